This design comes from an exercise in tuning for small area on the open sky130 flow, not from production work. Function was checked by simulation only, so behaviour that the tests miss may differ from the original. The runs stand in the order in which they began. Some may have run side by side, so a run need not build on the results above it, and the first need not be the original design. Some runs may be left out. An edit can pass the tests and still lose a function that they never use. Power and IR drop assume default switching activity.

==> design/flow/design.v <==
`timescale 1ns / 1ps
package nsp_pkg;
  localparam int FIELD_SLOTS = 11;
  localparam int GGA_FIELDS  = 15;
  localparam int RMC_FIELDS  = 13;
  localparam int GSA_FIELDS  = 18;
  localparam int NUM_TYPES   = 3;
  localparam int MAX_GR      = (GGA_FIELDS > RMC_FIELDS) ? GGA_FIELDS : RMC_FIELDS;
  localparam int MAX_FIELDS  = (MAX_GR > GSA_FIELDS) ? MAX_GR : GSA_FIELDS;
  localparam int STORE_DEPTH = NUM_TYPES * MAX_FIELDS * FIELD_SLOTS;
  localparam int ADDR_W      = $clog2(STORE_DEPTH);
  localparam int FNUM_W      = $clog2(MAX_FIELDS + 1);
  localparam int POS_W       = $clog2(((FIELD_SLOTS > 3) ? FIELD_SLOTS : 3) + 1);
  localparam int ID_LEN      = 5;
  localparam int ID_CNT_W    = $clog2(ID_LEN + 1);
  localparam logic [8*ID_LEN-1:0] ID_GGA = "GPGGA";
  localparam logic [8*ID_LEN-1:0] ID_RMC = "GPRMC";
  localparam logic [8*ID_LEN-1:0] ID_GSA = "GPGSA";
  localparam logic [7:0] CH_DOLLAR  = 8'h24;
  localparam logic [7:0] CH_COMMA   = 8'h2C;
  localparam logic [7:0] CH_STAR    = 8'h2A;
  localparam logic [7:0] CH_ZERO    = 8'h30;
  localparam logic [7:0] CH_NINE    = 8'h39;
  localparam logic [7:0] HEX_DIGIT_BASE = 8'd48;
  localparam logic [7:0] HEX_ALPHA_BASE = 8'd55;
  localparam logic OP_RX   = 1'b0;
  localparam logic OP_READ = 1'b1;
  localparam logic [1:0] TYPE_GGA = 2'd0;
  localparam logic [1:0] TYPE_RMC = 2'd1;
  localparam logic [1:0] TYPE_GSA = 2'd2;
  localparam int FIFO_DEPTH = 4;
  localparam int FIFO_PTR_W = $clog2(FIFO_DEPTH);
  localparam int FIFO_CNT_W = $clog2(FIFO_DEPTH + 1);
  typedef enum logic [1:0] {
    PH_WAIT,
    PH_ID,
    PH_FIELDS,
    PH_SUM
  } phase_e;
  typedef struct packed {
    logic              wr_en;
    logic              rd_en;
    logic [ADDR_W-1:0] addr;
    logic [7:0]        wdata;
    logic              frame_valid;
    logic              done;
    logic [1:0]        done_type;
  } nsp_op_t;
  localparam int OP_W = ADDR_W + 14;
  function automatic integer fields_of(input logic [1:0] t);
    fields_of = GSA_FIELDS;
    if (t == TYPE_GGA) fields_of = GGA_FIELDS;
    else if (t == TYPE_RMC) fields_of = RMC_FIELDS;
  endfunction
  function automatic logic [ADDR_W-1:0] store_addr(input integer t, input integer f, input integer p);
    integer a;
    a = (t * MAX_FIELDS + f) * FIELD_SLOTS + p;
    store_addr = a[ADDR_W-1:0];
  endfunction
endpackage
`timescale 1ns / 1ps
module nsp_ram #(
  parameter int WIDTH = 8,
  parameter int DEPTH = 16
) (
  input  logic                     clk_i,
  input  logic                     we_i,
  input  logic                     re_i,
  input  logic [$clog2(DEPTH)-1:0] addr_i,
  input  logic [WIDTH-1:0]         wdata_i,
  output logic [WIDTH-1:0]         rdata_o
);
  logic [WIDTH-1:0] mem_q [DEPTH];
  logic [WIDTH-1:0] rdata_q;
  always_ff @(posedge clk_i) begin
    if (we_i) begin
      mem_q[addr_i] <= wdata_i;
    end
    if (re_i) begin
      rdata_q <= mem_q[addr_i];
    end
  end
  assign rdata_o = rdata_q;
endmodule
`timescale 1ns / 1ps
module nsp_fifo (
  input  logic             clk_i,
  input  logic             rst_ni,
  input  logic             push_i,
  input  nsp_pkg::nsp_op_t data_i,
  output logic             full_o,
  input  logic             pop_i,
  output logic             valid_o,
  output nsp_pkg::nsp_op_t data_o
);
  logic [nsp_pkg::OP_W-1:0] mem_q [nsp_pkg::FIFO_DEPTH];
  logic [nsp_pkg::FIFO_PTR_W-1:0]   wptr_q, wptr_d;
  logic [nsp_pkg::FIFO_PTR_W-1:0]   rptr_q, rptr_d;
  logic [nsp_pkg::FIFO_CNT_W-1:0]   cnt_q, cnt_d;
  logic                             do_push;
  logic                             do_pop;
  assign full_o  = (int'(cnt_q) == nsp_pkg::FIFO_DEPTH);
  assign valid_o = (cnt_q != '0);
  assign data_o  = mem_q[rptr_q];
  assign do_push = push_i && !full_o;
  assign do_pop  = pop_i && valid_o;
  always_comb begin
    wptr_d = wptr_q;
    rptr_d = rptr_q;
    cnt_d  = cnt_q;
    if (do_push) begin
      wptr_d = (int'(wptr_q) == nsp_pkg::FIFO_DEPTH - 1) ? '0 :
               wptr_q + nsp_pkg::FIFO_PTR_W'(1);
    end
    if (do_pop) begin
      rptr_d = (int'(rptr_q) == nsp_pkg::FIFO_DEPTH - 1) ? '0 :
               rptr_q + nsp_pkg::FIFO_PTR_W'(1);
    end
    if (do_push && !do_pop) begin
      cnt_d = cnt_q + nsp_pkg::FIFO_CNT_W'(1);
    end else if (do_pop && !do_push) begin
      cnt_d = cnt_q - nsp_pkg::FIFO_CNT_W'(1);
    end
  end
  always_ff @(posedge clk_i or negedge rst_ni) begin
    if (!rst_ni) begin
      wptr_q <= '0;
      rptr_q <= '0;
      cnt_q  <= '0;
    end else begin
      wptr_q <= wptr_d;
      rptr_q <= rptr_d;
      cnt_q  <= cnt_d;
    end
  end
  always_ff @(posedge clk_i) begin
    if (do_push) begin
      mem_q[wptr_q] <= data_i;
    end
  end
endmodule
`timescale 1ns / 1ps
module nsp_front (
  input  logic             clk_i,
  input  logic             rst_ni,
  input  logic             in_valid_i,
  output logic             in_stall_o,
  input  logic             opcode_i,
  input  logic [7:0]       rx_byte_i,
  input  logic [1:0]       read_type_i,
  input  logic [4:0]       read_field_i,
  input  logic [3:0]       read_pos_i,
  input  logic             fifo_full_i,
  output logic             push_o,
  output nsp_pkg::nsp_op_t op_o
);
  nsp_pkg::phase_e                 phase_q, phase_d;
  logic [8*nsp_pkg::ID_LEN-1:0]    id_q, id_d;
  logic [nsp_pkg::ID_CNT_W-1:0]    id_len_q, id_len_d;
  logic                            overlong_q, overlong_d;
  logic [1:0]                      type_q, type_d;
  logic [nsp_pkg::FNUM_W-1:0]      fnum_q, fnum_d;
  logic [nsp_pkg::POS_W-1:0]       pos_q, pos_d;
  logic [7:0]                      xor_q, xor_d;
  logic [7:0]                      sum_q, sum_d;
  logic [nsp_pkg::NUM_TYPES-1:0]   vflags_q, vflags_d;
  logic       accept;
  logic       put_en;
  logic [7:0] put_data;
  logic       put_ok;
  logic [7:0] hex_v;
  logic       sum_ok;
  assign accept     = in_valid_i && !fifo_full_i;
  assign in_stall_o = fifo_full_i;
  assign push_o     = accept;
  assign put_ok = (int'(fnum_q) < nsp_pkg::fields_of(type_q)) &&
                  (int'(pos_q) < nsp_pkg::FIELD_SLOTS);
  always_comb begin
    if (rx_byte_i >= nsp_pkg::CH_ZERO && rx_byte_i <= nsp_pkg::CH_NINE) begin
      hex_v = rx_byte_i - nsp_pkg::HEX_DIGIT_BASE;
    end else begin
      hex_v = rx_byte_i - nsp_pkg::HEX_ALPHA_BASE;
    end
    if (pos_q == '0) begin
      hex_v = {hex_v[3:0], 4'h0};
    end
  end
  assign sum_ok = (sum_q == xor_q);
  always_comb begin
    phase_d    = phase_q;
    id_d       = id_q;
    id_len_d   = id_len_q;
    overlong_d = overlong_q;
    type_d     = type_q;
    fnum_d     = fnum_q;
    pos_d      = pos_q;
    xor_d      = xor_q;
    sum_d      = sum_q;
    vflags_d   = vflags_q;
    put_en     = 1'b0;
    put_data   = 8'h00;
    op_o       = '0;
    if (accept) begin
      if (opcode_i == nsp_pkg::OP_READ) begin
        if (int'(read_type_i) < nsp_pkg::NUM_TYPES) begin
          op_o.frame_valid = vflags_q[read_type_i];
          op_o.rd_en = (read_field_i != 5'd0) &&
                       (int'(read_field_i) < nsp_pkg::fields_of(read_type_i)) &&
                       (int'(read_pos_i) < nsp_pkg::FIELD_SLOTS);
          op_o.addr  = nsp_pkg::store_addr(int'(read_type_i), int'(read_field_i),
                                           int'(read_pos_i));
        end
      end else begin
        unique case (phase_q)
          nsp_pkg::PH_WAIT: begin
            if (rx_byte_i == nsp_pkg::CH_DOLLAR) begin
              phase_d    = nsp_pkg::PH_ID;
              id_len_d   = '0;
              overlong_d = 1'b0;
              fnum_d     = nsp_pkg::FNUM_W'(1);
              pos_d      = '0;
              xor_d      = 8'h00;
              sum_d      = 8'h00;
            end
          end
          nsp_pkg::PH_ID: begin
            xor_d = xor_q ^ rx_byte_i;
            priority if (rx_byte_i == nsp_pkg::CH_COMMA) begin
              phase_d = nsp_pkg::PH_WAIT;
              pos_d   = '0;
              if (!overlong_q && int'(id_len_q) == nsp_pkg::ID_LEN) begin
                priority if (id_q == nsp_pkg::ID_GGA) begin
                  type_d  = nsp_pkg::TYPE_GGA;
                  phase_d = nsp_pkg::PH_FIELDS;
                end else if (id_q == nsp_pkg::ID_RMC) begin
                  type_d  = nsp_pkg::TYPE_RMC;
                  phase_d = nsp_pkg::PH_FIELDS;
                end else if (id_q == nsp_pkg::ID_GSA) begin
                  type_d  = nsp_pkg::TYPE_GSA;
                  phase_d = nsp_pkg::PH_FIELDS;
                end else begin
                  phase_d = nsp_pkg::PH_WAIT;
                end
              end
            end else if (int'(id_len_q) < nsp_pkg::ID_LEN) begin
              id_d     = {id_q[8*nsp_pkg::ID_LEN-9:0], rx_byte_i};
              id_len_d = id_len_q + nsp_pkg::ID_CNT_W'(1);
            end else begin
              overlong_d = 1'b1;
            end
          end
          nsp_pkg::PH_FIELDS: begin
            priority if (rx_byte_i == nsp_pkg::CH_COMMA) begin
              xor_d    = xor_q ^ rx_byte_i;
              put_en   = put_ok;
              put_data = 8'h00;
              if (int'(fnum_q) < nsp_pkg::fields_of(type_q)) begin
                fnum_d = fnum_q + nsp_pkg::FNUM_W'(1);
              end
              pos_d = '0;
            end else if (rx_byte_i == nsp_pkg::CH_STAR) begin
              put_en   = put_ok;
              put_data = 8'h00;
              pos_d    = '0;
              phase_d  = nsp_pkg::PH_SUM;
            end else begin
              xor_d = xor_q ^ rx_byte_i;
              if (int'(pos_q) < nsp_pkg::FIELD_SLOTS - 1) begin
                put_en   = put_ok;
                put_data = rx_byte_i;
                pos_d    = pos_q + nsp_pkg::POS_W'(1);
              end
            end
          end
          nsp_pkg::PH_SUM: begin
            if (int'(pos_q) >= 2) begin
              vflags_d[type_q] = sum_ok;
              op_o.frame_valid = sum_ok;
              op_o.done        = 1'b1;
              op_o.done_type   = type_q;
              phase_d          = nsp_pkg::PH_WAIT;
            end else begin
              sum_d = sum_q + hex_v;
              pos_d = pos_q + nsp_pkg::POS_W'(1);
            end
          end
          default: begin
            phase_d = nsp_pkg::PH_WAIT;
          end
        endcase
        op_o.wr_en = put_en;
        op_o.wdata = put_data;
        op_o.addr  = nsp_pkg::store_addr(int'(type_q), int'(fnum_q), int'(pos_q));
      end
    end
  end
  always_ff @(posedge clk_i or negedge rst_ni) begin
    if (!rst_ni) begin
      phase_q    <= nsp_pkg::PH_WAIT;
      id_q       <= '0;
      id_len_q   <= '0;
      overlong_q <= 1'b0;
      type_q     <= nsp_pkg::TYPE_GGA;
      fnum_q     <= nsp_pkg::FNUM_W'(1);
      pos_q      <= '0;
      xor_q      <= 8'h00;
      sum_q      <= 8'h00;
      vflags_q   <= '0;
    end else begin
      phase_q    <= phase_d;
      id_q       <= id_d;
      id_len_q   <= id_len_d;
      overlong_q <= overlong_d;
      type_q     <= type_d;
      fnum_q     <= fnum_d;
      pos_q      <= pos_d;
      xor_q      <= xor_d;
      sum_q      <= sum_d;
      vflags_q   <= vflags_d;
    end
  end
endmodule
`timescale 1ns / 1ps
module nsp_back (
  input  logic             clk_i,
  input  logic             rst_ni,
  input  logic             fifo_valid_i,
  input  nsp_pkg::nsp_op_t op_i,
  output logic             pop_o,
  output logic             out_valid_o,
  input  logic             out_stall_i,
  output logic [7:0]       read_char_o,
  output logic             frame_valid_o,
  output logic             sentence_done_o,
  output logic [1:0]       done_type_o
);
  logic             s1_valid_q, s1_valid_d;
  nsp_pkg::nsp_op_t s1_op_q;
  logic             out_valid_q, out_valid_d;
  logic [7:0]       rchar_q;
  logic             fv_q;
  logic             done_q;
  logic [1:0]       dtype_q;
  logic       out_load;
  logic       s1_move;
  logic [7:0] rdata;
  assign out_load = !out_valid_q || !out_stall_i;
  assign s1_move  = s1_valid_q && out_load;
  assign pop_o    = fifo_valid_i && (!s1_valid_q || out_load);
  nsp_ram #(
    .WIDTH (8),
    .DEPTH (nsp_pkg::STORE_DEPTH)
  ) u_store (
    .clk_i   (clk_i),
    .we_i    (pop_o && op_i.wr_en),
    .re_i    (pop_o && op_i.rd_en),
    .addr_i  (op_i.addr),
    .wdata_i (op_i.wdata),
    .rdata_o (rdata)
  );
  always_comb begin
    s1_valid_d = s1_valid_q;
    if (pop_o) begin
      s1_valid_d = 1'b1;
    end else if (s1_move) begin
      s1_valid_d = 1'b0;
    end
    out_valid_d = out_valid_q;
    if (out_load) begin
      out_valid_d = s1_valid_q;
    end
  end
  always_ff @(posedge clk_i or negedge rst_ni) begin
    if (!rst_ni) begin
      s1_valid_q  <= 1'b0;
      out_valid_q <= 1'b0;
    end else begin
      s1_valid_q  <= s1_valid_d;
      out_valid_q <= out_valid_d;
    end
  end
  always_ff @(posedge clk_i) begin
    if (pop_o) begin
      s1_op_q <= op_i;
    end
    if (s1_move) begin
      rchar_q <= s1_op_q.rd_en ? rdata : 8'h00;
      fv_q    <= s1_op_q.frame_valid;
      done_q  <= s1_op_q.done;
      dtype_q <= s1_op_q.done_type;
    end
  end
  assign out_valid_o     = out_valid_q;
  assign read_char_o     = rchar_q;
  assign frame_valid_o   = fv_q;
  assign sentence_done_o = done_q;
  assign done_type_o     = dtype_q;
endmodule
`timescale 1ns / 1ps
module nmea_sentence_parser (
  input  logic       clk_i,
  input  logic       rst_ni,
  input  logic       in_valid_i,
  output logic       in_stall_o,
  input  logic       opcode_i,
  input  logic [7:0] rx_byte_i,
  input  logic [1:0] read_type_i,
  input  logic [4:0] read_field_i,
  input  logic [3:0] read_pos_i,
  output logic       out_valid_o,
  input  logic       out_stall_i,
  output logic [7:0] read_char_o,
  output logic       frame_valid_o,
  output logic       sentence_done_o,
  output logic [1:0] done_type_o
);
  nsp_pkg::nsp_op_t push_op;
  nsp_pkg::nsp_op_t pop_op;
  logic             push;
  logic             pop;
  logic             fifo_full;
  logic             fifo_valid;
  nsp_front u_front (
    .clk_i        (clk_i),
    .rst_ni       (rst_ni),
    .in_valid_i   (in_valid_i),
    .in_stall_o   (in_stall_o),
    .opcode_i     (opcode_i),
    .rx_byte_i    (rx_byte_i),
    .read_type_i  (read_type_i),
    .read_field_i (read_field_i),
    .read_pos_i   (read_pos_i),
    .fifo_full_i  (fifo_full),
    .push_o       (push),
    .op_o         (push_op)
  );
  nsp_fifo u_fifo (
    .clk_i   (clk_i),
    .rst_ni  (rst_ni),
    .push_i  (push),
    .data_i  (push_op),
    .full_o  (fifo_full),
    .pop_i   (pop),
    .valid_o (fifo_valid),
    .data_o  (pop_op)
  );
  nsp_back u_back (
    .clk_i           (clk_i),
    .rst_ni          (rst_ni),
    .fifo_valid_i    (fifo_valid),
    .op_i            (pop_op),
    .pop_o           (pop),
    .out_valid_o     (out_valid_o),
    .out_stall_i     (out_stall_i),
    .read_char_o     (read_char_o),
    .frame_valid_o   (frame_valid_o),
    .sentence_done_o (sentence_done_o),
    .done_type_o     (done_type_o)
  );
endmodule
==> design/flow/run.sh <==
#!/bin/bash
# synth_recipe.tcl (not shown) runs the flow's synth.tcl, then flattens the netlist and writes it again
# the make line also repeats each setting of config.mk as NAME=value (left out here)
make -C /OpenROAD-flow-scripts/flow DESIGN_CONFIG=/design/flow/config.mk WORK_HOME=/design/flow/orfs CLKGATE_MAP_FILE= SYNTH_SCRIPT=/design/flow/synth_recipe.tcl finish
==> design/flow/config.mk <==
export PLATFORM = sky130hd
export DESIGN_NAME = nmea_sentence_parser
export DESIGN_NICKNAME = nmea_sentence_parser
export VERILOG_FILES = /design/flow/design.v
export SDC_FILE = /design/flow/constraint.sdc
export NUM_CORES = 4
export LEC_CHECK = 0
export CAP_MARGIN = 20
export CORE_MARGIN = 2
export CORE_UTILIZATION = 40
export SLEW_MARGIN = 20
export SYNTH_MEMORY_MAX_BITS = 8192
==> design/flow/constraint.sdc <==
create_clock -name core_clock -period 10.0 [get_ports {clk_i}]
set_input_delay 2.0000 -clock core_clock [delete_from_list [all_inputs] [get_ports {clk_i}]]
set_output_delay 2.0000 -clock core_clock [all_outputs]
set_load 0.01 [all_outputs]
==> results.toml, run 1 <==
[layout]
final_nets = 9628
fillCellCount = 40000
syn2layout_area_growth_pct = 12.3
drive_gt1_share_pct = 21.8
finalCoreUtilization_pct = 45.1
regArea_um2 = 148000
multi_input_comb_area_um2 = 41400

[drt]
viasPerCell = 5.93
post-route-drc-count = 0
vias = 96800
firstDrtPassIters = 8
routed_wirelength_um = 525000
antenna_left = 0
routedWlPerCell_um = 32.1
dr.first_iter.drc_count = 13100

[placed_design]
hpwl_um = 307000
gp_congestion = 0.831
numPortBuffers = 37

[timing]
hold_violations = 0
setup-tns-final_ns = 0
final-max-slew-violation-count = 0
rsz0062_at_grt = "no"
tightest_slew_ns = 1.40
slew_headroom_pct = 6.61
hold_slack_ns = 0.409
skew_ns = 0.0808
min_period_ns = 6.23
finalSetupViolations = 0
fmax_mhz = 161
min_period_over_period_pct = 62.3

[die]
die_w_um = 698
row_count = 254
io_pins = 38
core_um2 = 479000
dieHeight_um = 698
initial_core_util_pct = 40.2
die-area_um2 = 487000

[critical_path]
worstRegToRegCells = 11
cp-startpoint = "u_fifo.rptr_q[0]"
cp.required_ns = 10.67
cp_max_fo = 31
cp.depth = 11
reg2reg_to = "u_back.u_store.rdata_q[3]"
cp_top_family = "compound AO/OA/AOI/OAI gates"
r2r_start = "u_fifo.rptr_q[0]"
slowest_stage = "mux4_4"
worstPathCellList = "buf_4 > mux4_4 > buf_4 > buf_4 > mux4_2 > a22oi_1 > nand4_1 > a211oi_1 > nor3_1 > a31oi_1 > o2111ai_1"
start_kind = "flop"
slowest_delay_ns = 1.13
cp_common_cell = "buf_4"
path_buf_inv = 3
worstSetupPathType = "flop to flop"
reg2reg_setup_slack_ns = 3.77
arrival_ns = 6.90
endpoint_kind = "flop"

[synthesis]
synthTopCellsByArea = "edfxtp_1 (76%), mux4_2 (13%), a22oi_1 (1.3%)"
synth_warnings = 4
synthCells = 9303
synth.most_common_cell = "edfxtp_1"
synth_top_area_share_pct = 76.0
ys_async_sr_fraction_pct = 1.71
syn_area_um2 = 193000
synth_edf_count = 4873
yosys_most_used_dff = "edfxtp_1"
ys_seq_elements = 4958
syn_nets = 9436
ys_types = 67
yosysSeqAreaShare_pct = 77.1
synthTopCellsByCount = "edfxtp_1 (4,873), mux4_2 (1,117), nor2_1 (649)"
syn_area_per_cell_um2 = 20.7
synth_top_area_cell = "edfxtp_1"

[clock_tree]
cts_hold_buf = 0
clkTransAtPathRegs_ns = 0.06
clk_latency_ns = 1.04
clockBufferDepth = 4
post_cts_resized = 0
cts-root-buf = "clkbuf_16"
post_cts_buffers = 0
numClockSinks = 4958
htreeDepth = 5
cts_tree = "done"
cts_buffers = 484

[grt]
grt_max_degree = 190
gr-total-overflow = 0
antenna_found_initial = 17
track_usage_pct = 21.0
grt_pass1_vias = 96700
grt_pass1_wl_um = 743000

[pwr]
fin_total_pwr_w = 0.0719
p_per_area_nw_per_um2 = 332
leakage_nw = 66.7
vdd_drop_max_v = 0.000372

[hold_path]
min_to = "u_back.fv_q"
holdPathStages = 0
hp-class = "flop to flop"
hold_start = "u_back.s1_op_q[3]"

[run]
maxCapViolCount = 0

[outcome]
status = "no timing/DRC/antenna violations"
[flip-flops by register name, summed over array words and instances (netlist names), 4 cells and up, named ones only]
signal                  cells
u_back.rchar_q              8
u_back.s1_op_q              5
u_back.u_store.mem_q     4752
u_back.u_store.rdata_q      8
u_fifo.mem_q               96
u_front.fnum_q              5
u_front.id_q               40
u_front.pos_q               4
u_front.sum_q               8
u_front.xor_q               8
[worst reg2reg max path, cell delays in order, from the launching register on]
cell and delay, ns:
dfrtp_2 0.36, buf_4 0.48, mux4_4 1.14, buf_4 0.63, buf_4 0.53, mux4_2 0.44
a22oi_1 0.20, nand4_1 0.18, a211oi_1 0.58, nor3_1 0.36, a31oi_1 0.67, o2111ai_1 0.34
[power breakdown]
group / switching [W] / leakage (nW) / internal (W)
logic: 0.0179 / 14.2 / 0.00845
registers: 0.000240 / 44.9 / 0.0274
clock network: 0.00785 / 7.54 / 0.0101
total: 0.0259 / 66.7 / 0.0459
[layer usage]
metal | vias up | routed length, µm | global-route usage (%)
met5 | - | 49 | 0
met3 | 771 | 47800 | 4.20
met1 | 51900 | 210000 | 29.4
met2 | 5222 | 250000 | 33.4
li1 | 39000 | - | -
met4 | 8 | 16800 | 6.74
[how the worst max path moves through the flow]
stage | to | slack [ns]
2_1_floorplan | u_back.u_store.mem_q[0][0] | 3.43
3_3_place_gp | u_fifo.mem_q[0][21] | 3.28
3_5_place_dp | u_fifo.mem_q[1][21] | 3.35
4_1_cts | u_back.u_store.rdata_q[5] | 3.89
5_1_grt | u_back.u_store.rdata_q[5] | 3.76
6_report | u_back.u_store.rdata_q[3] | 3.77
[cell type report]
type	instances	area share, %
Multi-Input combinational cell	3706	19.1
Clock inverter	320	1.33
Tap cell	6400	3.70
Timing Repair Buffer	260	1.20
Clock buffer	577	5.86
Inverter	85	0.147
Antenna cell	23	0.0266
Sequential cell	4958	68.6
[cell families (layout without fill, tap and decap cells)]
| group | count (synthesis) | count (layout) | synth area share (%) |
|---|---|---|---|
| AO/OA/AOI/OAI | 890 | 890 | 3.24 |
| XOR/XNOR | 46 | 46 | 0.209 |
| adder cells (fa/ha/maj) | 109 | 109 | 0.786 |
| buffers and inverters | 639 | 1242 | 1.62 |
| flip-flops | 4958 | 4958 | 77.1 |
| multiplexers | 1287 | 1287 | 14.0 |
| other | 0 | 23 | 0 |
| AND/OR/NAND/NOR | 1374 | 1374 | 3.11 |
[layout by cell type (no fill, tap or decap), types with 39 or more instances in the layout]
master / netlist / layout
ha_1: 89 / 89
buf_4: 56 / 172
nand2_1: 366 / 331
mux2i_1: 121 / 121
clkbuf_1: 210 / 81
clkinv_1: 1 / 129
buf_12: 0 / 39
clkinv_2: 0 / 90
a22o_1: 106 / 106
mux4_2: 1117 / 1107
mux2_2: 49 / 47
inv_1: 84 / 84
nor2_1: 649 / 629
nand4_1: 129 / 129
a31oi_1: 72 / 72
clkbuf_16: 0 / 492
a21oi_1: 197 / 197
bufinv_16: 0 / 42
o21ai_0: 44 / 44
nand3_1: 98 / 98
a22oi_1: 330 / 330
edfxtp_1: 4873 / 4873
dfrtp_1: 84 / 83
[stage by stage]
stage,std cells,instance area (µm²),setup WS (ns)
2_1_floorplan,9303,193000,3.43
3_3_place_gp,15400,201000,3.28
3_5_place_dp,15400,201000,3.35
4_1_cts,16300,216000,3.89
5_1_grt,16300,216000,3.76
6_report,16300,216000,3.77
==> inputs of run 2 (changes only) <==
==> design/flow/design.v (replaced) <==
`timescale 1ns / 1ps
module nsp_ram #(
  parameter int RINGS = 10,
  parameter int DEPTH = 43
) (
  input  logic       clk_i,
  input  logic       we_i,
  input  logic [3:0] wring_i,
  input  logic [7:0] wdata_i,
  input  logic [3:0] rring_i,
  output logic [7:0] rdata_o
);
  logic [7:0] tap [RINGS];
  for (genvar r = 0; r < RINGS; r++) begin : g_ring
    logic [DEPTH*8-1:0] q;
    logic [7:0]         ins;
    assign tap[r] = q[DEPTH*8-1 -: 8];
    assign ins    = (we_i && wring_i == 4'(r)) ? wdata_i : tap[r];
    always_ff @(posedge clk_i) begin
      q <= {q[(DEPTH-1)*8-1:0], ins};
    end
  end
  always_comb begin
    rdata_o = 8'h00;
    for (int r = 0; r < RINGS; r++) begin
      if (rring_i == 4'(r)) rdata_o = tap[r];
    end
  end
endmodule
`timescale 1ns / 1ps
module nmea_sentence_parser (
  input  logic       clk_i,
  input  logic       rst_ni,
  input  logic       in_valid_i,
  output logic       in_stall_o,
  input  logic       opcode_i,
  input  logic [7:0] rx_byte_i,
  input  logic [1:0] read_type_i,
  input  logic [4:0] read_field_i,
  input  logic [3:0] read_pos_i,
  output logic       out_valid_o,
  input  logic       out_stall_i,
  output logic [7:0] read_char_o,
  output logic       frame_valid_o,
  output logic       sentence_done_o,
  output logic [1:0] done_type_o
);
  localparam int DEPTH = 43;   
  localparam logic [3:0] S_WAIT   = 4'd0;
  localparam logic [3:0] S_FIELDS = 4'd1;
  localparam logic [3:0] S_SUM    = 4'd2;
  localparam logic [3:0] S_DEAD   = 4'd3;    
  localparam logic [3:0] S_I0     = 4'd4;    
  localparam logic [3:0] S_I1     = 4'd5;    
  localparam logic [3:0] S_I2     = 4'd6;    
  localparam logic [3:0] S_I3G    = 4'd7;    
  localparam logic [3:0] S_I3R    = 4'd8;    
  localparam logic [3:0] S_I4GG   = 4'd9;    
  localparam logic [3:0] S_I4GS   = 4'd10;   
  localparam logic [3:0] S_I4RM   = 4'd11;   
  localparam logic [3:0] S_I5GGA  = 4'd12;   
  localparam logic [3:0] S_I5RMC  = 4'd13;   
  localparam logic [3:0] S_I5GSA  = 4'd14;   
  localparam logic [7:0] CH_DOLLAR = 8'h24;
  localparam logic [7:0] CH_COMMA  = 8'h2C;
  localparam logic [7:0] CH_STAR   = 8'h2A;
  function automatic logic [4:0] last_field(input logic [1:0] t);
    last_field = 5'd17;
    if (t == 2'd0) last_field = 5'd14;
    else if (t == 2'd1) last_field = 5'd12;
  endfunction
  logic        pend_q;         
  logic        ov_q;           
  logic        ib_op_q;        
  logic [10:0] ib_q;           
  logic [5:0]  tmr_q;          
  logic [7:0]  rchar_q;        
  logic [3:0]  st_q;
  logic [2:0]  vf_q;           
  logic [1:0]  ty_q;
  logic [4:0]  fn_q;
  logic [3:0]  ps_q;
  logic [7:0]  xr_q;           
  logic [1:0]  rot_t_q;        
  logic [4:0]  rot_f_q;        
  logic [7:0] b;
  logic [1:0] rt;
  logic [4:0] rf;
  logic [3:0] rp;
  assign b  = ib_q[7:0];
  assign rt = ib_q[10:9];
  assign rf = ib_q[8:4];
  assign rp = ib_q[3:0];
  logic is_comma, is_star, is_dollar;
  assign is_comma  = (b == CH_COMMA);
  assign is_star   = (b == CH_STAR);
  assign is_dollar = (b == CH_DOLLAR);
  logic rd_ok, wr_ok, kept, use_store, finish, accept, hit;
  assign kept      = (fn_q <= last_field(ty_q));
  assign rd_ok     = (rt != 2'd3) && (rf != 5'd0) && (rf <= last_field(rt)) && (rp < 4'd10);
  assign wr_ok     = (st_q == S_FIELDS) && kept && (ps_q < 4'd10);
  assign use_store = ib_op_q ? rd_ok : wr_ok;
  assign finish    = pend_q && (!use_store || tmr_q == 6'(DEPTH - 1));
  assign accept    = in_valid_i && !pend_q && !ov_q;
  assign in_stall_o = pend_q || ov_q;
  logic [1:0] tgt_t;
  logic [4:0] tgt_f;
  assign tgt_t = ib_op_q ? rt : ty_q;
  assign tgt_f = ib_op_q ? rf : fn_q;
  assign hit   = pend_q && use_store && (rot_t_q == tgt_t) && (rot_f_q == tgt_f);
  logic [7:0] rdata;
  nsp_ram #(
    .RINGS (10),
    .DEPTH (DEPTH)
  ) u_store (
    .clk_i   (clk_i),
    .we_i    (hit && !ib_op_q),
    .wring_i (ps_q),
    .wdata_i ((is_comma || is_star) ? 8'h00 : b),
    .rring_i (rp),
    .rdata_o (rdata)
  );
  always_ff @(posedge clk_i) begin
    if (rot_t_q == 2'd3 || rot_f_q >= last_field(rot_t_q)) begin
      rot_f_q <= 5'd1;
      rot_t_q <= (rot_t_q == 2'd0) ? 2'd1 : (rot_t_q == 2'd1) ? 2'd2 : 2'd0;
    end else begin
      rot_f_q <= rot_f_q + 5'd1;
    end
  end
  always_ff @(posedge clk_i or negedge rst_ni) begin
    if (!rst_ni) begin
      pend_q <= 1'b0;
      ov_q   <= 1'b0;
    end else begin
      if (accept) pend_q <= 1'b1;
      else if (finish) pend_q <= 1'b0;
      if (finish) ov_q <= 1'b1;
      else if (!out_stall_i) ov_q <= 1'b0;
    end
  end
  always_ff @(posedge clk_i) begin
    tmr_q <= accept ? 6'd0 : tmr_q + 6'd1;
    if (accept) begin
      ib_op_q <= opcode_i;
      ib_q    <= opcode_i ? {read_type_i, read_field_i, read_pos_i} : {3'b000, rx_byte_i};
    end
    if (hit && ib_op_q) rchar_q <= rdata;
  end
  logic [7:0] hex_v, sub_v;
  always_comb begin
    if (b >= 8'h30 && b <= 8'h39) hex_v = b - 8'h30;
    else hex_v = b - 8'h37;
    sub_v = (ps_q == 4'd0) ? {hex_v[3:0], 4'h0} : hex_v;
  end
  logic step;
  assign step = finish && !ib_op_q;
  always_ff @(posedge clk_i or negedge rst_ni) begin
    if (!rst_ni) begin
      st_q <= S_WAIT;
      vf_q <= 3'b000;
    end else if (step) begin
      case (st_q)
        S_WAIT: if (is_dollar) st_q <= S_I0;
        S_FIELDS: if (is_star) st_q <= S_SUM;
        S_SUM: if (ps_q >= 4'd2) begin
          st_q       <= S_WAIT;
          vf_q[ty_q] <= (xr_q == 8'h00);
        end
        default: begin
          if (is_comma) begin
            if (st_q == S_I5GGA || st_q == S_I5RMC || st_q == S_I5GSA) st_q <= S_FIELDS;
            else st_q <= S_WAIT;
          end else begin
            case (st_q)
              S_I0:   st_q <= (b == "G") ? S_I1 : S_DEAD;
              S_I1:   st_q <= (b == "P") ? S_I2 : S_DEAD;
              S_I2:   st_q <= (b == "G") ? S_I3G : (b == "R") ? S_I3R : S_DEAD;
              S_I3G:  st_q <= (b == "G") ? S_I4GG : (b == "S") ? S_I4GS : S_DEAD;
              S_I3R:  st_q <= (b == "M") ? S_I4RM : S_DEAD;
              S_I4GG: st_q <= (b == "A") ? S_I5GGA : S_DEAD;
              S_I4GS: st_q <= (b == "A") ? S_I5GSA : S_DEAD;
              S_I4RM: st_q <= (b == "C") ? S_I5RMC : S_DEAD;
              default: st_q <= S_DEAD;
            endcase
          end
        end
      endcase
    end
  end
  always_ff @(posedge clk_i) begin
    if (step) begin
      case (st_q)
        S_WAIT: begin
          ps_q <= 4'd0;
          if (is_dollar) begin
            fn_q <= 5'd1;
            xr_q <= 8'h00;
          end
        end
        S_FIELDS: begin
          if (is_comma) begin
            xr_q <= xr_q ^ b;
            if (kept) fn_q <= fn_q + 5'd1;
            ps_q <= 4'd0;
          end else if (is_star) begin
            ps_q <= 4'd0;
          end else begin
            xr_q <= xr_q ^ b;
            if (ps_q < 4'd10) ps_q <= ps_q + 4'd1;
          end
        end
        S_SUM: begin
          if (ps_q < 4'd2) begin
            xr_q <= xr_q - sub_v;
            ps_q <= ps_q + 4'd1;
          end
        end
        default: begin
          xr_q <= xr_q ^ b;
          if (is_comma) begin
            if (st_q == S_I5GGA) ty_q <= 2'd0;
            if (st_q == S_I5RMC) ty_q <= 2'd1;
            if (st_q == S_I5GSA) ty_q <= 2'd2;
          end
        end
      endcase
    end
  end
  logic done;
  assign done = !ib_op_q && (st_q == S_WAIT) && (ps_q == 4'd2);
  assign out_valid_o     = ov_q;
  assign read_char_o     = (ib_op_q && rd_ok) ? rchar_q : 8'h00;
  assign frame_valid_o   = ib_op_q ? ((rt != 2'd3) && vf_q[rt]) : (done && vf_q[ty_q]);
  assign sentence_done_o = done;
  assign done_type_o     = done ? ty_q : 2'd0;
endmodule
==> run 2 against run 1 <==
Effect of this change:
- non-clock buffer count down 210
- flip-flop and latch count down 1457
- synthesized area down 61%
- wire length down 81%
- largest cell class unchanged
- maximum frequency up 6.3%
- synthesized cell count down 55%
- sequential power down 49%
- critical endpoint is now done_type_o[0]
- still clean
==> results.toml, run 2 <==
[clock_tree]
numClockSinks = 3501
cts_buffers = 325
post_cts_buffers = 0
cts-root-buf = "clkbuf_16"
clockBufferDepth = 4
post_cts_resized = 0
clk_latency_ns = 0.90
cts_hold_buf = 0
htreeDepth = 5
clkTransAtPathRegs_ns = 0.06
cts_tree = "done"

[critical_path]
worstSetupPathType = "flop to output port"
slowest_stage = "nor4_1"
arrival_ns = 3.86
slowest_delay_ns = 0.76
endpoint_kind = "output port"
start_kind = "flop"
cp_max_fo = 7
worstPathCellList = "or2_2 > or4_1 > nor4_1 > clkdlybuf4s50_1"
reg2reg_setup_slack_ns = 5.44
cp.required_ns = 8.00

[synthesis]
synth_top_area_cell = "dfxtp_1"
syn_area_um2 = 75300
synthTopCellsByCount = "dfxtp_1 (3,451), mux2_2 (93), nand2_1 (53)"
synth_top_area_share_pct = 91.7
ys_types = 68
syn_nets = 4211
syn_area_per_cell_um2 = 18.2
yosys_most_used_dff = "dfxtp_1"
synth_warnings = 3
synthCells = 4140
yosysSeqAreaShare_pct = 93.6
synthTopCellsByArea = "dfxtp_1 (92%), edfxtp_1 (1.6%), mux2_2 (1.4%)"
ys_async_sr_fraction_pct = 0.257
synth_edf_count = 41
ys_seq_elements = 3501
synth.most_common_cell = "dfxtp_1"

[drt]
post-route-drc-count = 0
viasPerCell = 3.85
antenna_left = 0
dr.first_iter.drc_count = 1375
routed_wirelength_um = 99200
routedWlPerCell_um = 13.8
vias = 27800
firstDrtPassIters = 5

[timing]
rsz0062_at_grt = "no"
finalSetupViolations = 0
setup-tns-final_ns = 0
hold_violations = 0
min_period_ns = 5.86
slew_headroom_pct = 24.1
skew_ns = 0.0622
min_period_over_period_pct = 58.6
final-max-slew-violation-count = 0
fmax_mhz = 171
tightest_slew_ns = 1.13

[placed_design]
hpwl_um = 57400
numPortBuffers = 37
gp_congestion = 0.788
place_area_um2 = 78800

[grt]
grt_pass1_vias = 28100
track_usage_pct = 10.6
grt_max_degree = 34
antenna_found_initial = 10
gr-total-overflow = 0
grt_pass1_wl_um = 156000

[layout]
final_area_um2 = 89400
fillCellCount = 15600
drive_gt1_share_pct = 13.3
final_common_cell = "dfxtp_1"
final_nets = 4546
layout_common_cells = "dfxtp_1 (3,451), clkbuf_16 (330), mux2_2 (93)"
syn2layout_area_growth_pct = 18.6
regMostFlops = "u_store.g_ring.q"
largest_register_ffs = 3440
top_regs = "u_store.g_ring.q x3440, ib_q x11"

[pwr]
p_per_area_nw_per_um2 = 297
vdd_drop_max_v = 0.000193
internal-power_w = 0.0214
leakage_nw = 35.7
swShare_pct = 19.6
p_clk_share_pct = 44.7
power.share.sequential_pct = 53.0
pwr-share-comb_pct = 2.3
p_sw_w = 0.00520

[die]
io_pins = 38
row_count = 159
dieHeight_um = 438
core_um2 = 187000
initial_core_util_pct = 40.2
die-area_um2 = 192000
die_w_um = 438

[run]
maxCapViolCount = 0

[outcome]
status = "no timing/DRC/antenna violations"

[hold_path]
hp-class = "flop to flop"
## run 2: cell count changes in the layout (fill, tap and decap cells not counted), sizes merged, moves of 211 or more
cell,before,now
nor2,649,47
mux4,1117,0
dfxtp,0,3451
buf,224,13
nand2,366,53
edfxtp,4873,41
a22oi,330,6
## run 2: per-stage QoR
step	power [W]	std cells	util, %	hold slack (ns)	setup WS, ns
after detailed placement	0.0150	6643	42.0	0.312	5.03
final	0.0266	7212	47.7	0.265	4.14
after CTS	0.0270	7198	47.7	0.263	4.06
after floorplan	0.0148	4140	-	0.310	5.62
after global routing	0.0276	7198	47.7	0.272	3.97
after global placement	0.0150	6643	42.0	0.310	5.03
## run 2: final timing paths
kind,startpoint,to,depth (start not counted)
max,ps_q[2],done_type_o[0],4
min,u_store.g_ring[8].q[149],u_store.g_ring[8].q[157],0
max reg2reg,ib_q[1],xr_q[7],15
min reg2reg,u_store.g_ring[8].q[149],u_store.g_ring[8].q[157],0
max in group asynchronous,rst_ni,vf_q[1],1
min in group asynchronous,rst_ni,ov_q,1
## run 2: cells by family (layout without fill, tap and decap cells)
family | after synthesis | count (layout) | synth area share (%)
AOI/OAI and AO/OA | 136 | 136 | 1.28
xor gates and xnor gates | 39 | 39 | 0.472
adders and majority gates | 47 | 47 | 0.790
buffers and inverters | 70 | 633 | 0.385
DFF | 3501 | 3501 | 93.6
muxes | 106 | 106 | 1.56
other | 0 | 14 | 0
and+or+nand+nor | 241 | 241 | 1.88
## run 2: power groups by stage
stage | clock network, W | logic (W) | registers, W
final | 0.0119 | 0.000611 | 0.0141
after global routing | 0.0129 | 0.000675 | 0.0141
after CTS | 0.0123 | 0.000625 | 0.0141
after detailed placement | 0 | 0.000622 | 0.0144
after global placement | 0 | 0.000628 | 0.0144
after floorplan | 0 | 0.000395 | 0.0144
## run 2: critical path: cells and delay by family, from the launching register on
| family | cells | cell delay, ns |
|---|---|---|
| buffers and inverters | 1 | 0.69 |
| DFF | 1 | 0.47 |
| and+or+nand+nor | 3 | 1.84 |
## run 2: final cells by class
type | instances | area [µm²] | share of cell area [%]
timing repair buffer | 50 | 468 | 0.524
tap | 2495 | 3120 | 3.49
sequential | 3501 | 70500 | 78.9
clock inverter | 105 | 1290 | 1.44
multi-input combinational | 569 | 4540 | 5.08
inverter | 28 | 105 | 0.118
antenna | 14 | 35.0 | 0.0392
clock buffer | 450 | 9280 | 10.4
## run 2: routing by layer
| metal | track usage, % | wire length (µm) |
|---|---|---|
| met5 | 0 | 0 |
| met4 | 6.35 | 5240 |
| met3 | 2.79 | 4060 |
| met2 | 14.6 | 39300 |
| met1 | 14.7 | 50500 |
==> inputs of run 3 (changes only) <==
--- a/design/flow/config.mk
+++ b/design/flow/config.mk
@@ -8,5 +8,8 @@
 export CAP_MARGIN = 20
 export CORE_MARGIN = 2
-export CORE_UTILIZATION = 40
+export CORE_UTILIZATION = 60
+export CTS_BUF_LIST = sky130_fd_sc_hd__clkbuf_8
+export CTS_CLUSTER_DIAMETER = 60
+export CTS_CLUSTER_SIZE = 20
 export SLEW_MARGIN = 20
 export SYNTH_MEMORY_MAX_BITS = 8192
==> run 3 against run 2 <==
Effect of this change:
- power is 24% lower
- still clean
- register-to-register slack improved by 0.16 ns
- wire length fell by 7.7%
- critical path depth is 3 higher
- clock skew down 0.025 ns
==> results.toml, run 3 <==
[clock_tree]
cts_hold_buf = 0
cts-root-buf = "clkbuf_8"
post_cts_buffers = 0
post_cts_resized = 0
cts_buffers = 198
clockBufferDepth = 3
cts_tree = "done"
clkTransAtPathRegs_ns = 0.10
htreeDepth = 4
clk_latency_ns = 0.91
numClockSinks = 3501

[die]
die_w_um = 358
dieHeight_um = 358
die-area_um2 = 128000
io_pins = 38
core_um2 = 125000
initial_core_util_pct = 60.2
row_count = 130

[drt]
firstDrtPassIters = 4
dr.first_iter.drc_count = 1358
antenna_left = 0
routed_wirelength_um = 91500
routedWlPerCell_um = 15.1
vias = 26500
viasPerCell = 4.37
post-route-drc-count = 0

[layout]
multi_input_comb_area_um2 = 4540
regArea_um2 = 70500
final_common_cell = "dfxtp_1"
fillCellCount = 8836
layout_common_cells = "dfxtp_1 (3,451), clkbuf_8 (203), mux2_2 (93)"
final_area_um2 = 80800
top_regs = "u_store.g_ring.q x3440, ib_q x11"
final_nets = 4423
drive_gt1_share_pct = 8.19
syn2layout_area_growth_pct = 7.28
final_cell_count_no_fill = 6049
regMostFlops = "u_store.g_ring.q"
largest_register_ffs = 3440

[timing]
skew_ns = 0.0368
hold_violations = 0
min_period_over_period_pct = 61.2
final-max-slew-violation-count = 0
rsz0062_at_grt = "no"
tightest_slew_ns = 1.02
setup-tns-final_ns = 0
finalSetupViolations = 0
fmax_mhz = 163
min_period_ns = 6.12
slew_headroom_pct = 31.7

[pwr]
swShare_pct = 20.5
leakage_nw = 32.1
internal-power_w = 0.0161
power.share.sequential_pct = 69.3
pwr-share-comb_pct = 3.0
vdd_drop_max_v = 0.000165
p_sw_w = 0.00416
p_per_area_nw_per_um2 = 251
fin_total_pwr_w = 0.0203
p_clk_share_pct = 27.7

[synthesis]
synthCells = 4140
syn_nets = 4211
yosys_most_used_dff = "dfxtp_1"
syn_area_per_cell_um2 = 18.2
ys_async_sr_fraction_pct = 0.257
synth_top_area_cell = "dfxtp_1"
synth_edf_count = 41
synthTopCellsByCount = "dfxtp_1 (3,451), mux2_2 (93), nand2_1 (53)"
synth_top_area_share_pct = 91.7
yosysSeqAreaShare_pct = 93.6
synth_warnings = 3
synthTopCellsByArea = "dfxtp_1 (92%), edfxtp_1 (1.6%), mux2_2 (1.4%)"
ys_types = 68
ys_seq_elements = 3501
synth.most_common_cell = "dfxtp_1"
syn_area_um2 = 75300

[grt]
grt_max_degree = 34
antenna_found_initial = 15
gr-total-overflow = 0
grt_pass1_vias = 25400
grt_pass1_wl_um = 140000
track_usage_pct = 14.4

[critical_path]
worstRegToRegCells = 12
start_kind = "flop"
cp-startpoint = "ib_q[10]"
worstSetupPathType = "flop to output port"
crit_end = "read_char_o[7]"
arrival_ns = 4.12
reg2reg_to = "xr_q[2]"
cp.required_ns = 8.00
cp_max_fo = 11
endpoint_kind = "output port"
reg2reg_setup_slack_ns = 5.60
r2r_start = "ty_q[0]"

[run]
maxCapViolCount = 0

[placed_design]
gp_congestion = 0.821
hpwl_um = 55400
dp_cells = 5802
numPortBuffers = 37
place_area_um2 = 77700

[hold_path]
hp-class = "flop to flop"
hold_start = "u_store.g_ring[4].q[126]"

[outcome]
status = "no timing/DRC/antenna violations"
run 3: cell counts after synthesis:
Identical to the previous run, type by type.
run 3: cell families (layout without fill, tap and decap cells):
group | after synthesis | in the layout | share of synthesized area, %
xor+xnor | 39 | 39 | 0.472
fa+ha+maj | 47 | 47 | 0.790
mux | 106 | 106 | 1.56
buf+inv | 70 | 312 | 0.385
other cells | 0 | 17 | 0
compound gates | 136 | 136 | 1.28
simple gates | 241 | 241 | 1.88
flops | 3501 | 3501 | 93.6
run 3: power groups by stage:
| stage | clock network, W | logic, W | registers, W |
|---|---|---|---|
| 2_1_floorplan | 0 | 0.000395 | 0.0144 |
| 3_3_place_gp | 0 | 0.000621 | 0.0144 |
| 3_5_place_dp | 0 | 0.000614 | 0.0144 |
| 4_1_cts | 0.00587 | 0.000619 | 0.0141 |
| 5_1_grt | 0.00637 | 0.000672 | 0.0141 |
| 6_report | 0.00561 | 0.000614 | 0.0141 |
run 3: metal layers:
metal  wire, µm  up-vias  track usage, %
li1           -    13400               -
met3       3690      194            3.17
met2      33700      366            18.7
met1      51300    12500            23.1
met5          0        -               0
met4       2840        0            5.98
run 3: per-stage QoR:
step	util [%]	hold slack (ns)	setup slack, ns
global route	64.6	0.312	3.70
finish	64.6	0.306	3.88
detailed placement	62.2	0.312	4.82
CTS	64.6	0.295	3.75
floorplan	-	0.310	5.62
global placement	62.2	0.310	4.82
run 3: layout make-up:
| type | instances | area share [%] |
|---|---|---|
| clock inverters | 27 | 0.302 |
| multi-input cells | 569 | 5.61 |
| diodes | 17 | 0.0526 |
| flip-flops and latches | 3501 | 87.3 |
| clock buffers | 203 | 3.46 |
| well taps | 1650 | 2.55 |
| repair buffers | 54 | 0.616 |
| inverters | 28 | 0.130 |
run 3: worst min path at each step:
stage | slack, ns | depth (start not counted) | to
finish | 0.31 | 0 | u_store.g_ring[4].q[134]
global route | 0.31 | 0 | u_store.g_ring[4].q[134]
CTS | 0.29 | 0 | u_store.g_ring[4].q[70]
detailed placement | 0.31 | 0 | u_store.g_ring[0].q[149]
global placement | 0.31 | 0 | u_store.g_ring[7].q[200]
floorplan | 0.31 | 0 | u_store.g_ring[0].q[100]
run 3: critical path, cell delays in order, from the launching register on:
cell and delay [ns]:
edfxtp_1 0.59, or2_2 0.37, ha_1 0.29, nor2b_1 0.13, o311a_1 0.30, o22ai_2 0.75
and2_1 0.24, clkdlybuf4s50_1 0.54
==> inputs of run 4 (changes only) <==
--- a/design/flow/design.v
+++ b/design/flow/design.v
@@ -47,4 +47,6 @@
 );
   localparam int DEPTH = 43;   
+  localparam logic [5:0] TMR_START = 6'b000001;
+  localparam logic [5:0] TMR_END   = 6'b111011;
   localparam logic [3:0] S_WAIT   = 4'd0;
   localparam logic [3:0] S_FIELDS = 4'd1;
@@ -101,5 +103,5 @@
   assign wr_ok     = (st_q == S_FIELDS) && kept && (ps_q < 4'd10);
   assign use_store = ib_op_q ? rd_ok : wr_ok;
-  assign finish    = pend_q && (!use_store || tmr_q == 6'(DEPTH - 1));
+  assign finish    = pend_q && (!use_store || tmr_q == TMR_END);
   assign accept    = in_valid_i && !pend_q && !ov_q;
   assign in_stall_o = pend_q || ov_q;
@@ -141,5 +143,5 @@
   end
   always_ff @(posedge clk_i) begin
-    tmr_q <= accept ? 6'd0 : tmr_q + 6'd1;
+    tmr_q <= accept ? TMR_START : {tmr_q[4:0], tmr_q[5] ^ tmr_q[4]};
     if (accept) begin
       ib_op_q <= opcode_i;
@@ -148,9 +150,11 @@
     if (hit && ib_op_q) rchar_q <= rdata;
   end
-  logic [7:0] hex_v, sub_v;
+  logic       is_digit;
+  logic [7:0] hex_v;
+  logic [7:0] xr_op;
   always_comb begin
-    if (b >= 8'h30 && b <= 8'h39) hex_v = b - 8'h30;
-    else hex_v = b - 8'h37;
-    sub_v = (ps_q == 4'd0) ? {hex_v[3:0], 4'h0} : hex_v;
+    is_digit = (b[7:4] == 4'h3) && (b[3:0] <= 4'd9);
+    hex_v    = is_digit ? {4'h0, b[3:0]} : b - 8'h37;
+    xr_op    = (st_q == S_SUM) ? hex_v : b;
   end
   logic step;
@@ -201,5 +205,5 @@
         S_FIELDS: begin
           if (is_comma) begin
-            xr_q <= xr_q ^ b;
+            xr_q <= xr_q ^ xr_op;
             if (kept) fn_q <= fn_q + 5'd1;
             ps_q <= 4'd0;
@@ -207,16 +211,19 @@
             ps_q <= 4'd0;
           end else begin
-            xr_q <= xr_q ^ b;
+            xr_q <= xr_q ^ xr_op;
             if (ps_q < 4'd10) ps_q <= ps_q + 4'd1;
           end
         end
         S_SUM: begin
-          if (ps_q < 4'd2) begin
-            xr_q <= xr_q - sub_v;
-            ps_q <= ps_q + 4'd1;
+          if (ps_q == 4'd0) begin
+            xr_q[7:4] <= xr_q[7:4] - hex_v[3:0];
+            ps_q      <= 4'd1;
+          end else if (ps_q == 4'd1) begin
+            xr_q <= xr_q ^ xr_op;
+            ps_q <= 4'd2;
           end
         end
         default: begin
-          xr_q <= xr_q ^ b;
+          xr_q <= xr_q ^ xr_op;
           if (is_comma) begin
             if (st_q == S_I5GGA) ty_q <= 2'd0;
==> run 4 against run 3 <==
Effect of this change:
- synthesized cell count shrank 0.77%
- largest cell class unchanged
- first-iteration DRC count grew 0.74%
- largest power group unchanged
- via count shrank 0.59%
- maximum frequency grew 5.0%
- worst setup slack gained 0.29 ns
- clock power is essentially flat
- design area shrank 0.36%
- combinational power shrank 11%
- critical path type unchanged
==> results.toml, run 4 <==
[outcome]
status = "no timing/DRC/antenna violations"

[clock_tree]
clk_latency_ns = 0.93
cts_tree = "done"
clkTransAtPathRegs_ns = 0.11
numClockSinks = 3501
clockBufferDepth = 3
htreeDepth = 4
cts-root-buf = "clkbuf_8"
cts_hold_buf = 0
post_cts_resized = 0
post_cts_buffers = 0
cts_buffers = 197

[layout]
final_nets = 4375
top_regs = "u_store.g_ring.q x3440, ib_q x11"
multi_input_comb_area_um2 = 4280
syn2layout_area_growth_pct = 7.21
drive_gt1_share_pct = 8.20
regArea_um2 = 70500
layout_common_cells = "dfxtp_1 (3,451), clkbuf_8 (202), mux2_2 (84)"
fillCellCount = 8729
final_common_cell = "dfxtp_1"
regMostFlops = "u_store.g_ring.q"
largest_register_ffs = 3440

[grt]
grt_use_met1_pct = 22.9
grt_max_degree = 39
grt_pass1_vias = 25300
use_met2_pct = 18.2
gr-total-overflow = 0
grt_pass1_wl_um = 138000
grt.busiest_layer = "met1"
use_met3_pct = 3.33
antenna_found_initial = 10
track_usage_pct = 14.2

[pwr]
leakage_nw = 32.0
vdd_drop_max_v = 0.000218
p_per_area_nw_per_um2 = 252
fin_total_pwr_w = 0.0203

[die]
initial_core_util_pct = 60.6
io_pins = 38
core_um2 = 124000
die-area_um2 = 128000
dieHeight_um = 358
die_w_um = 358
row_count = 129

[drt]
post-route-drc-count = 0
antenna_left = 0
routedWlPerCell_um = 14.8
viasPerCell = 4.39
dr.first_iter.drc_count = 1368
vias = 26300
routed_wirelength_um = 88800
firstDrtPassIters = 4

[synthesis]
synthTopCellsByArea = "dfxtp_1 (92%), edfxtp_1 (1.6%), mux2_2 (1.3%)"
synth.most_common_cell = "dfxtp_1"
syn_area_um2 = 75100
ys_types = 73
yosysSeqAreaShare_pct = 93.9
synth_top_area_cell = "dfxtp_1"
synth_warnings = 3
syn_nets = 4171
synthTopCellsByCount = "dfxtp_1 (3,451), mux2_2 (84), nand2_1 (53)"
yosys_most_used_dff = "dfxtp_1"
synthCells = 4108
syn_area_per_cell_um2 = 18.3
ys_async_sr_fraction_pct = 0.257
ys_seq_elements = 3501
synth_top_area_share_pct = 92.0
synth_edf_count = 41

[critical_path]
reg2reg_to = "rchar_q[2]"
arrival_ns = 3.83
cp.required_ns = 8.00
reg2reg_setup_slack_ns = 6.24
cp_max_fo = 11
worstRegToRegCells = 9
cp-startpoint = "st_q[2]"
start_kind = "flop"
worstSetupPathType = "flop to output port"
r2r_start = "ty_q[1]"
endpoint_kind = "output port"
crit_end = "frame_valid_o"

[placed_design]
gp_congestion = 0.767
numPortBuffers = 37
hpwl_um = 53100
pre_cts_slack_ns = 5.17

[timing]
worst_slack_ns = 4.17
rsz0062_at_grt = "no"
final-max-slew-violation-count = 0
finalSetupViolations = 0
hold_violations = 0
fmax_mhz = 172
slew_headroom_pct = 37.6
min_period_over_period_pct = 58.3
tightest_slew_ns = 0.935
skew_ns = 0.0375
min_period_ns = 5.83
setup-tns-final_ns = 0

[run]
maxCapViolCount = 0

[hold_path]
hp-class = "flop to flop"
==> run 4: changes by cell type in the layout (fill, tap and decap cells not counted), sizes merged, moves of 8 or more <==
cell / change
nand2b: -11
nor3: -9
o21ai: +14
a21oi: +9
nor4: -9
nand4: +11
ha: -8
==> run 4: metrics by stage <==
step,util (%),std cells,hold slack [ns],area (µm²)
2_1_floorplan,-,4108,0.310,75100
3_3_place_gp,62.5,5750,0.310,77400
3_5_place_dp,62.5,5750,0.312,77400
4_1_cts,64.9,5980,0.309,80500
5_1_grt,64.9,5981,0.306,80500
6_report,65.0,5996,0.311,80500
==> run 4: final cells by class <==
class	instances	share of cell area, %
flip-flops and latches	3501	87.6
multi-input cells	536	5.32
clock buffers	202	3.45
well taps	1637	2.54
repair buffers	49	0.572
clock inverters	28	0.354
inverters	27	0.126
diodes	16	0.0497
==> run 4: logic make-up (layout without fill, tap and decap cells) <==
| kind of cell | count (synthesis) | in the layout | share of synthesized area [%] |
|---|---|---|---|
| buffers and inverters | 71 | 306 | 0.415 |
| flip-flops | 3501 | 3501 | 93.9 |
| AO/OA/AOI/OAI | 142 | 142 | 1.28 |
| XOR/XNOR | 31 | 31 | 0.361 |
| other | 0 | 16 | 0 |
| AND/OR/NAND/NOR | 220 | 220 | 1.83 |
| adder cells (fa/ha/maj) | 39 | 39 | 0.660 |
| multiplexers | 104 | 104 | 1.56 |
==> run 4: routing by layer <==
| layer | vias up | wire (µm) |
|---|---|---|
| li1 | 13300 | - |
| met1 | 12500 | 48800 |
| met2 | 348 | 32500 |
| met3 | 190 | 4830 |
| met4 | 4 | 2670 |
| met5 | - | 21 |
==> run 4: power breakdown <==
group          leakage, nW  switching [W]  total [W]  internal [W]
logic                 2.11       0.000347   0.000545      0.000197
clock network         1.59        0.00374    0.00564       0.00190
registers             28.3      0.0000625     0.0141        0.0140
total                 32.0        0.00415     0.0203        0.0161
==> run 4: worst max-delay path, stage by stage, from the launching register on <==
cell	delay, ns
dfrtp_1	0.43
inv_1	0.11
ha_1	0.43
nor2b_1	0.62
and3_1	0.46
a22o_1	0.29
clkdlybuf4s50_1	0.57
==> run 4: worst min path at each step <==
stage	from	end	slack (ns)	cells after the start
detailed placement	u_store.g_ring[0].q[271]	u_store.g_ring[0].q[279]	0.31	0
finish	u_store.g_ring[6].q[81]	u_store.g_ring[6].q[89]	0.31	0
global route	u_store.g_ring[6].q[81]	u_store.g_ring[6].q[89]	0.31	0
CTS	u_store.g_ring[6].q[97]	u_store.g_ring[6].q[105]	0.31	0
floorplan	u_store.g_ring[0].q[92]	u_store.g_ring[0].q[100]	0.31	0
global placement	u_store.g_ring[3].q[124]	u_store.g_ring[3].q[132]	0.31	0
==> inputs of run 5 (changes only) <==
--- a/design/flow/config.mk
+++ b/design/flow/config.mk
@@ -8,5 +8,5 @@
 export CAP_MARGIN = 20
 export CORE_MARGIN = 2
-export CORE_UTILIZATION = 60
+export CORE_UTILIZATION = 70
 export CTS_BUF_LIST = sky130_fd_sc_hd__clkbuf_8
 export CTS_CLUSTER_DIAMETER = 60
==> run 5 against run 4 <==
Effect of this change:
- still clean
- count of clock-buffer cells in the layout grew 5
- synthesized cell count stayed put
- via count is 0.52% higher
- hold slack better by 0.0036 ns
- first-iteration DRC count hardly changed
- utilization grew 10 points
- critical path type unchanged
- largest cell class unchanged
- clock skew increased by 0.0087 ns
- combinational power fell by 0.9%
==> results.toml, run 5 <==
[placed_design]
hpwl_um = 56000
numPortBuffers = 37
gp_congestion = 0.805

[critical_path]
cp_max_fo = 20
cp.required_ns = 8.00
endpoint_kind = "output port"
start_kind = "flop"
reg2reg_setup_slack_ns = 5.96
arrival_ns = 4.24
worstRegToRegCells = 10
worstSetupPathType = "flop to output port"

[synthesis]
ys_async_sr_fraction_pct = 0.257
synth.most_common_cell = "dfxtp_1"
ys_types = 73
yosysSeqAreaShare_pct = 93.9
synth_top_area_cell = "dfxtp_1"
synthTopCellsByArea = "dfxtp_1 (92%), edfxtp_1 (1.6%), mux2_2 (1.3%)"
ys_seq_elements = 3501
syn_nets = 4171
synthCells = 4108
syn_area_per_cell_um2 = 18.3
synthTopCellsByCount = "dfxtp_1 (3,451), mux2_2 (84), nand2_1 (53)"
synth_top_area_share_pct = 92.0
yosys_most_used_dff = "dfxtp_1"
syn_area_um2 = 75100
synth_edf_count = 41
synth_warnings = 3

[timing]
skew_ns = 0.0462
min_period_ns = 6.24
finalSetupViolations = 0
tightest_slew_ns = 1.14
final-max-slew-violation-count = 0
setup-tns-final_ns = 0
slew_headroom_pct = 23.9
rsz0062_at_grt = "no"
min_period_over_period_pct = 62.4
hold_violations = 0
hold_slack_ns = 0.315
fmax_mhz = 160

[layout]
largest_register_ffs = 3440
multi_input_comb_area_um2 = 4300
regArea_um2 = 70500
final_nets = 4370
layout_common_cells = "dfxtp_1 (3,451), clkbuf_8 (207), mux2_2 (84)"
top_regs = "u_store.g_ring.q x3440, ib_q x11"
drive_gt1_share_pct = 8.04
regMostFlops = "u_store.g_ring.q"
syn2layout_area_growth_pct = 6.78
fillCellCount = 6071
final_common_cell = "dfxtp_1"

[drt]
post-route-drc-count = 0
viasPerCell = 4.60
firstDrtPassIters = 5
dr.first_iter.drc_count = 1367
antenna_left = 0
routed_wirelength_um = 94000
vias = 26400
routedWlPerCell_um = 16.3

[die]
core_um2 = 107000
io_pins = 38
die-area_um2 = 110000
initial_core_util_pct = 70.4
dieHeight_um = 332
die_w_um = 332
row_count = 120

[clock_tree]
post_cts_buffers = 0
cts_buffers = 196
clk_latency_ns = 0.89
post_cts_resized = 0
clockBufferDepth = 3
clkTransAtPathRegs_ns = 0.11
cts_hold_buf = 0
htreeDepth = 4
cts_tree = "done"
cts-root-buf = "clkbuf_8"
numClockSinks = 3501

[hold_path]
hp-class = "flop to flop"
holdPathStages = 0

[run]
maxCapViolCount = 0

[grt]
antenna_found_initial = 17
use_met3_pct = 3.60
gr-total-overflow = 0
grt_pass1_wl_um = 146000
grt_pass1_vias = 26300
track_usage_pct = 17.4
grt_use_met1_pct = 26.8
grt.busiest_layer = "met1"
grt_max_degree = 44
use_met2_pct = 24.1

[outcome]
status = "no timing/DRC/antenna violations"

[pwr]
vdd_drop_max_v = 0.000215
leakage_nw = 32.0
p_per_area_nw_per_um2 = 253
fin_total_pwr_w = 0.0203
## run 5: cell types whose count changed in the layout (fill, tap and decap cells not counted), moves of 2 or more
cell / change
diode_2: -10
inv_1: +6
clkbuf_8: +5
inv_6: -5
buf_4: -4
a31oi_1: -2
clkinvlp_4: -2
inv_12: -2
## run 5: critical path, cell delays in order, from the launching register on
cell,delay [ns]
edfxtp_1,0.89
ha_1,0.36
and3_1,0.19
o21ai_0,0.08
a32oi_1,0.14
nor2_1,0.66
and2_1,0.44
clkdlybuf4s50_1,0.62
## run 5: final cells by class
class	count	share of cell area, %
antenna	6	0.0187
clock buffer	207	3.55
clock inverter	25	0.275
inverter	27	0.126
multi-input combinational	536	5.36
sequential	3501	87.9
tap	1403	2.19
timing repair buffer	45	0.537
## run 5: cells by family after synthesis
| family | count (synthesis) | synth area share (%) |
|---|---|---|
| flip-flops | 3501 | 93.9 |
| multiplexers | 104 | 1.56 |
| buffers and inverters | 71 | 0.415 |
| AO/OA/AOI/OAI | 142 | 1.28 |
| XOR/XNOR | 31 | 0.361 |
| adder cells (fa/ha/maj) | 39 | 0.660 |
| AND/OR/NAND/NOR | 220 | 1.83 |
## run 5: path summary, 6_finish.rpt
kind                                          start                        to
hold / removal             u_store.g_ring[2].q[130]  u_store.g_ring[2].q[138]
hold reg to reg            u_store.g_ring[2].q[130]  u_store.g_ring[2].q[138]
max in group asynchronous                    rst_ni                   vf_q[1]
setup reg to reg                            ty_q[1]    u_store.g_ring[4].q[1]
setup / recovery                            ib_q[6]            read_char_o[7]
min in group asynchronous                    rst_ni                   st_q[2]
## run 5: layer usage
metal,share of wire [%],wire length [µm],vias up
li1,-,-,13300
met1,52,48900,12500
met2,40,37700,477
met3,4.3,4060,186
met4,3.5,3270,0
met5,0,0,-
## run 5: through the flow
stage | instances | util, % | worst slack [ns] | cell area, µm²
6_report | 5750 | 75.1 | 3.76 | 80200
5_1_grt | 5746 | 75.1 | 3.54 | 80200
4_1_cts | 5744 | 75.1 | 3.64 | 80200
3_5_place_dp | 5512 | 72.3 | 4.63 | 77100
3_3_place_gp | 5512 | 72.2 | 4.70 | 77100
2_1_floorplan | 4108 | - | 6.14 | 75100
## run 5: report_power, final
| part | leakage (nW) | switching [W] | internal [W] |
|---|---|---|---|
| combinational | 2.09 | 0.000347 | 0.000193 |
| sequential | 28.3 | 0.0000620 | 0.0140 |
| clock | 1.63 | 0.00371 | 0.00192 |
| total | 32.0 | 0.00412 | 0.0161 |
==> inputs of run 6 (changes only) <==
--- a/design/flow/config.mk
+++ b/design/flow/config.mk
@@ -8,8 +8,8 @@
 export CAP_MARGIN = 20
 export CORE_MARGIN = 2
-export CORE_UTILIZATION = 70
+export CORE_UTILIZATION = 60
 export CTS_BUF_LIST = sky130_fd_sc_hd__clkbuf_8
 export CTS_CLUSTER_DIAMETER = 60
-export CTS_CLUSTER_SIZE = 20
+export CTS_CLUSTER_SIZE = 22
 export SLEW_MARGIN = 20
 export SYNTH_MEMORY_MAX_BITS = 8192
==> run 6 against run 5 <==
Effect of this change:
- flip-flop and latch count is the same
- power is 0.43% lower
- highest routed layer is now met5
- critical path depth down 1
- sequential share of layout area shrank 0.22 points
- non-clock buffer count grew 4
- register-to-register slack better by 0.26 ns
- utilization shrank 10 points
- combinational power up 0.9%
- count of clock-buffer cells in the layout shrank 18
- synthesized cell count did not move
- first-iteration DRC count increased by 3.0%
==> results.toml, run 6 <==
[outcome]
status = "no timing/DRC/antenna violations"

[timing]
rsz0062_at_grt = "no"
hold_violations = 0
finalSetupViolations = 0
fmax_mhz = 173
skew_ns = 0.0334
tightest_slew_ns = 0.940
slew_headroom_pct = 37.3
final-max-slew-violation-count = 0
min_period_over_period_pct = 57.7
min_period_ns = 5.77
setup-tns-final_ns = 0

[clock_tree]
cts-root-buf = "clkbuf_8"
clk_latency_ns = 0.92
clkTransAtPathRegs_ns = 0.11
numClockSinks = 3501
htreeDepth = 4
cts_hold_buf = 0
cts_buffers = 183
cts_tree = "done"
post_cts_resized = 0
post_cts_buffers = 0
clockBufferDepth = 3

[grt]
grt_pass1_wl_um = 137000
grt_max_degree = 39
track_usage_pct = 14.1
antenna_found_initial = 11
gr-total-overflow = 0
grt_pass1_vias = 25200

[critical_path]
cp.required_ns = 8.00
worstSetupPathType = "flop to output port"
worstPathCellList = "inv_1 > ha_1 > nor2b_1 > and3_1 > a22o_1 > clkdlybuf4s50_1"
start_kind = "flop"
endpoint_kind = "output port"
slowest_delay_ns = 0.62
path_buf_inv = 2
cp_max_fo = 11
cp_top_family = "simple AND/OR/NAND/NOR gates"
slowest_stage = "nor2b_1"
arrival_ns = 3.77

[drt]
routed_wirelength_um = 88500
post-route-drc-count = 0
firstDrtPassIters = 4
vias = 26200
viasPerCell = 4.38
routedWlPerCell_um = 14.8
dr.first_iter.drc_count = 1408
antenna_left = 0

[die]
die-area_um2 = 128000
core_um2 = 124000
dieHeight_um = 358
row_count = 129
io_pins = 38
initial_core_util_pct = 60.6
die_w_um = 358

[placed_design]
gp_congestion = 0.767
hpwl_um = 53100
numPortBuffers = 37

[hold_path]
hp-class = "flop to flop"

[synthesis]
synth_warnings = 3
synth_top_area_share_pct = 92.0
ys_types = 73
synthTopCellsByArea = "dfxtp_1 (92%), edfxtp_1 (1.6%), mux2_2 (1.3%)"
yosysSeqAreaShare_pct = 93.9
synth.most_common_cell = "dfxtp_1"
syn_nets = 4171
syn_area_per_cell_um2 = 18.3
ys_async_sr_fraction_pct = 0.257
synth_top_area_cell = "dfxtp_1"
synthTopCellsByCount = "dfxtp_1 (3,451), mux2_2 (84), nand2_1 (53)"
ys_seq_elements = 3501
yosys_most_used_dff = "dfxtp_1"
synth_edf_count = 41
synthCells = 4108
syn_area_um2 = 75100

[layout]
syn2layout_area_growth_pct = 7.05
largest_register_ffs = 3440
drive_gt1_share_pct = 8.07
final_common_cell = "dfxtp_1"
top_regs = "u_store.g_ring.q x3440, ib_q x11"
layout_common_cells = "dfxtp_1 (3,451), clkbuf_8 (189), mux2_2 (84)"
regMostFlops = "u_store.g_ring.q"
final_nets = 4361
finalCoreUtilization_pct = 64.9

[run]
maxCapViolCount = 0

[pwr]
vdd_drop_max_v = 0.000185
leakage_nw = 31.9
p_per_area_nw_per_um2 = 251
==> run 6: cell counts after synthesis <==
Identical to the previous run, type by type.
==> run 6: layout make-up <==
type	instances	area [µm²]
Sequential cell	3501	70500
Fill cell	8715	43500
Multi-Input combinational cell	536	4280
Clock buffer	189	2600
Tap cell	1637	2050
Timing Repair Buffer	49	460
Clock inverter	35	349
Inverter	27	101
Antenna cell	13	32.5
==> run 6: metrics by stage <==
stage / hold slack [ns] / worst slack [ns] / area [µm²] / power (W) / std cells
5_1_grt: 0.308 / 3.99 / 80400 / 0.0210 / 5976
3_3_place_gp: 0.310 / 5.20 / 77400 / 0.0150 / 5750
4_1_cts: 0.310 / 4.09 / 80400 / 0.0204 / 5974
3_5_place_dp: 0.312 / 5.17 / 77400 / 0.0150 / 5750
2_1_floorplan: 0.310 / 6.14 / 75100 / 0.0147 / 4108
6_report: 0.320 / 4.23 / 80400 / 0.0202 / 5987
==> run 6: logic make-up after synthesis <==
kind of cell | count (synthesis) | synth area share (%)
and+or+nand+nor | 220 | 1.83
buffers and inverters | 71 | 0.415
muxes | 104 | 1.56
xor gates and xnor gates | 31 | 0.361
DFF | 3501 | 93.9
adders and majority gates | 39 | 0.660
AOI/OAI and AO/OA | 142 | 1.28
==> run 6: metal layers <==
metal	global-route usage, %	up-vias	wire length (µm)
li1	-	13300	-
met1	22.7	12400	49800
met2	18.2	329	32400
met3	3.25	194	3520
met4	5.76	4	2680
met5	0	-	21
==> run 6: worst reg2reg max path, cell delays in order, from the launching register on <==
cell and delay [ns]:
edfxtp_1 0.61, inv_1 0.19, ha_1 0.25, or2_2 0.30, ha_1 0.29, a21o_1 0.17
mux2i_1 0.12, a21oi_1 0.11, o22ai_4 0.74, nand4_4 0.48, mux2_4 0.42
==> run 6: power breakdown <==
part | internal [W] | leakage [nW] | switching, W
clock network | 0.00180 | 1.53 | 0.00374
registers | 0.0140 | 28.3 | 0.0000623
logic | 0.000197 | 2.11 | 0.000348
==> run 6: path summary, 6_finish.rpt <==
| check | slack (ns) | to | start | depth (start not counted) |
|---|---|---|---|---|
| max | 4.23 | frame_valid_o | st_q[2] | 6 |
| min | 0.32 | u_store.g_ring[7].q[79] | u_store.g_ring[7].q[71] | 0 |
| max in group asynchronous | 8.15 | st_q[3] | rst_ni | 1 |
| min in group asynchronous | 1.46 | ov_q | rst_ni | 1 |
| max reg2reg | 6.22 | u_store.g_ring[6].q[3] | ty_q[1] | 10 |
| min reg2reg | 0.32 | u_store.g_ring[7].q[79] | u_store.g_ring[7].q[71] | 0 |
==> inputs of run 7 (changes only) <==
==> design/flow/flow/run.sh (new file) <==
#!/bin/bash
# Layout flow: the standard ORFS flow (standard.sh), step by step, with
# clock tree synthesis clustering the register clock pins onto clkbuf_8 leaf
# buffers and inserting no dummy loads. Each step's full output goes to a log
# file of its own in the work folder.
set -euo pipefail
cd "$(dirname "$0")/.."
export CTS_ARGS="-sink_clustering_enable -repair_clock_nets -buf_list sky130_fd_sc_hd__clkbuf_8 -sink_clustering_size 20 -sink_clustering_max_diameter 60 -dont_use_dummy_load"
for step in synth floorplan place cts route finish; do
  bash standard.sh "$step" > "flow_${step}.log" 2>&1
done
==> design/flow/standard.sh (new file) <==
#!/bin/bash
# synth_recipe.tcl (not shown) runs the flow's synth.tcl, then flattens the netlist and writes it again
# the make line also repeats each setting of config.mk as NAME=value (left out here)
make -C /OpenROAD-flow-scripts/flow DESIGN_CONFIG=/design/flow/config.mk WORK_HOME=/design/flow/orfs CLKGATE_MAP_FILE= SYNTH_SCRIPT=/design/flow/synth_recipe.tcl "${@:-finish}"
--- a/design/flow/config.mk
+++ b/design/flow/config.mk
@@ -11,5 +11,5 @@
 export CTS_BUF_LIST = sky130_fd_sc_hd__clkbuf_8
 export CTS_CLUSTER_DIAMETER = 60
-export CTS_CLUSTER_SIZE = 22
+export CTS_CLUSTER_SIZE = 20
 export SLEW_MARGIN = 20
 export SYNTH_MEMORY_MAX_BITS = 8192
removed: design/flow/run.sh
==> run 7 against run 6 <==
Effect of this change:
- die area stayed put
- clock skew is 0.061 ns higher
- synthesized cell count stayed put
- synthesized area stayed put
- count of clock-buffer cells in the layout is 8 higher
- combinational power hardly changed
- maximum frequency is 0.13% higher
- via count is 0.20% higher
- critical path depth stayed put
- highest routed layer unchanged
==> results.toml, run 7 <==
[pwr]
power.share.sequential_pct = 70.4
p_per_area_nw_per_um2 = 250
pwr-share-comb_pct = 2.7
fin_total_pwr_w = 0.0200
p_clk_share_pct = 26.9
vdd_drop_max_v = 0.000180
leakage_nw = 31.8
internal-power_w = 0.0160
p_sw_w = 0.00401
swShare_pct = 20.1

[synthesis]
ys_seq_elements = 3501
synthCells = 4108
synth_edf_count = 41
synth_top_area_cell = "dfxtp_1"
syn_area_um2 = 75100
synth.most_common_cell = "dfxtp_1"
ys_types = 73
yosys_most_used_dff = "dfxtp_1"
synthTopCellsByArea = "dfxtp_1 (92%), edfxtp_1 (1.6%), mux2_2 (1.3%)"
ys_async_sr_fraction_pct = 0.257
yosysSeqAreaShare_pct = 93.9
syn_nets = 4171
synth_warnings = 3
synth_top_area_share_pct = 92.0
syn_area_per_cell_um2 = 18.3
synthTopCellsByCount = "dfxtp_1 (3,451), mux2_2 (84), nand2_1 (53)"

[placed_design]
place_area_um2 = 77400
gp_congestion = 0.767
dp_cells = 5750
numPortBuffers = 37
hpwl_um = 53100

[timing]
skew_ns = 0.0941
finalSetupViolations = 0
min_period_over_period_pct = 57.6
hold_violations = 0
setup-tns-final_ns = 0
fmax_mhz = 174
tightest_slew_ns = 0.930
rsz0062_at_grt = "no"
slew_headroom_pct = 38.0
min_period_ns = 5.76
final-max-slew-violation-count = 0

[grt]
grt_max_degree = 39
grt_pass1_vias = 25300
gr-total-overflow = 0
antenna_found_initial = 10
grt_pass1_wl_um = 138000
track_usage_pct = 14.2

[clock_tree]
cts_hold_buf = 0
cts_buffers = 197
clockBufferDepth = 3
numClockSinks = 3501
cts_tree = "done"
htreeDepth = 4
clkTransAtPathRegs_ns = 0.11
post_cts_buffers = 0
cts-root-buf = "clkbuf_8"
post_cts_resized = 0
clk_latency_ns = 0.90

[die]
dieHeight_um = 358
initial_core_util_pct = 60.6
die-area_um2 = 128000
io_pins = 38
row_count = 129
die_w_um = 358
core_um2 = 124000

[layout]
syn2layout_area_growth_pct = 6.73
final_cell_count_no_fill = 5960
drive_gt1_share_pct = 7.63
top_regs = "u_store.g_ring.q x3440, ib_q x11"
final_nets = 4375
layout_common_cells = "dfxtp_1 (3,451), clkbuf_8 (197), mux2_2 (84)"
final_common_cell = "dfxtp_1"
finalCoreUtilization_pct = 64.7
final_area_um2 = 80200
largest_register_ffs = 3440
regMostFlops = "u_store.g_ring.q"

[critical_path]
start_kind = "flop"
cp_top_family = "simple AND/OR/NAND/NOR gates"
worstRegToRegCells = 9
worstSetupPathType = "flop to output port"
cp-startpoint = "st_q[2]"
cp_max_fo = 11
slowest_stage = "nor2b_1"
worstPathCellList = "inv_1 > ha_1 > nor2b_1 > and3_1 > a22o_1 > clkdlybuf4s50_1"
slowest_delay_ns = 0.62
path_buf_inv = 2
reg2reg_setup_slack_ns = 6.22
arrival_ns = 3.76
cp.required_ns = 8.00
reg2reg_to = "rchar_q[0]"
r2r_start = "ty_q[1]"
endpoint_kind = "output port"

[run]
maxCapViolCount = 0

[drt]
dr.first_iter.drc_count = 1365
antenna_left = 0
firstDrtPassIters = 4
viasPerCell = 4.41
routedWlPerCell_um = 14.9
routed_wirelength_um = 88500
post-route-drc-count = 0
vias = 26300

[hold_path]
min_to = "u_store.g_ring[6].q[89]"
hold_start = "u_store.g_ring[6].q[81]"
hp-class = "flop to flop"
holdPathStages = 0

[outcome]
status = "no timing/DRC/antenna violations"
==> run 7: how the worst max path moves through the flow <==
stage | to | slack, ns | depth (start not counted)
3_5_place_dp | read_char_o[7] | 5.17 | 8
3_3_place_gp | read_char_o[1] | 5.20 | 7
4_1_cts | frame_valid_o | 4.16 | 6
6_report | frame_valid_o | 4.24 | 6
2_1_floorplan | read_char_o[0] | 6.14 | 7
5_1_grt | frame_valid_o | 4.01 | 6
==> run 7: logic make-up after synthesis <==
family / share of synthesized area [%]
fa+ha+maj: 0.660
mux: 1.56
xor+xnor: 0.361
flops: 93.9
compound gates: 1.28
simple gates: 1.83
buf+inv: 0.415
==> run 7: cell type report <==
type                            count  area [µm²]
Tap cell                         1637        2050
Sequential cell                  3501       70500
Multi-Input combinational cell    536        4280
Fill cell                        8755       43800
Antenna cell                       13        32.5
Clock buffer                      197        2710
Inverter                           27         101
Timing Repair Buffer               49         460
==> run 7: power groups by stage <==
stage	Sequential (W)	Combinational (W)	Clock, W
finish	0.0141	0.000545	0.00538
global route	0.0141	0.000595	0.00616
CTS	0.0141	0.000550	0.00564
detailed placement	0.0144	0.000548	0
global placement	0.0144	0.000549	0
floorplan	0.0144	0.000379	0
==> run 7: per-layer routing <==
layer,GRT usage (%),routed length [µm],up-vias
li1,-,-,13300
met2,18.1,32100,343
met1,22.8,49700,12500
met5,0,21,-
met4,5.74,2840,4
met3,3.49,3860,197
==> run 7: stage by stage <==
step	setup WS, ns	hold WS [ns]
2_1_floorplan	6.14	0.310
5_1_grt	4.01	0.253
4_1_cts	4.16	0.256
6_report	4.24	0.259
3_5_place_dp	5.17	0.312
3_3_place_gp	5.20	0.310
==> run 7: worst reg2reg max path, delay by kind of cell (launching register included) <==
kind                     cells  cell delay (ns)
AO/OA/AOI/OAI                3             1.01
AND/OR/NAND/NOR              2             0.94
flip-flops                   1             0.61
adder cells (fa/ha/maj)      2             0.54
buffers and inverters        1             0.19
multiplexers                 1             0.12
==> inputs of run 8 (changes only) <==
==> design/flow/flow/run.sh (replaced) <==
#!/bin/bash
# Layout flow: the standard ORFS flow (standard.sh), step by step, with
#  - the standard synthesis's netlist re-mapped: every register cell is kept
#    as it is (same cell, same name), and only the combinational cells are
#    turned back into logic and mapped again by ABC for area (flow/remap.tcl);
#  - clock tree synthesis clustering the register clock pins onto clkbuf_8
#    leaf buffers and inserting no dummy loads.
# Each tool's full output goes to a log file of its own in the work folder.
set -euo pipefail
cd "$(dirname "$0")/.."
W=$PWD
R=$W/orfs/results/$FLOW_PLATFORM/nmea_sentence_parser/base
CTS="CTS_ARGS=-sink_clustering_enable -repair_clock_nets -buf_list sky130_fd_sc_hd__clkbuf_8 -sink_clustering_size 20 -sink_clustering_max_diameter 60 -dont_use_dummy_load"

bash standard.sh synth > flow_synth.log 2>&1
cp "$R/1_2_yosys.v" "$W/std_synth.v"

export DONT_USE_CELLS="$(sed -n '/DONT_USE_CELLS/,/^$/p' "$FLOW_HOME/platforms/$FLOW_PLATFORM/config.mk" | grep -oE 'sky130_fd_sc_hd__\w+' | tr '\n' ' ')"
yosys -c flow/remap.tcl -- "$W/std_synth.v" "$W/remap.v" > flow_remap.log 2>&1

# start the flow again from the re-mapped netlist
rm -f "$R"/1_*
NET="SYNTH_NETLIST_FILES=$W/remap.v"
bash standard.sh "$NET" synth > flow_synth_remap.log 2>&1
for step in floorplan place cts route finish; do
  bash standard.sh "$NET" "$CTS" "$step" > "flow_${step}.log" 2>&1
done
==> design/flow/flow/remap.tcl (new file) <==
yosys -import
set lib $::env(FLOW_HOME)/platforms/$::env(FLOW_PLATFORM)/lib/sky130_fd_sc_hd__tt_025C_1v80.lib
set in  [lindex $argv 0]
set out [lindex $argv 1]
set dont_use {}
foreach c $::env(DONT_USE_CELLS) { lappend dont_use -dont_use $c }
read_liberty -ignore_miss_func $lib
read_verilog $in
hierarchy -top nmea_sentence_parser
# keep every sequential cell as it is; turn the combinational cells into logic
blackbox =sky130_fd_sc_hd__df* =sky130_fd_sc_hd__edf* =sky130_fd_sc_hd__sdf* =sky130_fd_sc_hd__dl* =sky130_fd_sc_hd__conb_1
flatten
opt -purge
abc -liberty $lib {*}$dont_use
opt_clean -purge
splitnets
opt_clean -purge
hilomap -singleton -hicell sky130_fd_sc_hd__conb_1 HI -locell sky130_fd_sc_hd__conb_1 LO
insbuf -buf sky130_fd_sc_hd__buf_4 A X
yosys rename -enumerate
stat -liberty $lib
write_verilog -noattr -nohex -nodec $out
==> run 8 against run 7 <==
Effect of this change:
- largest cell class unchanged
- power decreased by 0.73%
- via count down 1.7%
- utilization up 0.19 points
==> results.toml, run 8 <==
[critical_path]
cp_max_fo = 16
start_kind = "flop"
arrival_ns = 3.63
reg2reg_setup_slack_ns = 5.79
cp.required_ns = 8.00
endpoint_kind = "output port"
worstSetupPathType = "flop to output port"

[clock_tree]
numClockSinks = 3501
post_cts_resized = 0
cts-root-buf = "clkbuf_8"
cts_tree = "done"
cts_buffers = 197
cts_hold_buf = 0
clk_latency_ns = 0.90
clockBufferDepth = 3
htreeDepth = 4
post_cts_buffers = 0
clkTransAtPathRegs_ns = 0.11

[drt]
antenna_left = 0
routedWlPerCell_um = 15.0
dr.first_iter.drc_count = 1630
vias = 25800
post-route-drc-count = 0
routed_wirelength_um = 88400
firstDrtPassIters = 6
viasPerCell = 4.40

[pwr]
vdd_drop_max_v = 0.000181
leakage_nw = 31.2
p_per_area_nw_per_um2 = 251
fin_total_pwr_w = 0.0199

[placed_design]
numPortBuffers = 37
pre_cts_slack_ns = 5.24
gp_congestion = 0.776
dp_cells = 5675
hpwl_um = 53300

[timing]
final-max-slew-violation-count = 0
tightest_slew_ns = 0.964
hold_violations = 0
setup-tns-final_ns = 0
skew_ns = 0.0917
min_period_over_period_pct = 56.3
rsz0062_at_grt = "no"
min_period_ns = 5.63
slew_headroom_pct = 35.6
worst_slack_ns = 4.37
hold_slack_ns = 0.273
fmax_mhz = 178
finalSetupViolations = 0

[layout]
final_nets = 4273
final_cell_count_no_fill = 5881
final_common_cell = "dfxtp_1"
top_regs = "u_store.g_ring.q x3440, ib_q x11"
layout_common_cells = "dfxtp_1 (3,451), clkbuf_8 (197), mux2_1 (91)"
largest_register_ffs = 3440
regMostFlops = "u_store.g_ring.q"
drive_gt1_share_pct = 4.92
fillCellCount = 8603
syn2layout_area_growth_pct = 7.07

[synthesis]
syn_nets = 4028
synth_warnings = 0
synthCells = 4004
syn_area_per_cell_um2 = 18.5
syn_area_um2 = 73900

[grt]
gr-total-overflow = 0
grt_max_degree = 23
grt_pass1_vias = 24600
track_usage_pct = 14.3
antenna_found_initial = 18
grt_pass1_wl_um = 136000

[hold_path]
hp-class = "flop to flop"

[die]
die-area_um2 = 126000
dieHeight_um = 355
core_um2 = 122000
row_count = 128
io_pins = 38
die_w_um = 355
initial_core_util_pct = 60.6

[outcome]
status = "no timing/DRC/antenna violations"

[run]
maxCapViolCount = 0
[run 8: layout make-up]
type	instances	area (µm²)	area share (%)
inverters	9	33.8	0.0427
flip-flops and latches	3501	70500	89.1
clock buffers	197	2710	3.42
multi-input cells	494	3390	4.28
diodes	9	22.5	0.0284
repair buffers	46	438	0.553
well taps	1625	2030	2.57
[run 8: final timing paths]
path	from	endpoint	depth (start not counted)
worst max-delay path	ib_q[1]	read_char_o[6]	6
worst min-delay path	u_store.g_ring[4].q[178]	u_store.g_ring[4].q[186]	0
worst max register to register	ib_q[1]	u_store.g_ring[9].q[4]	9
worst min register to register	u_store.g_ring[4].q[178]	u_store.g_ring[4].q[186]	0
max in group asynchronous	rst_ni	st_q[1]	1
min in group asynchronous	rst_ni	st_q[0]	1
[run 8: metal layers]
metal	track usage, %	vias up	routed length (µm)
met3	3.58	207	4810
met4	6.19	0	2900
met5	0	-	0
li1	-	13000	-
met1	21.7	12200	46200
met2	19.4	445	34500
[run 8: power breakdown]
part	switching [W]	internal, W
Clock	0.00360	0.00178
Combinational	0.000245	0.000143
Sequential	0.0000812	0.0140
[run 8: critical path: stages (launching register included)]
cell,delay (ns)
edfxtp_1,0.66
o21ai_0,0.56
o211ai_1,0.24
a211oi_4,0.18
buf_4,0.34
and2_0,0.21
clkdlybuf4s50_1,0.55
[run 8: per-stage QoR]
stage               utilization [%]  cell area [µm²]
detailed placement             62.6            76400
finish                         64.9            79200
CTS                            64.9            79100
global placement               62.6            76400
global route                   64.9            79200
floorplan                         -            73900
==> inputs of run 9 (changes only) <==
==> design/flow/flow/run.sh (replaced) <==
#!/bin/bash
# Layout flow: the standard ORFS flow (standard.sh), with
#  - the standard synthesis's netlist re-mapped: every register cell is kept
#    as it is (same cell, same name), and only the combinational cells are
#    turned back into logic and mapped again by ABC for area (flow/remap.tcl,
#    ABC script flow/area.abc);
#  - clock tree synthesis clustering the register clock pins onto clkbuf_8
#    leaf buffers and inserting no dummy loads.
# Each tool's full output goes to a log file of its own in the work folder
# (ORFS also keeps one log per step under orfs/logs/).
set -euo pipefail
cd "$(dirname "$0")/.."
W=$PWD
R=$W/orfs/results/$FLOW_PLATFORM/nmea_sentence_parser/base
CTS="CTS_ARGS=-sink_clustering_enable -repair_clock_nets -buf_list sky130_fd_sc_hd__clkbuf_8 -sink_clustering_size 20 -sink_clustering_max_diameter 60 -dont_use_dummy_load"

# 1. the standard synthesis
bash standard.sh synth > flow_synth.log 2>&1
cp "$R/1_2_yosys.v" "$W/std_synth.v"

# 2. re-map its combinational logic
export DONT_USE_CELLS="$(sed -n '/DONT_USE_CELLS/,/^$/p' "$FLOW_HOME/platforms/$FLOW_PLATFORM/config.mk" | grep -oE 'sky130_fd_sc_hd__\w+' | tr '\n' ' ')"
yosys -c flow/remap.tcl -- "$W/std_synth.v" "$W/remap.v" > flow_remap.log 2>&1

# 3. the layout, from the re-mapped netlist, in one make run
rm -f "$R"/1_*
bash standard.sh "SYNTH_NETLIST_FILES=$W/remap.v" "$CTS" finish > flow_layout.log 2>&1
==> design/flow/flow/area.abc (new file) <==
strash
&get -n
&dch -f
&nf -R 1000
&put
strash
&get -n
&dch -f
&nf -R 1000
&put
--- a/design/flow/flow/remap.tcl
+++ b/design/flow/flow/remap.tcl
@@ -12,5 +12,5 @@
 flatten
 opt -purge
-abc -liberty $lib {*}$dont_use
+abc -liberty $lib {*}$dont_use -script [file join [file dirname [info script]] area.abc]
 opt_clean -purge
 splitnets
==> run 9 against run 8 <==
Effect of this change:
- final cell count is 0.65% higher
- first-iteration DRC count is 10% lower
- global-route usage is 0.24 points higher
- sequential share of layout area is 0.15 points higher
- clock power hardly changed
- maximum frequency is 3.9% lower
- still clean
- count of clock-buffer cells in the layout is 1 higher
- largest power group unchanged
- power is 0.28% higher
- hold slack worse by 0.023 ns
- via count is 0.41% higher
==> results.toml, run 9 <==
[clock_tree]
cts_tree = "done"
clkTransAtPathRegs_ns = 0.11
numClockSinks = 3501
cts_buffers = 198
htreeDepth = 4
post_cts_resized = 0
cts-root-buf = "clkbuf_8"
clk_latency_ns = 0.91
post_cts_buffers = 0
clockBufferDepth = 3
cts_hold_buf = 0

[critical_path]
cp.required_ns = 8.00
slowest_delay_ns = 0.76
worstSetupPathType = "flop to output port"
start_kind = "flop"
worstRegToRegCells = 11
cp_max_fo = 23
endpoint_kind = "output port"
slowest_stage = "edfxtp_1"
arrival_ns = 3.85
worstPathCellList = "maj3_1 > a31oi_1 > nor2_1 > a211oi_4 > buf_4 > and2_0 > clkdlybuf4s50_1"

[synthesis]
synth_warnings = 0
synthCells = 4036
syn_area_um2 = 73700
syn_area_per_cell_um2 = 18.3
syn_nets = 4060

[placed_design]
hpwl_um = 53500
gp_congestion = 0.761
numPortBuffers = 37
pre_cts_slack_ns = 5.04
place_area_um2 = 76300

[layout]
syn2layout_area_growth_pct = 7.18
layout_common_cells = "dfxtp_1 (3,451), clkbuf_8 (198), nand2_1 (105)"
final_nets = 4313
largest_register_ffs = 3440
finalCoreUtilization_pct = 64.9
final_area_um2 = 79000
top_regs = "u_store.g_ring.q x3440, ib_q x11"
final_common_cell = "dfxtp_1"
drive_gt1_share_pct = 5.11
regMostFlops = "u_store.g_ring.q"

[die]
dieHeight_um = 355
row_count = 128
initial_core_util_pct = 60.5
die_w_um = 355
die-area_um2 = 126000
core_um2 = 122000
io_pins = 38

[grt]
grt_max_degree = 24
gr-total-overflow = 0
grt_pass1_vias = 25300
grt_pass1_wl_um = 139000
antenna_found_initial = 9
track_usage_pct = 14.5

[timing]
hold_violations = 0
setup-tns-final_ns = 0
min_period_over_period_pct = 58.5
final-max-slew-violation-count = 0
finalSetupViolations = 0
rsz0062_at_grt = "no"
worst_slack_ns = 4.15
hold_slack_ns = 0.250
skew_ns = 0.102
slew_headroom_pct = 28.6
min_period_ns = 5.85
fmax_mhz = 171
tightest_slew_ns = 1.07

[drt]
antenna_left = 0
routedWlPerCell_um = 15.1
vias = 26000
viasPerCell = 4.38
firstDrtPassIters = 5
dr.first_iter.drc_count = 1461
post-route-drc-count = 0
routed_wirelength_um = 89200

[hold_path]
holdPathStages = 0
hp-class = "flop to flop"

[pwr]
leakage_nw = 31.0
vdd_drop_max_v = 0.000185
p_per_area_nw_per_um2 = 252

[run]
maxCapViolCount = 0

[outcome]
status = "no timing/DRC/antenna violations"
==> run 9: worst paths after layout <==
check                                           to                     from  slack (ns)
hold / removal             u_store.g_ring[3].q[20]  u_store.g_ring[3].q[12]        0.25
min in group asynchronous                     ov_q                   rst_ni        1.53
max in group asynchronous                  st_q[2]                   rst_ni        7.93
setup reg to reg            u_store.g_ring[2].q[7]                  ib_q[4]        5.55
hold reg to reg            u_store.g_ring[3].q[20]  u_store.g_ring[3].q[12]        0.25
setup / recovery                    read_char_o[3]                  ib_q[4]        4.15
==> run 9: final cells by class <==
cell class	instances	area, µm²
Sequential cell	3501	70500
Fill cell	8607	42800
Multi-Input combinational cell	526	3200
Clock buffer	198	2730
Tap cell	1625	2030
Timing Repair Buffer	53	490
Inverter	9	33.8
Antenna cell	7	17.5
==> run 9: critical path: cells and delay by family (launching register included) <==
kind	cells	cell delay, ns
buffers and inverters	2	0.89
AO/OA/AOI/OAI	2	0.57
AND/OR/NAND/NOR	2	0.28
flip-flops	1	0.76
adder cells (fa/ha/maj)	1	0.50
==> run 9: stage by stage <==
| stage | total power, W | std cells |
|---|---|---|
| detailed placement | 0.0148 | 5714 |
| global placement | 0.0148 | 5714 |
| CTS | 0.0202 | 5912 |
| finish | 0.0199 | 5919 |
| global route | 0.0207 | 5914 |
| floorplan | 0.0146 | 4036 |
==> run 9: where the power goes <==
group          total, W  internal (W)  switching, W
Sequential       0.0141        0.0140     0.0000781
Clock           0.00540       0.00178       0.00362
Combinational  0.000416      0.000146      0.000270
Total            0.0199        0.0159       0.00397
==> run 9: routing by layer <==
layer | wire length, µm | vias up | share of wire (%) | global-route usage, %
met4 | 2540 | 0 | 2.9 | 5.69
met5 | 0 | - | 0 | 0
met3 | 3580 | 212 | 4.0 | 3.20
li1 | - | 13100 | - | -
met1 | 49300 | 12300 | 55 | 22.9
met2 | 33800 | 362 | 38 | 19.4
==> inputs of run 10 (changes only) <==
--- a/design/flow/flow/run.sh
+++ b/design/flow/flow/run.sh
@@ -13,5 +13,5 @@
 W=$PWD
 R=$W/orfs/results/$FLOW_PLATFORM/nmea_sentence_parser/base
-CTS="CTS_ARGS=-sink_clustering_enable -repair_clock_nets -buf_list sky130_fd_sc_hd__clkbuf_8 -sink_clustering_size 20 -sink_clustering_max_diameter 60 -dont_use_dummy_load"
+CTS="CTS_ARGS=-sink_clustering_enable -repair_clock_nets -buf_list sky130_fd_sc_hd__clkbuf_8 -sink_clustering_size 18 -sink_clustering_max_diameter 60 -dont_use_dummy_load"
 
 # 1. the standard synthesis
==> run 10 against run 9 <==
Effect of this change:
- still clean on timing, DRC and antenna
- via count up 0.62%
- synthesized area is the same
- clock skew is 0.020 ns higher
- wire length grew 0.25%
- hold slack gained 0.011 ns
- count of clock-buffer cells in the layout increased by 18
- utilization up 0.21 points
- first-iteration DRC count increased by 1.5%
- combinational power about the same
- critical path type unchanged
- critical endpoint unchanged
==> results.toml, run 10 <==
[grt]
grt_pass1_wl_um = 140000
grt_max_degree = 24
gr-total-overflow = 0
antenna_found_initial = 8
grt_pass1_vias = 25400
track_usage_pct = 14.6

[placed_design]
hpwl_um = 53500
place_area_um2 = 76300
pre_cts_slack_ns = 5.04
numPortBuffers = 37
gp_congestion = 0.761

[critical_path]
worstSetupPathType = "flop to output port"
slowest_stage = "edfxtp_1"
arrival_ns = 3.84
reg2reg_to = "u_store.g_ring[7].q[7]"
endpoint_kind = "output port"
slowest_delay_ns = 0.76
path_buf_inv = 2
reg2reg_setup_slack_ns = 5.60
cp-startpoint = "ib_q[4]"
worstPathCellList = "maj3_1 > a31oi_1 > nor2_1 > a211oi_4 > buf_4 > and2_0 > clkdlybuf4s50_1"
start_kind = "flop"
r2r_start = "ib_q[4]"
cp.required_ns = 8.00
worstRegToRegCells = 10
cp_top_family = "buffers and inverters"
cp_max_fo = 23

[drt]
vias = 26100
post-route-drc-count = 0
antenna_left = 0
dr.first_iter.drc_count = 1483
routedWlPerCell_um = 15.0
firstDrtPassIters = 4
routed_wirelength_um = 89400
viasPerCell = 4.39

[timing]
finalSetupViolations = 0
worst_slack_ns = 4.16
tightest_slew_ns = 1.08
min_period_over_period_pct = 58.4
final-max-slew-violation-count = 0
hold_violations = 0
min_period_ns = 5.84
fmax_mhz = 171
setup-tns-final_ns = 0
skew_ns = 0.122
rsz0062_at_grt = "no"
slew_headroom_pct = 28.1

[layout]
final_area_um2 = 79300
final_nets = 4331
multi_input_comb_area_um2 = 3200
drive_gt1_share_pct = 5.51
largest_register_ffs = 3440
final_common_cell = "dfxtp_1"
finalCoreUtilization_pct = 65.1
regMostFlops = "u_store.g_ring.q"
layout_common_cells = "dfxtp_1 (3,451), clkbuf_8 (216), nand2_1 (105)"
top_regs = "u_store.g_ring.q x3440, ib_q x11"
regArea_um2 = 70500
syn2layout_area_growth_pct = 7.53
fillCellCount = 8604

[die]
row_count = 128
io_pins = 38
die_w_um = 355
die-area_um2 = 126000
initial_core_util_pct = 60.5
dieHeight_um = 355
core_um2 = 122000

[pwr]
vdd_drop_max_v = 0.000194
fin_total_pwr_w = 0.0201
internal-power_w = 0.0161
swShare_pct = 19.9
p_sw_w = 0.00400
p_clk_share_pct = 27.8
p_per_area_nw_per_um2 = 253
power.share.sequential_pct = 70.1
pwr-share-comb_pct = 2.1
leakage_nw = 31.2

[clock_tree]
clkTransAtPathRegs_ns = 0.11
clockBufferDepth = 3
post_cts_resized = 0
numClockSinks = 3501
clk_latency_ns = 0.91
post_cts_buffers = 0
cts_hold_buf = 0
cts-root-buf = "clkbuf_8"
cts_tree = "done"
cts_buffers = 216
htreeDepth = 4

[synthesis]
synthCells = 4036
synth_warnings = 0
syn_nets = 4060
syn_area_um2 = 73700
syn_area_per_cell_um2 = 18.3

[hold_path]
holdPathStages = 0
hp-class = "flop to flop"
min_to = "u_store.g_ring[3].q[20]"
hold_start = "u_store.g_ring[3].q[12]"

[outcome]
status = "no timing/DRC/antenna violations"

[run]
maxCapViolCount = 0
run 10: layer usage:
layer / vias to the layer above / wire, µm / track usage [%]
met1: 12400 / 48700 / 22.9
met3: 213 / 4020 / 3.31
met4: 0 / 2700 / 5.76
met5: - / 0 / 0
li1: 13100 / - / -
met2: 403 / 34000 / 19.5
run 10: worst max path at each step:
stage | to | slack [ns] | cells after the start
floorplan | read_char_o[0] | 6.11 | 5
global placement | read_char_o[2] | 5.04 | 7
detailed placement | read_char_o[3] | 5.04 | 7
CTS | read_char_o[3] | 3.99 | 7
global route | read_char_o[5] | 3.92 | 7
finish | read_char_o[3] | 4.16 | 7
run 10: worst reg2reg max path, cell delays in order, from the launching register on:
cell and delay (ns):
edfxtp_1 0.76, maj3_1 0.50, a31oi_1 0.17, nor2_1 0.09
a211oi_4 0.40, buf_4 0.33, a41o_1 0.17, nand2_1 0.10
nor3_1 0.56, nand3_1 0.68, mux2_1 0.53
run 10: cell type report:
class	instances	area share, %
diodes	12	0.0379
well taps	1625	2.56
repair buffers	53	0.618
clock buffers	216	3.75
inverters	9	0.0426
flip-flops and latches	3501	89.0
multi-input cells	526	4.03
run 10: power by group through the flow:
stage / combinational (W) / sequential, W / clock [W]
floorplan: 0.000227 / 0.0144 / 0
global route: 0.000449 / 0.0141 / 0.00635
detailed placement: 0.000413 / 0.0144 / 0
global placement: 0.000415 / 0.0144 / 0
finish: 0.000414 / 0.0141 / 0.00559
CTS: 0.000417 / 0.0141 / 0.00586
run 10: through the flow:
stage / std cells / hold slack [ns]
after floorplan: 4036 / 0.310
after global placement: 5714 / 0.310
after detailed placement: 5714 / 0.312
after CTS: 5930 / 0.260
after global routing: 5935 / 0.256
final: 5942 / 0.261
==> inputs of run 11 (changes only) <==
--- a/design/flow/flow/run.sh
+++ b/design/flow/flow/run.sh
@@ -13,5 +13,5 @@
 W=$PWD
 R=$W/orfs/results/$FLOW_PLATFORM/nmea_sentence_parser/base
-CTS="CTS_ARGS=-sink_clustering_enable -repair_clock_nets -buf_list sky130_fd_sc_hd__clkbuf_8 -sink_clustering_size 18 -sink_clustering_max_diameter 60 -dont_use_dummy_load"
+CTS="CTS_ARGS=-sink_clustering_enable -repair_clock_nets -buf_list sky130_fd_sc_hd__clkbuf_8 -sink_clustering_size 19 -sink_clustering_max_diameter 60 -dont_use_dummy_load"
 
 # 1. the standard synthesis
==> run 11 against run 10 <==
Effect of this change:
- final cell count shrank 0.17%
- design area shrank 0.16%
- via count shrank 0.15%
- maximum frequency shrank 0.16%
- global-route usage is essentially flat
- hold slack lost 0.015 ns
- die area is the same
- worst setup slack lost 0.0094 ns
- clock skew shrank 0.0079 ns
- largest cell class unchanged
==> results.toml, run 11 <==
[clock_tree]
clockBufferDepth = 3
htreeDepth = 4
cts_tree = "done"
post_cts_buffers = 0
post_cts_resized = 0
cts_hold_buf = 0
clk_latency_ns = 0.91
cts_buffers = 207
cts-root-buf = "clkbuf_8"
numClockSinks = 3501
clkTransAtPathRegs_ns = 0.10

[die]
core_um2 = 122000
die-area_um2 = 126000
dieHeight_um = 355
die_w_um = 355
initial_core_util_pct = 60.5
row_count = 128
io_pins = 38

[critical_path]
start_kind = "flop"
cp-startpoint = "ib_q[4]"
cp.required_ns = 8.00
endpoint_kind = "output port"
slowest_delay_ns = 0.76
arrival_ns = 3.85
cp_max_fo = 23
worstSetupPathType = "flop to output port"
r2r_start = "ib_q[4]"
worstRegToRegCells = 10
worstPathCellList = "maj3_1 > a31oi_1 > nor2_1 > a211oi_4 > buf_4 > and2_0 > clkdlybuf4s50_1"
reg2reg_to = "u_store.g_ring[7].q[7]"
slowest_stage = "edfxtp_1"
reg2reg_setup_slack_ns = 5.58

[synthesis]
syn_area_per_cell_um2 = 18.3
syn_area_um2 = 73700
synth_warnings = 0
synthCells = 4036
syn_nets = 4060

[layout]
layout_common_cells = "dfxtp_1 (3,451), clkbuf_8 (207), nand2_1 (105)"
top_regs = "u_store.g_ring.q x3440, ib_q x11"
regMostFlops = "u_store.g_ring.q"
final_nets = 4322
final_common_cell = "dfxtp_1"
drive_gt1_share_pct = 5.31
largest_register_ffs = 3440
syn2layout_area_growth_pct = 7.36

[grt]
track_usage_pct = 14.5
antenna_found_initial = 6
grt_max_degree = 24
gr-total-overflow = 0
grt_pass1_vias = 25200
grt_pass1_wl_um = 139000

[timing]
fmax_mhz = 171
tightest_slew_ns = 1.05
min_period_over_period_pct = 58.5
hold_slack_ns = 0.246
hold_violations = 0
min_period_ns = 5.85
rsz0062_at_grt = "no"
finalSetupViolations = 0
skew_ns = 0.115
setup-tns-final_ns = 0
slew_headroom_pct = 30.3
final-max-slew-violation-count = 0

[drt]
dr.first_iter.drc_count = 1521
routed_wirelength_um = 89200
viasPerCell = 4.40
vias = 26100
firstDrtPassIters = 8
post-route-drc-count = 0
antenna_left = 0
routedWlPerCell_um = 15.0

[placed_design]
gp_congestion = 0.761
numPortBuffers = 37
hpwl_um = 53500

[hold_path]
hp-class = "flop to flop"
hold_start = "u_store.g_ring[0].q[12]"
holdPathStages = 0
min_to = "u_store.g_ring[0].q[20]"

[pwr]
leakage_nw = 31.1
p_per_area_nw_per_um2 = 253
vdd_drop_max_v = 0.000169

[outcome]
status = "no timing/DRC/antenna violations"

[run]
maxCapViolCount = 0
==> run 11: area by class of cell <==
type | instances | area (µm²)
diodes | 11 | 27.5
clock buffers | 207 | 2850
fillers | 8597 | 42700
inverters | 9 | 33.8
multi-input cells | 526 | 3200
flip-flops and latches | 3501 | 70500
well taps | 1625 | 2030
repair buffers | 53 | 490
==> run 11: critical path: cells and delay by family, from the launching register on <==
family	cells	cell delay [ns]
compound gates	2	0.57
fa+ha+maj	1	0.50
buf+inv	2	0.89
flops	1	0.76
simple gates	2	0.26
==> run 11: worst max path at each step <==
stage                      to
6_report       read_char_o[3]
5_1_grt        read_char_o[5]
4_1_cts        read_char_o[3]
3_3_place_gp   read_char_o[2]
3_5_place_dp   read_char_o[3]
2_1_floorplan  read_char_o[0]
==> run 11: power breakdown <==
group | leakage, nW | total, W | switching, W | internal [W]
clock network | 1.49 | 0.00549 | 0.00363 | 0.00186
registers | 28.3 | 0.0141 | 0.0000775 | 0.0140
logic | 1.33 | 0.000416 | 0.000270 | 0.000146
==> run 11: metrics by stage <==
| stage | area [µm²] | power (W) | cells | worst slack, ns | util, % |
|---|---|---|---|---|---|
| after floorplan | 73700 | 0.0146 | 4036 | 6.11 | - |
| after global placement | 76300 | 0.0148 | 5714 | 5.04 | 62.6 |
| after detailed placement | 76300 | 0.0148 | 5714 | 5.04 | 62.6 |
| after CTS | 79100 | 0.0203 | 5921 | 4.03 | 64.9 |
| after global routing | 79200 | 0.0208 | 5924 | 3.95 | 64.9 |
| final | 79200 | 0.0200 | 5932 | 4.15 | 65.0 |
==> run 11: per-layer routing <==
layer  vias to the layer above  part of all wire, %  global-route usage [%]
li1                      13100                    -                       -
met1                     12400                   55                    22.9
met2                       368                   38                    19.4
met3                       190                  4.0                    3.35
met4                         0                  2.8                    5.40
met5                         -                    0                       0
==> inputs of run 12 (changes only) <==
--- a/design/flow/flow/run.sh
+++ b/design/flow/flow/run.sh
@@ -13,5 +13,5 @@
 W=$PWD
 R=$W/orfs/results/$FLOW_PLATFORM/nmea_sentence_parser/base
-CTS="CTS_ARGS=-sink_clustering_enable -repair_clock_nets -buf_list sky130_fd_sc_hd__clkbuf_8 -sink_clustering_size 19 -sink_clustering_max_diameter 60 -dont_use_dummy_load"
+CTS="CTS_ARGS=-sink_clustering_enable -repair_clock_nets -buf_list sky130_fd_sc_hd__clkbuf_8 -sink_clustering_size 20 -sink_clustering_max_diameter 60 -dont_use_dummy_load"
 
 # 1. the standard synthesis
--- a/design/flow/config.mk
+++ b/design/flow/config.mk
@@ -12,4 +12,5 @@
 export CTS_CLUSTER_DIAMETER = 60
 export CTS_CLUSTER_SIZE = 20
+export GPL_TIMING_DRIVEN = 0
 export SLEW_MARGIN = 20
 export SYNTH_MEMORY_MAX_BITS = 8192
==> run 12 against run 11 <==
Effect of this change:
- still clean on timing, DRC and antenna
- synthesized cell count is the same
- design area shrank 0.28%
- worst setup slack lost 0.38 ns
- critical path type unchanged
==> results.toml, run 12 <==
[outcome]
status = "no timing/DRC/antenna violations"

[critical_path]
slowest_delay_ns = 0.83
endpoint_kind = "output port"
start_kind = "flop"
slowest_stage = "edfxtp_1"
cp_max_fo = 23
cp-startpoint = "ib_q[4]"
cp.required_ns = 8.00
path_buf_inv = 2
worstPathCellList = "maj3_1 > a31oi_1 > nor2_1 > a211oi_2 > buf_4 > and2_0 > clkdlybuf4s50_1"
cp_top_family = "buffers and inverters"
arrival_ns = 4.23
worstSetupPathType = "flop to output port"
r2r_start = "ib_q[4]"

[drt]
antenna_left = 0
viasPerCell = 4.39
vias = 25900
routedWlPerCell_um = 14.6
firstDrtPassIters = 5
post-route-drc-count = 0
dr.first_iter.drc_count = 1443
routed_wirelength_um = 86400

[hold_path]
hp-class = "flop to flop"
hold_start = "u_store.g_ring[0].q[40]"

[timing]
skew_ns = 0.0941
hold_slack_ns = 0.298
setup-tns-final_ns = 0
slew_headroom_pct = 27.0
final-max-slew-violation-count = 0
finalSetupViolations = 0
fmax_mhz = 161
tightest_slew_ns = 1.08
rsz0062_at_grt = "no"
hold_violations = 0
min_period_over_period_pct = 62.3
min_period_ns = 6.23

[die]
row_count = 128
dieHeight_um = 355
core_um2 = 122000
io_pins = 38
die-area_um2 = 126000
die_w_um = 355
initial_core_util_pct = 60.5

[synthesis]
syn_area_um2 = 73700
syn_nets = 4060
synthCells = 4036
syn_area_per_cell_um2 = 18.3
synth_warnings = 0

[pwr]
p_per_area_nw_per_um2 = 252
fin_total_pwr_w = 0.0199
leakage_nw = 30.9
vdd_drop_max_v = 0.000161

[clock_tree]
cts_hold_buf = 0
post_cts_buffers = 0
cts_tree = "done"
clk_latency_ns = 0.90
clkTransAtPathRegs_ns = 0.11
post_cts_resized = 0
clockBufferDepth = 3
htreeDepth = 4
numClockSinks = 3501
cts_buffers = 196
cts-root-buf = "clkbuf_8"

[layout]
drive_gt1_share_pct = 4.85
syn2layout_area_growth_pct = 7.06
largest_register_ffs = 3440
layout_common_cells = "dfxtp_1 (3,451), clkbuf_8 (196), nand2_1 (105)"
final_nets = 4298
fillCellCount = 8654
top_regs = "u_store.g_ring.q x3440, ib_q x11"
final_common_cell = "dfxtp_1"
regMostFlops = "u_store.g_ring.q"
final_area_um2 = 79000

[placed_design]
numPortBuffers = 37
gp_congestion = 0.806
hpwl_um = 50900
place_area_um2 = 76200

[grt]
gr-total-overflow = 0
track_usage_pct = 14.0
grt_pass1_wl_um = 135000
grt_pass1_vias = 24900
grt_max_degree = 24
antenna_found_initial = 5

[run]
maxCapViolCount = 0
run 12: stage by stage:
| step | worst slack [ns] | utilization, % | instances |
|---|---|---|---|
| after floorplan | 6.11 | - | 4036 |
| after global routing | 3.61 | 64.8 | 5898 |
| after CTS | 3.67 | 64.7 | 5897 |
| after global placement | 3.90 | 62.5 | 5698 |
| final | 3.77 | 64.8 | 5912 |
| after detailed placement | 4.74 | 62.5 | 5701 |
run 12: per-layer routing:
layer  vias to the layer above  global-route usage, %  wire length, µm
met2                       388                   18.3            32100
met4                         0                   6.09             2950
met5                         -                      0                0
met3                       216                   3.15             3760
li1                      13100                      -                -
met1                     12300                   22.1            47600
run 12: where the power goes:
group          leakage, nW  switching [W]  internal, W
Clock                 1.41        0.00360      0.00177
Combinational         1.26       0.000242     0.000136
Sequential            28.3       0.000104       0.0140
Total                 30.9        0.00395       0.0159
run 12: final cells by class:
cell class	count	area, µm²	share of cell area [%]
Antenna cell	15	37.5	0.0475
Clock buffer	196	2700	3.42
Inverter	9	33.8	0.0428
Multi-Input combinational cell	526	3210	4.07
Sequential cell	3501	70500	89.3
Tap cell	1625	2030	2.58
Timing Repair Buffer	40	393	0.498
run 12: path summary, 6_finish.rpt:
kind                            slack [ns]  cells after the start                 endpoint
max in group asynchronous             8.10                      1                   pend_q
worst max-delay path                  3.77                      7           read_char_o[0]
worst max register to register        5.01                     11   u_store.g_ring[9].q[3]
min in group asynchronous             1.48                      1                     ov_q
worst min-delay path                  0.30                      0  u_store.g_ring[0].q[48]
worst min register to register        0.30                      0  u_store.g_ring[0].q[48]
run 12: worst reg2reg max path, cell delays in order (launching register included):
cell	delay, ns
edfxtp_1	0.83
maj3_1	0.54
a31oi_1	0.17
nor2_1	0.08
a211oi_2	0.37
buf_4	0.25
a41o_1	0.15
nand2_1	0.12
nor3_1	0.52
and3b_1	0.29
nand2_1	0.42
o21ai_0	1.04
==> inputs of run 13 (changes only) <==
--- a/design/flow/config.mk
+++ b/design/flow/config.mk
@@ -12,4 +12,5 @@
 export CTS_CLUSTER_DIAMETER = 60
 export CTS_CLUSTER_SIZE = 20
+export GPL_ROUTABILITY_DRIVEN = 0
 export GPL_TIMING_DRIVEN = 0
 export SLEW_MARGIN = 20
==> run 13 against run 12 <==
Effect of this change:
- die area unchanged
- highest routed layer unchanged
- register-to-register slack improved by 0.20 ns
- utilization about the same
- clock power about the same
- clock skew decreased by 0.0061 ns
==> results.toml, run 13 <==
[pwr]
pwr-share-comb_pct = 1.9
internal-power_w = 0.0159
p_clk_share_pct = 27.0
swShare_pct = 19.8
p_per_area_nw_per_um2 = 252
power.share.sequential_pct = 71.1
vdd_drop_max_v = 0.000160
p_sw_w = 0.00394
leakage_nw = 31.0

[clock_tree]
cts_buffers = 196
clkTransAtPathRegs_ns = 0.11
numClockSinks = 3501
post_cts_buffers = 0
clockBufferDepth = 3
cts-root-buf = "clkbuf_8"
post_cts_resized = 0
cts_hold_buf = 0
clk_latency_ns = 0.90
htreeDepth = 4
cts_tree = "done"

[timing]
setup-tns-final_ns = 0
worst_slack_ns = 4.01
skew_ns = 0.0880
slew_headroom_pct = 22.4
rsz0062_at_grt = "no"
min_period_over_period_pct = 59.9
finalSetupViolations = 0
hold_slack_ns = 0.262
hold_violations = 0
min_period_ns = 5.99
tightest_slew_ns = 1.15
fmax_mhz = 167
final-max-slew-violation-count = 0

[critical_path]
arrival_ns = 3.99
endpoint_kind = "output port"
path_buf_inv = 2
worstPathCellList = "maj3_1 > a31oi_1 > nor2_1 > a211oi_2 > buf_4 > and2_0 > clkdlybuf4s50_1"
slowest_stage = "edfxtp_1"
cp_max_fo = 23
cp.required_ns = 8.00
cp_top_family = "buffers and inverters"
worstSetupPathType = "flop to output port"
slowest_delay_ns = 0.79
start_kind = "flop"

[grt]
track_usage_pct = 13.8
gr-total-overflow = 0
grt_pass1_wl_um = 133000
antenna_found_initial = 9
grt_max_degree = 24
grt_pass1_vias = 24900

[layout]
layout_common_cells = "dfxtp_1 (3,451), clkbuf_8 (196), nand2_1 (105)"
regMostFlops = "u_store.g_ring.q"
drive_gt1_share_pct = 4.87
syn2layout_area_growth_pct = 7.07
final_common_cell = "dfxtp_1"
finalCoreUtilization_pct = 64.8
final_nets = 4300
fillCellCount = 8526
final_area_um2 = 79000
regArea_um2 = 70500
top_regs = "u_store.g_ring.q x3440, ib_q x11"
largest_register_ffs = 3440
multi_input_comb_area_um2 = 3200

[drt]
routedWlPerCell_um = 14.4
antenna_left = 0
vias = 26100
firstDrtPassIters = 5
viasPerCell = 4.42
dr.first_iter.drc_count = 1655
post-route-drc-count = 0
routed_wirelength_um = 84900

[synthesis]
syn_area_per_cell_um2 = 18.3
syn_area_um2 = 73700
synthCells = 4036
syn_nets = 4060
synth_warnings = 0

[placed_design]
numPortBuffers = 37
place_area_um2 = 76200
hpwl_um = 50100
pre_cts_slack_ns = 4.99

[die]
die_w_um = 355
core_um2 = 122000
initial_core_util_pct = 60.5
io_pins = 38
die-area_um2 = 126000
dieHeight_um = 355
row_count = 128

[run]
maxCapViolCount = 0

[outcome]
status = "no timing/DRC/antenna violations"

[hold_path]
hp-class = "flop to flop"
==> run 13: area by class of cell <==
type | count | share of cell area (%)
Antenna cell | 11 | 0.0349
Clock buffer | 196 | 3.42
Inverter | 9 | 0.0428
Multi-Input combinational cell | 526 | 4.05
Sequential cell | 3501 | 89.3
Tap cell | 1625 | 2.57
Timing Repair Buffer | 42 | 0.545
==> run 13: path summary, 6_finish.rpt <==
path,start,to,slack (ns),depth (start not counted)
worst max register to register,ib_q[4],u_store.g_ring[7].q[5],5.21,10
min in group asynchronous,rst_ni,st_q[0],1.56,1
worst max-delay path,ib_q[4],read_char_o[3],4.01,7
max in group asynchronous,rst_ni,st_q[2],7.93,1
worst min-delay path,u_store.g_ring[1].q[48],u_store.g_ring[1].q[56],0.26,0
worst min register to register,u_store.g_ring[1].q[48],u_store.g_ring[1].q[56],0.26,0
==> run 13: routing by layer <==
metal  up-vias  global-route usage [%]  part of all wire [%]
met3       241                    3.19                   4.9
met2       508                    17.8                    37
li1      13100                       -                     -
met4         0                    6.45                   3.6
met1     12300                    21.8                    54
met5         -                       0                     0
==> run 13: power groups by stage <==
stage                     clock, W  combinational (W)  sequential, W
after floorplan                  0           0.000227         0.0144
after global placement           0           0.000357         0.0144
after detailed placement         0           0.000370         0.0144
after CTS                  0.00564           0.000372         0.0141
after global routing       0.00613           0.000403         0.0141
final                      0.00537           0.000376         0.0141
==> run 13: through the flow <==
stage | instances | power, W
6_report | 5910 | 0.0199
5_1_grt | 5901 | 0.0207
4_1_cts | 5899 | 0.0201
3_5_place_dp | 5703 | 0.0148
3_3_place_gp | 5698 | 0.0148
2_1_floorplan | 4036 | 0.0146
==> inputs of run 14 (changes only) <==
--- a/design/flow/flow/run.sh
+++ b/design/flow/flow/run.sh
@@ -5,4 +5,6 @@
 #    turned back into logic and mapped again by ABC for area (flow/remap.tcl,
 #    ABC script flow/area.abc);
+#  - every input and output port buffered, as the standard flow does, with
+#    the library's smallest buffer (buf_1);
 #  - clock tree synthesis clustering the register clock pins onto clkbuf_8
 #    leaf buffers and inserting no dummy loads.
@@ -13,4 +15,5 @@
 W=$PWD
 R=$W/orfs/results/$FLOW_PLATFORM/nmea_sentence_parser/base
+PORTS="BUFFER_PORTS_ARGS=-buffer_cell sky130_fd_sc_hd__buf_1"
 CTS="CTS_ARGS=-sink_clustering_enable -repair_clock_nets -buf_list sky130_fd_sc_hd__clkbuf_8 -sink_clustering_size 20 -sink_clustering_max_diameter 60 -dont_use_dummy_load"
 
@@ -25,3 +28,3 @@
 # 3. the layout, from the re-mapped netlist, in one make run
 rm -f "$R"/1_*
-bash standard.sh "SYNTH_NETLIST_FILES=$W/remap.v" "$CTS" finish > flow_layout.log 2>&1
+bash standard.sh "SYNTH_NETLIST_FILES=$W/remap.v" "$CTS" "$PORTS" finish > flow_layout.log 2>&1
--- a/design/flow/config.mk
+++ b/design/flow/config.mk
@@ -12,5 +12,4 @@
 export CTS_CLUSTER_DIAMETER = 60
 export CTS_CLUSTER_SIZE = 20
-export GPL_ROUTABILITY_DRIVEN = 0
 export GPL_TIMING_DRIVEN = 0
 export SLEW_MARGIN = 20
==> run 14 against run 13 <==
Effect of this change:
- critical endpoint unchanged
- first-iteration DRC count decreased by 3.3%
- still clean
- clock skew up 0.0077 ns
- clock power about the same
- wire length is 1.4% higher
- largest cell class unchanged
- die area did not move
- hold slack better by 0.023 ns
- largest power group unchanged
- highest routed layer unchanged
==> results.toml, run 14 <==
[layout]
layout_common_cells = "dfxtp_1 (3,451), clkbuf_8 (197), nand2_1 (105)"
multi_input_comb_area_um2 = 3210
top_regs = "u_store.g_ring.q x3440, ib_q x11"
regArea_um2 = 70500
syn2layout_area_growth_pct = 6.74
fillCellCount = 8618
final_area_um2 = 78700
final_nets = 4299
largest_register_ffs = 3440
final_common_cell = "dfxtp_1"
drive_gt1_share_pct = 4.84
regMostFlops = "u_store.g_ring.q"

[drt]
routedWlPerCell_um = 14.6
antenna_left = 0
dr.first_iter.drc_count = 1600
vias = 26000
viasPerCell = 4.40
routed_wirelength_um = 86100
firstDrtPassIters = 5
post-route-drc-count = 0

[synthesis]
syn_nets = 4060
syn_area_um2 = 73700
synthCells = 4036
synth_warnings = 0
syn_area_per_cell_um2 = 18.3

[die]
initial_core_util_pct = 60.5
dieHeight_um = 355
row_count = 128
die_w_um = 355
die-area_um2 = 126000
core_um2 = 122000
io_pins = 38

[critical_path]
start_kind = "flop"
arrival_ns = 3.64
cp.required_ns = 8.00
worstSetupPathType = "flop to output port"
endpoint_kind = "output port"
cp_max_fo = 23

[clock_tree]
post_cts_resized = 0
clk_latency_ns = 0.90
cts_hold_buf = 0
cts-root-buf = "clkbuf_8"
numClockSinks = 3501
clockBufferDepth = 3
post_cts_buffers = 0
htreeDepth = 4
cts_buffers = 197
cts_tree = "done"
clkTransAtPathRegs_ns = 0.10

[timing]
setup-tns-final_ns = 0
min_period_ns = 5.64
finalSetupViolations = 0
final-max-slew-violation-count = 0
rsz0062_at_grt = "no"
hold_violations = 0
hold_slack_ns = 0.285
skew_ns = 0.0957
slew_headroom_pct = 28.6
fmax_mhz = 177
min_period_over_period_pct = 56.4
tightest_slew_ns = 1.07

[grt]
gr-total-overflow = 0
track_usage_pct = 14.0
grt_max_degree = 24
grt_pass1_wl_um = 134000
antenna_found_initial = 5
grt_pass1_vias = 24600

[pwr]
pwr-share-comb_pct = 1.8
power.share.sequential_pct = 71.1
leakage_nw = 30.9
swShare_pct = 19.8
internal-power_w = 0.0159
p_sw_w = 0.00393
p_per_area_nw_per_um2 = 252
vdd_drop_max_v = 0.000195
p_clk_share_pct = 27.0

[placed_design]
place_area_um2 = 76000
numPortBuffers = 37
hpwl_um = 50700
gp_congestion = 0.786

[run]
maxCapViolCount = 0

[hold_path]
hp-class = "flop to flop"

[outcome]
status = "no timing/DRC/antenna violations"
[run 14: critical path, stage by stage, from the launching register on]
cell and delay [ns]:
edfxtp_1 0.79, maj3_1 0.50, a31oi_1 0.16, nor2_1 0.08, a211oi_2 0.25, buf_4 0.25
and2_0 0.50, buf_1 0.22
[run 14: final timing paths]
kind / to / startpoint / slack, ns / cells after the start
setup / recovery: read_char_o[3] / ib_q[4] / 4.36 / 7
hold reg to reg: u_store.g_ring[1].q[8] / u_store.g_ring[1].q[0] / 0.28 / 0
max in group asynchronous: ov_q / rst_ni / 8.42 / 1
min in group asynchronous: st_q[2] / rst_ni / 1.10 / 1
hold / removal: u_store.g_ring[1].q[8] / u_store.g_ring[1].q[0] / 0.28 / 0
setup reg to reg: u_store.g_ring[7].q[3] / ib_q[4] / 5.31 / 10
[run 14: layer usage]
metal  vias to the layer above  wire length [µm]  track usage, %  part of all wire, %
li1                      13100                 -               -                    -
met1                     12300             47100            22.0                   55
met2                       416             31900            18.2                   37
met3                       202              4090            3.50                  4.8
met4                         0              3010            6.05                  3.5
met5                         -                 0               0                    0
[run 14: cell type report]
class                   count  share of cell area (%)
diodes                     10                  0.0318
flip-flops and latches   3501                    89.6
well taps                1625                    2.58
repair buffers             40                   0.207
inverters                   9                  0.0429
clock buffers             197                    3.44
multi-input cells         526                    4.07
[run 14: stage by stage]
| stage | instances | util (%) | power (W) | worst slack, ns |
|---|---|---|---|---|
| after global placement | 5698 | 62.3 | 0.0148 | 4.34 |
| after global routing | 5900 | 64.6 | 0.0207 | 4.23 |
| after detailed placement | 5701 | 62.3 | 0.0148 | 5.35 |
| after CTS | 5898 | 64.6 | 0.0201 | 4.28 |
| after floorplan | 4036 | - | 0.0146 | 6.11 |
| final | 5908 | 64.6 | 0.0198 | 4.36 |
[run 14: power groups by stage]
stage	Combinational (W)	Sequential (W)	Clock, W
2_1_floorplan	0.000227	0.0144	0
3_3_place_gp	0.000360	0.0144	0
3_5_place_dp	0.000362	0.0144	0
4_1_cts	0.000364	0.0141	0.00564
5_1_grt	0.000397	0.0141	0.00615
6_report	0.000363	0.0141	0.00537
==> inputs of run 15 (changes only) <==
--- a/design/flow/flow/run.sh
+++ b/design/flow/flow/run.sh
@@ -16,5 +16,5 @@
 R=$W/orfs/results/$FLOW_PLATFORM/nmea_sentence_parser/base
 PORTS="BUFFER_PORTS_ARGS=-buffer_cell sky130_fd_sc_hd__buf_1"
-CTS="CTS_ARGS=-sink_clustering_enable -repair_clock_nets -buf_list sky130_fd_sc_hd__clkbuf_8 -sink_clustering_size 20 -sink_clustering_max_diameter 60 -dont_use_dummy_load"
+CTS="CTS_ARGS=-sink_clustering_enable -repair_clock_nets -buf_list sky130_fd_sc_hd__clkbuf_8 -sink_clustering_size 21 -sink_clustering_max_diameter 60 -dont_use_dummy_load"
 
 # 1. the standard synthesis
==> run 15 against run 14 <==
Effect of this change:
- sequential share of layout area rose by 0.12 points
- clock skew rose by 0.024 ns
- die area did not move
- largest power group unchanged
- highest routed layer unchanged
- synthesized area did not move
- design area fell by 0.13%
- global-route usage barely moved
==> results.toml, run 15 <==
[critical_path]
cp.required_ns = 8.00
cp_max_fo = 16
slowest_stage = "edfxtp_1"
slowest_delay_ns = 0.83
worstPathCellList = "o21ai_0 > nand4_1 > a211oi_2 > buf_4 > and2_0 > buf_1"
arrival_ns = 3.62
start_kind = "flop"
path_buf_inv = 2
worstSetupPathType = "flop to output port"
endpoint_kind = "output port"
cp_top_family = "flip-flops"

[drt]
firstDrtPassIters = 5
antenna_left = 0
viasPerCell = 4.39
dr.first_iter.drc_count = 1527
post-route-drc-count = 0
routedWlPerCell_um = 14.6
routed_wirelength_um = 86200
vias = 25900

[layout]
fillCellCount = 8625
multi_input_comb_area_um2 = 3210
regArea_um2 = 70500
final_nets = 4291
largest_register_ffs = 3440
final_common_cell = "dfxtp_1"
layout_common_cells = "dfxtp_1 (3,451), clkbuf_8 (189), nand2_1 (105)"
drive_gt1_share_pct = 4.67
syn2layout_area_growth_pct = 6.60
top_regs = "u_store.g_ring.q x3440, ib_q x11"
regMostFlops = "u_store.g_ring.q"

[timing]
setup-tns-final_ns = 0
fmax_mhz = 178
slew_headroom_pct = 27.6
worst_slack_ns = 4.38
hold_violations = 0
min_period_over_period_pct = 56.2
skew_ns = 0.119
final-max-slew-violation-count = 0
tightest_slew_ns = 1.09
min_period_ns = 5.62
finalSetupViolations = 0
rsz0062_at_grt = "no"

[grt]
grt_pass1_vias = 24500
grt_pass1_wl_um = 134000
gr-total-overflow = 0
antenna_found_initial = 5
grt_max_degree = 24
track_usage_pct = 14.0

[die]
die_w_um = 355
core_um2 = 122000
io_pins = 38
die-area_um2 = 126000
dieHeight_um = 355
initial_core_util_pct = 60.5
row_count = 128

[synthesis]
synth_warnings = 0
syn_nets = 4060
syn_area_um2 = 73700
synthCells = 4036
syn_area_per_cell_um2 = 18.3

[placed_design]
pre_cts_slack_ns = 5.35
hpwl_um = 50700
gp_congestion = 0.786
numPortBuffers = 37

[pwr]
vdd_drop_max_v = 0.000179
p_per_area_nw_per_um2 = 252
leakage_nw = 30.8

[clock_tree]
cts-root-buf = "clkbuf_8"
numClockSinks = 3501
post_cts_resized = 0
clkTransAtPathRegs_ns = 0.11
cts_hold_buf = 0
cts_tree = "done"
cts_buffers = 189
htreeDepth = 4
post_cts_buffers = 0
clk_latency_ns = 0.91
clockBufferDepth = 3

[run]
maxCapViolCount = 0

[outcome]
status = "no timing/DRC/antenna violations"

[hold_path]
hp-class = "flop to flop"
[run 15: report_power, final]
part | internal (W) | switching, W
clock | 0.00171 | 0.00358
sequential | 0.0140 | 0.000100
combinational | 0.000120 | 0.000242
[run 15: final timing paths]
check                                   startpoint                 endpoint  slack [ns]  cells past startpoint
max                                        ib_q[1]           read_char_o[3]        4.38                      6
min                        u_store.g_ring[2].q[24]  u_store.g_ring[2].q[32]        0.26                      0
max reg2reg                                ib_q[1]   u_store.g_ring[9].q[3]        5.30                     10
min reg2reg                u_store.g_ring[2].q[24]  u_store.g_ring[2].q[32]        0.26                      0
max in group asynchronous                   rst_ni                     ov_q        8.41                      1
min in group asynchronous                   rst_ni                  st_q[2]        1.11                      1
[run 15: area by class of cell]
class,instances,share of cell area (%)
Sequential cell,3501,89.7
Multi-Input combinational cell,526,4.08
Clock buffer,189,3.31
Tap cell,1625,2.59
Timing Repair Buffer,40,0.207
Inverter,9,0.0430
Antenna cell,13,0.0414
[run 15: routing by layer]
layer  up-vias  GRT usage, %  wire length, µm
met1     12200          21.9            47400
met5         -             0                0
li1      13100             -                -
met2       381          18.2            31700
met3       210          3.38             3970
met4         0          6.30             3100
[run 15: per-stage QoR]
step | hold WS [ns] | instance area, µm² | cells | utilization (%) | power (W)
floorplan | 0.310 | 73700 | 4036 | - | 0.0146
global placement | 0.309 | 75900 | 5698 | 62.3 | 0.0148
detailed placement | 0.312 | 76000 | 5701 | 62.3 | 0.0148
CTS | 0.257 | 78600 | 5890 | 64.5 | 0.0200
global route | 0.254 | 78600 | 5892 | 64.5 | 0.0206
finish | 0.262 | 78600 | 5903 | 64.5 | 0.0198
==> inputs of run 16 (changes only) <==
--- a/design/flow/flow/run.sh
+++ b/design/flow/flow/run.sh
@@ -16,5 +16,5 @@
 R=$W/orfs/results/$FLOW_PLATFORM/nmea_sentence_parser/base
 PORTS="BUFFER_PORTS_ARGS=-buffer_cell sky130_fd_sc_hd__buf_1"
-CTS="CTS_ARGS=-sink_clustering_enable -repair_clock_nets -buf_list sky130_fd_sc_hd__clkbuf_8 -sink_clustering_size 21 -sink_clustering_max_diameter 60 -dont_use_dummy_load"
+CTS="CTS_ARGS=-sink_clustering_enable -repair_clock_nets -buf_list sky130_fd_sc_hd__clkbuf_8 -sink_clustering_size 22 -sink_clustering_max_diameter 60 -dont_use_dummy_load"
 
 # 1. the standard synthesis
==> design/flow/flow/area.abc (replaced) <==
strash
&get -n
&dch -f
&nf -R 1000
&put
strash
&get -n
&dch -f
&nf -R 1000
&put
strash
&get -n
&dch -f
&nf -R 1000
&put
==> run 16 against run 15 <==
Effect of this change:
- register-to-register slack got worse by 0.28 ns
- power down 0.37%
- flip-flop and latch count stayed put
- critical path depth rose by 1
- synthesized area hardly changed
- combinational power hardly changed
- clock power is 1% lower
- wire length is 0.87% lower
- design area hardly changed
==> results.toml, run 16 <==
[timing]
rsz0062_at_grt = "no"
min_period_over_period_pct = 56.7
setup-tns-final_ns = 0
hold_violations = 0
tightest_slew_ns = 1.14
finalSetupViolations = 0
skew_ns = 0.103
fmax_mhz = 176
min_period_ns = 5.67
slew_headroom_pct = 23.2
worst_slack_ns = 4.33
final-max-slew-violation-count = 0

[layout]
final_common_cell = "dfxtp_1"
regMostFlops = "u_store.g_ring.q"
layout_common_cells = "dfxtp_1 (3,451), clkbuf_8 (182), nor2_1 (96)"
drive_gt1_share_pct = 4.85
final_nets = 4291
syn2layout_area_growth_pct = 6.62
largest_register_ffs = 3440
fillCellCount = 8666
top_regs = "u_store.g_ring.q x3440, ib_q x11"

[synthesis]
syn_area_um2 = 73700
syn_nets = 4060
synth_warnings = 0
synthCells = 4036
syn_area_per_cell_um2 = 18.3

[drt]
antenna_left = 0
routed_wirelength_um = 85500
vias = 25800
firstDrtPassIters = 5
viasPerCell = 4.37
dr.first_iter.drc_count = 1493
routedWlPerCell_um = 14.5
post-route-drc-count = 0

[placed_design]
gp_congestion = 0.791
pre_cts_slack_ns = 5.07
numPortBuffers = 37
hpwl_um = 50700

[run]
maxCapViolCount = 0

[critical_path]
cp-startpoint = "ib_q[4]"
worstRegToRegCells = 14
slowest_delay_ns = 0.80
worstSetupPathType = "flop to output port"
cp_max_fo = 23
slowest_stage = "edfxtp_1"
reg2reg_setup_slack_ns = 5.02
cp.required_ns = 8.00
r2r_start = "ib_q[4]"
arrival_ns = 3.67
path_buf_inv = 2
cp_top_family = "flip-flops"
endpoint_kind = "output port"
start_kind = "flop"
reg2reg_to = "u_store.g_ring[0].q[0]"
worstPathCellList = "maj3_1 > a31oi_1 > nor2_1 > a211oi_2 > buf_4 > and2_0 > buf_1"

[pwr]
p_per_area_nw_per_um2 = 251
leakage_nw = 30.8
vdd_drop_max_v = 0.000176

[die]
dieHeight_um = 354
die_w_um = 354
die-area_um2 = 126000
core_um2 = 122000
initial_core_util_pct = 60.5
io_pins = 38
row_count = 128

[grt]
grt.busiest_layer = "met1"
use_met2_pct = 18.1
grt_use_met1_pct = 22.0
grt_max_degree = 24
grt_pass1_wl_um = 134000
grt_pass1_vias = 24800
use_met3_pct = 3.28
track_usage_pct = 13.9
antenna_found_initial = 2
gr-total-overflow = 0

[clock_tree]
htreeDepth = 4
cts_hold_buf = 0
clkTransAtPathRegs_ns = 0.11
cts_buffers = 182
post_cts_resized = 0
post_cts_buffers = 0
cts_tree = "done"
cts-root-buf = "clkbuf_8"
numClockSinks = 3501
clk_latency_ns = 0.89
clockBufferDepth = 3

[hold_path]
hold_start = "u_store.g_ring[1].q[8]"
min_to = "u_store.g_ring[1].q[16]"
holdPathStages = 0
hp-class = "flop to flop"

[outcome]
status = "no timing/DRC/antenna violations"
==> run 16: stage by stage <==
| step | utilization, % | hold slack (ns) | total power (W) | instance area, µm² | cells |
|---|---|---|---|---|---|
| after floorplan | - | 0.310 | 0.0146 | 73700 | 4036 |
| after global placement | 62.3 | 0.310 | 0.0148 | 75900 | 5698 |
| after detailed placement | 62.4 | 0.312 | 0.0148 | 76000 | 5708 |
| after CTS | 64.5 | 0.240 | 0.0200 | 78600 | 5890 |
| after global routing | 64.5 | 0.227 | 0.0205 | 78600 | 5891 |
| final | 64.5 | 0.250 | 0.0197 | 78600 | 5901 |
==> run 16: worst max-delay path by stage <==
stage / to / slack, ns / cells after the start
floorplan: read_char_o[0] / 6.10 / 5
global route: read_char_o[2] / 4.07 / 7
detailed placement: u_store.g_ring[0].q[0] / 5.07 / 14
global placement: u_store.g_ring[0].q[0] / 2.58 / 10
CTS: read_char_o[2] / 4.18 / 7
finish: read_char_o[1] / 4.33 / 7
==> run 16: layout make-up <==
| class | count | area (µm²) | area share [%] |
|---|---|---|---|
| Timing Repair Buffer | 47 | 251 | 0.320 |
| Multi-Input combinational cell | 529 | 3200 | 4.07 |
| Antenna cell | 11 | 27.5 | 0.0350 |
| Sequential cell | 3501 | 70500 | 89.8 |
| Inverter | 6 | 22.5 | 0.0287 |
| Clock buffer | 182 | 2500 | 3.19 |
| Tap cell | 1625 | 2030 | 2.59 |
==> run 16: worst register-to-register path, cell delays in order (launching register included) <==
cell and delay (ns):
edfxtp_1 0.80, maj3_1 0.53, a31oi_1 0.17, nor2_1 0.08, a211oi_2 0.32, buf_4 0.24
a21oi_1 0.10, nand2b_1 0.26, nor3_1 0.56, nand2_1 0.30, nor3_2 0.40, buf_4 0.25
buf_4 0.20, nor2_1 0.07, a21oi_1 0.55
==> run 16: power by group <==
group | total [W] | internal, W | leakage, nW | switching [W]
combinational | 0.000360 | 0.000120 | 1.22 | 0.000240
sequential | 0.0141 | 0.0140 | 28.3 | 0.0000934
clock | 0.00523 | 0.00165 | 1.31 | 0.00358
==> run 16: metal layers <==
layer | wire [µm] | vias up
met4 | 2890 | 0
met3 | 3320 | 192
met5 | 0 | -
li1 | - | 13100
met1 | 47500 | 12200
met2 | 31700 | 329

==> separate check: timing with driven ports <==
How much do the figures lean on ideal ports? The routed layouts below were timed once more, with nothing changed but the port constraints.
Step 1 (the two cells are an assumption about what drives the block):
set clk [get_ports {clk_i}]
set_driving_cell -lib_cell sky130_fd_sc_hd__clkbuf_16 $clk
set_driving_cell -lib_cell sky130_fd_sc_hd__buf_2 [delete_from_list [all_inputs] $clk]
Step 2 adds t to the input delays and takes it off the output delays; t is the mean of the earliest and latest rising clock arrival at the registers after step 1. Input paths then give back, and output paths get back, about the clock's delay inside the block.
a / b / c = ideal / step 1 / step 2; a / b = the first two.
| run | t, ns | setup WS [ns] | worst register clock-pin slew, ns |
|---|---|---|---|
| run 1 | 1.113 | 3.770 / 3.770 / 3.298 | 0.07 / 0.07 |
| run 2 | 0.937 | 4.137 / 4.067 / 5.004 | 0.07 / 0.07 |
| run 3 | 0.959 | 3.883 / 3.816 / 4.775 | 0.11 / 0.11 |
| run 4 | 0.980 | 4.173 / 4.104 / 5.085 | 0.12 / 0.12 |
| run 5 | 0.936 | 3.762 / 3.690 / 4.626 | 0.12 / 0.12 |
| run 6 | 0.972 | 4.234 / 4.166 / 5.138 | 0.12 / 0.12 |
| run 7 | 0.929 | 4.242 / 4.173 / 5.103 | 0.11 / 0.11 |
| run 8 | 0.934 | 4.373 / 4.302 / 5.237 | 0.12 / 0.12 |
| run 9 | 0.924 | 4.146 / 4.081 / 5.005 | 0.12 / 0.12 |
| run 10 | 0.918 | 4.161 / 4.097 / 5.015 | 0.11 / 0.11 |
| run 11 | 0.916 | 4.152 / 4.087 / 5.003 | 0.11 / 0.11 |
| run 12 | 0.919 | 3.770 / 3.707 / 4.626 | 0.12 / 0.12 |
| run 13 | 0.923 | 4.011 / 3.947 / 4.870 | 0.12 / 0.12 |
| run 14 | 0.919 | 4.362 / 4.298 / 5.218 | 0.11 / 0.11 |
| run 15 | 0.922 | 4.378 / 4.312 / 5.235 | 0.12 / 0.12 |
| run 16 | 0.908 | 4.331 / 4.265 / 5.023 | 0.12 / 0.12 |
After both steps every run listed still meets setup and hold. The setup slack of run 1, which loses most, moves by 0.000 ns with the drivers and by -0.472 ns with both steps.
